Source: an optimization exercise on an open RTL-to-GDS flow (aim: small area). Production flows keep margins and buffers that such runs may drop.
Function was checked by simulation only, so behaviour that the tests miss may differ from the original.
Runs are listed by start time; runs that overlapped did not see each other's results, and the first one shown may already differ from the original design.
The series may have gaps, and a smaller design here may also do less where the tests do not look.
Power and IR drop assume default switching activity.

$ cat design/flow/design.v
module clk_div_bank #(
   parameter int unsigned CHANNELS = 12,
   parameter int unsigned CNT_W    = 20,
   parameter int unsigned AW       = 4
) (
   input  logic                clk,
   input  logic                rst_n,
   input  logic                cfg_we,
   input  logic [AW-1:0]       cfg_addr,
   input  logic [CNT_W-1:0]    cfg_div,
   input  logic [CHANNELS-1:0] en,
   input  logic                sync,
   output logic [CHANNELS-1:0] cout,
   output logic [CHANNELS-1:0] tick,
   output logic [CHANNELS-1:0] cfg_pend
);
   localparam int unsigned CAP_SH = CNT_W - 1;
   localparam int unsigned HW     = CNT_W - 1;
   function automatic logic [HW-1:0] rst_half(input int unsigned idx);
      if (idx + 1 >= CAP_SH) rst_half = (HW'(1) << (CAP_SH - 1)) - HW'(1);
      else rst_half = (HW'(1) << idx) - HW'(1);
   endfunction
   logic [HW-1:0] wl_c;
   logic          wb_c;
   logic          whi_c;
   assign whi_c = |cfg_div[CNT_W-1:1];
   assign wb_c  = cfg_div[0] & whi_c;
   assign wl_c  = whi_c ? (cfg_div[CNT_W-1:1] - HW'(!cfg_div[0])) : '0;
   logic [CHANNELS-1:0] pf_q, cout_q, tick_q;
   for (genvar i = 0; i < CHANNELS; i++) begin : g_ch
      logic [HW-1:0] r_q, l_q, pl_q;
      logic          ph_q, b_q, pb_q;
      logic          wr, fresh, rz, r_b, r_b1, bnd, rst_c, end_hi, low_c;
      assign wr     = cfg_we && (cfg_addr == AW'(i));
      assign fresh  = !cout_q[i] && !ph_q;
      assign rz     = (r_q == '0);
      assign r_b    = (r_q == HW'(b_q));
      assign r_b1   = (r_q == HW'(b_q) + HW'(1));
      assign bnd    = !fresh && rz;
      assign rst_c  = !en[i] || sync || bnd;
      assign end_hi = !fresh && !ph_q && r_b1;
      assign low_c  = ph_q || r_b;
      always_ff @(posedge clk) begin
         r_q <= (fresh || end_hi) ? l_q : (r_q - HW'(1));
         if (wr) begin
            pl_q <= wl_c;
            pb_q <= wb_c;
         end
      end
      always_ff @(posedge clk or negedge rst_n) begin
         if (!rst_n) begin
            ph_q      <= 1'b0;
            l_q       <= rst_half(i);
            b_q       <= 1'b0;
            pf_q[i]   <= 1'b0;
            cout_q[i] <= 1'b0;
            tick_q[i] <= 1'b0;
         end else begin
            cout_q[i] <= !rst_c && (fresh || !low_c);
            tick_q[i] <= bnd && en[i] && !sync;
            if (rst_c) begin
               ph_q    <= 1'b0;
               pf_q[i] <= 1'b0;
               if (wr) begin
                  l_q <= wl_c;
                  b_q <= wb_c;
               end else if (pf_q[i]) begin
                  l_q <= pl_q;
                  b_q <= pb_q;
               end
            end else begin
               ph_q    <= !fresh && (low_c || r_b1);
               pf_q[i] <= pf_q[i] || wr;
            end
         end
      end
   end
   assign cout     = cout_q;
   assign tick     = tick_q;
   assign cfg_pend = pf_q;
endmodule
$ cat design/flow/run.sh
#!/bin/bash
# synth_recipe.tcl (not shown) runs the flow's synth.tcl, then flattens the netlist and writes it again
# the make line also repeats each setting of config.mk as NAME=value (left out here)
make -C /OpenROAD-flow-scripts/flow DESIGN_CONFIG=/design/flow/config.mk WORK_HOME=/design/flow/orfs CLKGATE_MAP_FILE= SYNTH_SCRIPT=/design/flow/synth_recipe.tcl finish
$ cat design/flow/config.mk
export PLATFORM = sky130hd
export DESIGN_NAME = clk_div_bank
export DESIGN_NICKNAME = clk_div_bank
export VERILOG_FILES = /design/flow/design.v
export SDC_FILE = /design/flow/constraint.sdc
export NUM_CORES = 4
export LEC_CHECK = 0
export CAP_MARGIN = 20
export CORE_MARGIN = 2
export CORE_UTILIZATION = 40
export SLEW_MARGIN = 20
$ cat design/flow/constraint.sdc
create_clock -name core_clock -period 5.0 [get_ports {clk}]
set_input_delay 1.0000 -clock core_clock [delete_from_list [all_inputs] [get_ports {clk}]]
set_output_delay 1.0000 -clock core_clock [all_outputs]
set_load 0.01 [all_outputs]
==> results of run 1 <==
==> state kept, by name (all words and copies together) (netlist names) <==
name       count
tick_q        12
g_ch.r_q     228
cout_q        12
pf_q          12
g_ch.l_q     228
g_ch.pl_q    228
g_ch.b_q      12
g_ch.pb_q     12
g_ch.ph_q     12
==> worst max-delay path, stage by stage <==
cell and delay [ps]:
clkdlybuf4s50_1 510, or4_1 520, buf_4 220, or2_1 560, o41a_1 550, or2_1 560, a221o_1 450
==> layer usage <==
layer	global-route usage	vias up	share of wire
met5	0	-	0.00025
met2	0.357	726	0.47
met3	0.0346	159	0.058
met4	0.0754	4	0.031
met1	0.284	12100	0.44
li1	-	11200	-
==> cell usage after synthesis, types with 11 or more instances <==
cell and instances:
a221o_1 19, or4_1 36, nor2_1 364, inv_1 58, o22ai_1 36, or2_2 12
buf_2 23, a21o_1 20, or3_1 27, xor2_1 67, nand3b_1 16, edfxtp_1 240
o31ai_1 13, clkbuf_1 129, dfstp_2 66, ha_1 26, o211ai_1 11, a2bb2oi_1 70
mux2_2 132, o2bb2ai_1 16, or3b_2 16, xnor2_1 132, a21oi_1 225, nor3_1 79
nand4_1 14, nand2_1 231, o32ai_1 18, nand3_1 25, nor2b_1 11, dfrtp_1 222
and2_1 22, a31oi_1 48, dfxtp_1 228, nor4_1 81, o21ai_0 141
==> cell type report <==
| cell class | instances | share of cell area |
|---|---|---|
| Clock buffer | 110 | 0.0620 |
| Inverter | 64 | 0.00636 |
| Clock inverter | 41 | 0.0118 |
| Sequential cell | 756 | 0.504 |
| Tap cell | 1070 | 0.0354 |
| Timing Repair Buffer | 160 | 0.0372 |
| Multi-Input combinational cell | 2047 | 0.343 |
==> cells by family after synthesis <==
group	Yosys count
AOI/OAI and AO/OA	696
xor gates and xnor gates	199
adders and majority gates	26
buffers and inverters	224
DFF	756
muxes	133
and+or+nand+nor	993
==> final timing paths <==
| path | slack (ps) | startpoint | to | cells past startpoint |
|---|---|---|---|---|
| hold / removal | 410 | rst_n | tick_q[9]$_DFF_PN0_ | 1 |
| max in group asynchronous | 3410 | rst_n | g_ch[3].l_q[0]$_DFFE_PN1P_ | 2 |
| min in group core_clock | 480 | g_ch[9].pl_q[10]$_DFFE_PP_ | g_ch[9].l_q[10]$_DFFE_PN0P_ | 1 |
| setup / recovery | 1130 | cfg_div[6] | g_ch[10].l_q[17]$_DFFE_PN0P_ | 7 |
| hold reg to reg | 480 | g_ch[9].pl_q[10]$_DFFE_PP_ | g_ch[9].l_q[10]$_DFFE_PN0P_ | 1 |
| setup reg to reg | 1680 | g_ch[7].r_q[6]$_DFF_P_ | g_ch[7].l_q[9]$_DFFE_PN0P_ | 5 |
==> layout by cell type, fill, tap and decap left out, types with 22 or more instances in the layout <==
cell and instances:
ha_1 26, a31oi_1 40, o21ai_0 141, or3_1 27, o22ai_1 34, nand3_1 25
dfstp_2 66, nor4_1 80, or4_1 36, xor2_1 67, a2bb2oi_1 70, xnor2_1 132
nor3_1 79, a21oi_1 225, dfxtp_1 228, inv_1 58, and2_1 22, edfxtp_1 240
nor2_1 364, dfrtp_1 222, buf_4 84, clkbuf_16 87, mux2_2 132, clkdlybuf4s50_1 74
nand2_1 231
==> power by group <==
part / leakage [nW] / internal, mW / switching (mW)
combinational: 5.22 / 1.23 / 1.27
sequential: 7.48 / 7.51 / 0.952
clock: 1.37 / 3.76 / 2.50
==> metrics by stage <==
step	area [um2]	setup WS, ps	util
floorplan	32800	1430	-
global placement	35000	633	0.428
detailed placement	35000	554	0.428
CTS	37800	1210	0.462
global route	37800	1070	0.463
finish	37800	1130	0.463
==> impl_metrics.env, run 1 <==
export IMPL_synth_area_mm2=0.0328
export IMPL_grt_total_usage=0.215
export IMPL_regArea_mm2=0.0191
export IMPL_avgViaCountPerCell=5.69
export IMPL_nets=3176
export IMPL_outcome="timing/DRC/antenna clean"
export IMPL_synth_top_area_share=0.220
export IMPL_gp_congestion=0.858
export IMPL_numCtsBuffers=81
export IMPL_grt_pass1_wl_um=141000
export IMPL_synth_comb_area_leader="simple AND/OR/NAND/NOR gates"
export IMPL_die_area_mm2=0.0844
export IMPL_postSynthCellCount=3027
export IMPL_path_clk_slew_ps=60
export IMPL_synthFlopType="edfxtp_1"
export IMPL_dp_hpwl_um=61500
export IMPL_required_ps=5510
export IMPL_endpoint_kind="flip-flop"
export IMPL_overflow=0
export IMPL_synth_cell_types=78
export IMPL_syn_nets=3093
export IMPL_finalPower_mw=17.2
export IMPL_wl_per_cell_um=21.6
export IMPL_syn2layout_area_growth_pct=15.1
export IMPL_clkLatencyLatePin_ps=640
export IMPL_detail_route_antenna_nets=0
export IMPL_hold_viol_final=0
export IMPL_cts_hold_buf=0
export IMPL_cp_max_fo=20
export IMPL_instances_no_fill=4248
export IMPL_fmax_mhz=258
export IMPL_port_buffers=75
export IMPL_start_util=0.402
export IMPL_ir_drop_uv=283
export IMPL_yosys_area_share_simple=0.147
export IMPL_setup_viol=0
export IMPL_cts_root_buf="clkbuf_16"
export IMPL_synth_top_area_cell="edfxtp_1"
export IMPL_antenna_found_initial=3
export IMPL_num_rows=105
export IMPL_drtIter0Drc=1946
export IMPL_synth_mux_area_frac=0.0456
export IMPL_synth_edf_count=240
export IMPL_core_area_mm2=0.0817
export IMPL_synth_fa_ha_area_frac=0.00991
export IMPL_vias=24200
export IMPL_rsz0062_at_grt="false"
export IMPL_fin_crit_ps=3870
export IMPL_p_per_area_mw_per_mm2=456
export IMPL_crit_type="input port to flip-flop"
export IMPL_final_max_slew_viol_count=0
export IMPL_synth_area_top_cells="edfxtp_1 22%, dfrtp_1 17%, dfxtp_1 14%"
export IMPL_arrival_ps=4380
export IMPL_multi_input_area_mm2=0.0130
export IMPL_drive_above_1_share=0.152
export IMPL_yosysWarnings=1
export IMPL_wirelength_um=92000
export IMPL_placed_cells=4097
export IMPL_h_tree_depth=3
export IMPL_postCtsSetupBuffers=0
export IMPL_top_level_ports=76
export IMPL_avgSynthCellArea_um2=10.8
export IMPL_yosysSeqAreaShare=0.581
export IMPL_async_reset_ff_frac=0.381
export IMPL_fin_skew_ps=25.7
export IMPL_cts_tree="built"
export IMPL_fillers=7457
export IMPL_synth_compound_area_frac=0.136
export IMPL_post_cts_resized=0
export IMPL_route_detailed_drc=0
export IMPL_total_leakage_power_nw=14.1
export IMPL_relSlewSlack=0.285
export IMPL_clock_sinks=756
export IMPL_first_pass_iters=6
export IMPL_diodes=0
export IMPL_fin_hold_ws_ps=411
export IMPL_drv_cap=0
export IMPL_die_x_um=290
export IMPL_hp_class="input port to async pin"
export IMPL_post_route_period_util=0.775
export IMPL_die_height_um=290
export IMPL_synth_xor_area_frac=0.0531
export IMPL_grt_start_max_net_pins=101
export IMPL_clk_path_buf_depth=3
export IMPL_ys_ff_latch=756
export IMPL_critPathLaunchType="input port"
export IMPL_tightest_slew_ps=1070
export IMPL_grt_pass1_vias=24000
export IMPL_setup_tns_final_ps=0
==> inputs of run 2 (changes only) <==
--- a/design/flow/design.v
+++ b/design/flow/design.v
@@ -31,6 +31,8 @@
       logic [HW-1:0] r_q, l_q, pl_q;
       logic          ph_q, b_q, pb_q;
       logic          wr, fresh, rz, r_b, r_b1, bnd, rst_c, end_hi, low_c;
+      logic [HW-1:0] xl;
+      logic          xb;
       assign wr     = cfg_we && (cfg_addr == AW'(i));
       assign fresh  = !cout_q[i] && !ph_q;
       assign rz     = (r_q == '0);
@@ -40,12 +42,12 @@
       assign rst_c  = !en[i] || sync || bnd;
       assign end_hi = !fresh && !ph_q && r_b1;
       assign low_c  = ph_q || r_b;
+      assign xl = (wl_c & {HW{wr}}) | (pl_q & {HW{!wr}});
+      assign xb = (wb_c & wr) | (pb_q & !wr);
       always_ff @(posedge clk) begin
          r_q <= (fresh || end_hi) ? l_q : (r_q - HW'(1));
-         if (wr) begin
-            pl_q <= wl_c;
-            pb_q <= wb_c;
-         end
+         pl_q <= xl;
+         pb_q <= xb;
       end
       always_ff @(posedge clk or negedge rst_n) begin
          if (!rst_n) begin
@@ -61,12 +63,9 @@
             if (rst_c) begin
                ph_q    <= 1'b0;
                pf_q[i] <= 1'b0;
-               if (wr) begin
-                  l_q <= wl_c;
-                  b_q <= wb_c;
-               end else if (pf_q[i]) begin
-                  l_q <= pl_q;
-                  b_q <= pb_q;
+               if (wr || pf_q[i]) begin
+                  l_q <= xl;
+                  b_q <= xb;
                end
             end else begin
                ph_q    <= !fresh && (low_c || r_b1);
==> design/flow/flow/run.sh (new file) <==
#!/bin/bash
# Standard layout, with a leaner clock tree (larger sink clusters, no dummy loads) and
# the smallest buffer on the ports.
set -euo pipefail
export CTS_ARGS="-sink_clustering_enable -repair_clock_nets -sink_clustering_size 30 -sink_clustering_max_diameter 60 -dont_use_dummy_load"
export BUFFER_PORTS_ARGS="-buffer_cell sky130_fd_sc_hd__buf_1"
bash standard.sh > standard_make.log 2>&1
==> design/flow/standard.sh (new file) <==
#!/bin/bash
# synth_recipe.tcl (not shown) runs the flow's synth.tcl, then flattens the netlist and writes it again
# the make line also repeats each setting of config.mk as NAME=value (left out here)
make -C /OpenROAD-flow-scripts/flow DESIGN_CONFIG=/design/flow/config.mk WORK_HOME=/design/flow/orfs CLKGATE_MAP_FILE= SYNTH_SCRIPT=/design/flow/synth_recipe.tcl "${@:-finish}"
--- a/design/flow/config.mk
+++ b/design/flow/config.mk
@@ -7,5 +7,5 @@
 export LEC_CHECK = 0
 export CAP_MARGIN = 20
 export CORE_MARGIN = 2
-export CORE_UTILIZATION = 40
+export CORE_UTILIZATION = 70
 export SLEW_MARGIN = 20
removed: design/flow/run.sh
==> impl_metrics.env, run 2 <==
export IMPL_synth_area_mm2=0.0313
export IMPL_port_buffers=75
export IMPL_h_tree_depth=2
export IMPL_synth_area_top_cells="dfxtp_1 30%, dfrtp_1 18%, mux2_2 6.7%"
export IMPL_overflow=0
export IMPL_fin_crit_ps=3390
export IMPL_post_cts_resized=0
export IMPL_ys_ff_latch=756
export IMPL_antenna_found_initial=4
export IMPL_total_leakage_power_nw=13.3
export IMPL_endpoint_kind="flip-flop"
export IMPL_p_sw_mw=4.81
export IMPL_first_pass_iters=6
export IMPL_arrival_ps=3860
export IMPL_hold_viol_final=0
export IMPL_r2r_start="g_ch[3].r_q[9]$_DFF_P_"
export IMPL_dp_slack_ps=1090
export IMPL_setup_tns_final_ps=0
export IMPL_placed_cells=3707
export IMPL_p_sw_frac=0.307
export IMPL_critPathLaunchType="input port"
export IMPL_drv_cap=0
export IMPL_path_clk_slew_ps=80
export IMPL_tightest_slew_ps=1080
export IMPL_grt_total_usage=0.323
export IMPL_path_depth=6
export IMPL_die_height_um=216
export IMPL_avgViaCountPerCell=6.12
export IMPL_wl_per_cell_um=19.8
export IMPL_synth_edf_count=0
export IMPL_fmax_mhz=295
export IMPL_vias=23000
export IMPL_die_area_mm2=0.0465
export IMPL_r2r_end="g_ch[3].l_q[7]$_DFFE_PN0P_"
export IMPL_cts_tree="built"
export IMPL_cts_root_buf="clkbuf_16"
export IMPL_crit_chain="buf_1 > nor4_1 > nand4b_1 > o22ai_2 > o21ai_0 > mux2_2"
export IMPL_drive_above_1_share=0.141
export IMPL_avgSynthCellArea_um2=9.95
export IMPL_layout_commonest_cell="dfxtp_1"
export IMPL_crit_slowest_cell="o22ai_2"
export IMPL_core_area_mm2=0.0442
export IMPL_path_buf_inv=1
export IMPL_syn_nets=3216
export IMPL_synth_compound_area_frac=0.131
export IMPL_numCtsBuffers=43
export IMPL_synth_common_cells="468 x dfxtp_1, 364 x nor2_1, 322 x nand2_1"
export IMPL_combPwrFrac=0.223
export IMPL_synth_fa_ha_area_frac=0.0104
export IMPL_setup_viol=0
export IMPL_async_reset_ff_frac=0.381
export IMPL_start_util=0.708
export IMPL_yosysWarnings=1
export IMPL_detail_route_antenna_nets=0
export IMPL_postSynthCellCount=3150
export IMPL_clk_path_buf_depth=3
export IMPL_postCtsSetupBuffers=0
export IMPL_syn2layout_area_growth_pct=6.19
export IMPL_worstRegToRegCells=5
export IMPL_ir_drop_uv=365
export IMPL_outcome="timing/DRC/antenna clean"
export IMPL_crit_type="input port to flip-flop"
export IMPL_grt_pass1_wl_um=120000
export IMPL_dp_hpwl_um=48100
export IMPL_required_ps=5470
export IMPL_top_level_ports=76
export IMPL_wirelength_um=74200
export IMPL_cts_hold_buf=0
export IMPL_r2r_slack_ps=1720
export IMPL_fin_skew_ps=43.3
export IMPL_synth_most_common_cell="dfxtp_1"
export IMPL_synth_cell_types=85
export IMPL_clkLatencyLatePin_ps=610
export IMPL_yosys_area_share_simple=0.168
export IMPL_seq_power_share=0.559
export IMPL_p_per_area_mw_per_mm2=471
export IMPL_final_max_slew_viol_count=0
export IMPL_grt_pass1_vias=22900
export IMPL_synth_mux_area_frac=0.0734
export IMPL_nets=3226
export IMPL_drtIter0Drc=1649
export IMPL_gp_congestion=0.848
export IMPL_route_detailed_drc=0
export IMPL_rsz0062_at_grt="false"
export IMPL_yosysSeqAreaShare=0.532
export IMPL_hp_class="input port to async pin"
export IMPL_critPathMaxStageDelay_ps=1010
export IMPL_cp_max_fo=12
export IMPL_clock_sinks=756
export IMPL_setup_slack_ps=1610
export IMPL_final_cell_mix="468 x dfxtp_1, 364 x nor2_1, 320 x nand2_1"
export IMPL_relSlewSlack=0.282
export IMPL_crit_family="compound AO/OA/AOI/OAI gates"
export IMPL_grt_start_max_net_pins=124
export IMPL_die_x_um=216
export IMPL_synth_xor_area_frac=0.0545
export IMPL_clkPwrFrac=0.218
export IMPL_num_rows=77
export IMPL_p_int_mw=10.9
export IMPL_instances_no_fill=3752
export IMPL_synth_top_area_cell="dfxtp_1"
export IMPL_synth_top_area_share=0.299
export IMPL_synth_comb_area_leader="simple AND/OR/NAND/NOR gates"
export IMPL_synthFlopType="dfxtp_1"
export IMPL_post_route_period_util=0.678
export IMPL_reg_top3="g_ch.l_q x228, g_ch.pl_q x228, g_ch.r_q x228"
[run 2: how the worst max path moves through the flow]
stage                                      start                           to  slack (ps)
final                                 cfg_div[4]  g_ch[5].l_q[12]$_DFFE_PN0P_        1610
after global routing                 cfg_div[16]  g_ch[5].l_q[12]$_DFFE_PN0P_        1530
after CTS                 g_ch[3].r_q[9]$_DFF_P_   g_ch[3].l_q[3]$_DFFE_PN0P_        1710
after detailed placement             cfg_div[16]  g_ch[4].l_q[12]$_DFFE_PN0P_        1090
after global placement                cfg_div[0]  g_ch[1].l_q[10]$_DFFE_PN0P_        1140
after floorplan                       cfg_div[0]  g_ch[2].l_q[10]$_DFFE_PN0P_        1940
[run 2: worst reg2reg max path, delay by kind of cell, from the launching register on]
family,cells,cell delay [ps]
compound gates,1,640
simple gates,3,1730
flops,1,360
mux,1,420
[run 2: kinds of logic after synthesis]
| family | count (synthesis) |
|---|---|
| fa+ha+maj | 26 |
| buf+inv | 222 |
| compound gates | 664 |
| xor+xnor | 195 |
| flops | 756 |
| simple gates | 1082 |
| mux | 205 |
[run 2: layout make-up]
cell class	instances	area [um2]
clock buffers	43	1080
flip-flops and latches	756	16700
multi-input cells	2172	13800
fillers	3174	11000
repair buffers	133	752
diodes	2	5.00
inverters	54	203
well taps	592	741
[run 2: per-stage QoR]
stage          utilization  cell area, um2  total power [mW]  hold slack, ps
6_report             0.752           33300              15.7             441
5_1_grt              0.752           33300              16.5             443
4_1_cts              0.752           33300              15.7             430
3_5_place_dp         0.728           32200              12.3             434
3_3_place_gp         0.727           32200              12.0             425
2_1_floorplan            -           31300              11.3             415
[run 2: power groups by stage]
stage                     Sequential (mW)  Clock [mW]  Combinational [mW]
after global routing                 8.95        3.65                3.93
after global placement               8.76           0                3.26
after CTS                            8.74        3.47                3.48
final                                8.76        3.42                3.49
after floorplan                      8.54           0                2.75
after detailed placement             8.85           0                3.45
[run 2: routing by layer]
| metal | vias up | share of wire | track usage |
|---|---|---|---|
| li1 | 11000 | - | - |
| met1 | 11300 | 0.42 | 0.417 |
| met2 | 574 | 0.49 | 0.561 |
| met3 | 141 | 0.054 | 0.0400 |
| met4 | 0 | 0.035 | 0.116 |
| met5 | - | 0 | 0 |
==> inputs of run 3 (changes only) <==
==> design/flow/flow/run.sh (replaced) <==
#!/bin/bash
# Standard layout, with a leaner clock tree (larger sink clusters, no dummy loads) and
# the smallest buffer on the ports.
set -euo pipefail
export CTS_ARGS="-sink_clustering_enable -repair_clock_nets -sink_clustering_size 35 -sink_clustering_max_diameter 80 -dont_use_dummy_load"
export BUFFER_PORTS_ARGS="-buffer_cell sky130_fd_sc_hd__buf_1"
bash standard.sh > standard_make.log 2>&1
==> impl_metrics.env, run 3 <==
export IMPL_outcome="timing/DRC/antenna clean"
export IMPL_synth_top_area_share=0.299
export IMPL_grt_pass1_wl_um=119000
export IMPL_cp_max_fo=12
export IMPL_fmax_mhz=296
export IMPL_final_max_slew_viol_count=0
export IMPL_die_height_um=216
export IMPL_relSlewSlack=0.302
export IMPL_die_x_um=216
export IMPL_cts_tree="built"
export IMPL_final_cell_mix="468 x dfxtp_1, 364 x nor2_1, 320 x nand2_1"
export IMPL_core_area_mm2=0.0442
export IMPL_detail_route_antenna_nets=0
export IMPL_wl_per_cell_um=19.6
export IMPL_postSynthCellCount=3150
export IMPL_layout_commonest_cell="dfxtp_1"
export IMPL_grt_met1_usage=0.414
export IMPL_cts_root_buf="clkbuf_16"
export IMPL_tightest_slew_ps=1050
export IMPL_avgSynthCellArea_um2=9.95
export IMPL_crit_family="compound AO/OA/AOI/OAI gates"
export IMPL_p_per_area_mw_per_mm2=465
export IMPL_drive_above_1_share=0.140
export IMPL_design_area_mm2=0.0331
export IMPL_busiest_layer="met2"
export IMPL_reg_top3="g_ch.l_q x228, g_ch.pl_q x228, g_ch.r_q x228"
export IMPL_critPathMaxStageDelay_ps=1000
export IMPL_ys_ff_latch=756
export IMPL_dp_hpwl_um=48100
export IMPL_cts_hold_buf=0
export IMPL_post_cts_resized=0
export IMPL_synth_cell_types=85
export IMPL_clkLatencyLatePin_ps=600
export IMPL_synth_area_top_cells="dfxtp_1 30%, dfrtp_1 18%, mux2_2 6.7%"
export IMPL_route_detailed_drc=0
export IMPL_vias=22900
export IMPL_async_reset_ff_frac=0.381
export IMPL_arrival_ps=3830
export IMPL_instances_no_fill=3746
export IMPL_synth_area_mm2=0.0313
export IMPL_post_route_period_util=0.675
export IMPL_syn_nets=3216
export IMPL_first_pass_iters=7
export IMPL_wirelength_um=73500
export IMPL_path_buf_inv=1
export IMPL_use_met2=0.549
export IMPL_crit_chain="buf_1 > nor4_1 > nand4b_1 > o22ai_2 > o21ai_0 > mux2_2"
export IMPL_synth_top_area_cell="dfxtp_1"
export IMPL_num_rows=77
export IMPL_postCtsSetupBuffers=0
export IMPL_critPathLaunchType="input port"
export IMPL_placed_cells=3707
export IMPL_required_ps=5460
export IMPL_path_clk_slew_ps=100
export IMPL_setup_tns_final_ps=0
export IMPL_hold_viol_final=0
export IMPL_yosysWarnings=1
export IMPL_port_buffers=75
export IMPL_synth_common_cells="468 x dfxtp_1, 364 x nor2_1, 322 x nand2_1"
export IMPL_synth_edf_count=0
export IMPL_clock_sinks=756
export IMPL_synth_most_common_cell="dfxtp_1"
export IMPL_total_leakage_power_nw=13.2
export IMPL_overflow=0
export IMPL_syn2layout_area_growth_pct=5.71
export IMPL_drtIter0Drc=1789
export IMPL_grt_pass1_vias=22600
export IMPL_h_tree_depth=2
export IMPL_gp_congestion=0.848
export IMPL_die_area_mm2=0.0465
export IMPL_rsz0062_at_grt="false"
export IMPL_fin_crit_ps=3370
export IMPL_grt_start_max_net_pins=124
export IMPL_dpl_cell_area_mm2=0.0322
export IMPL_setup_viol=0
export IMPL_synthFlopType="dfxtp_1"
export IMPL_nets=3220
export IMPL_clk_path_buf_depth=3
export IMPL_crit_slowest_cell="o22ai_2"
export IMPL_crit_type="input port to flip-flop"
export IMPL_use_met3=0.0397
export IMPL_hp_class="input port to async pin"
export IMPL_numCtsBuffers=37
export IMPL_yosysSeqAreaShare=0.532
export IMPL_endpoint_kind="flip-flop"
export IMPL_start_util=0.708
export IMPL_avgViaCountPerCell=6.10
export IMPL_antenna_found_initial=3
export IMPL_fin_skew_ps=58.3
export IMPL_drv_cap=0
export IMPL_grt_total_usage=0.319
export IMPL_top_level_ports=76
export IMPL_ir_drop_uv=393
run 3: cell counts after synthesis:
No cell type changed its count.
run 3: per-stage QoR:
step	total power [mW]	setup WS, ps	utilization	hold slack (ps)
floorplan	11.3	1940	-	415
global placement	12.0	1140	0.727	425
detailed placement	12.3	1090	0.728	434
CTS	15.4	1690	0.749	443
global route	16.3	1510	0.749	466
finish	15.4	1630	0.749	454
run 3: layout make-up:
cell class                 count  area [um2]
timing repair buffer         133         752
antenna                        2        5.00
sequential                   756       16700
clock buffer                  37         926
inverter                      54         203
multi-input combinational   2172       13800
fill                        3212       11100
tap                          592         741
run 3: path summary, 6_finish.rpt:
path / from / endpoint / slack, ps / cells past startpoint
worst max-delay path: cfg_div[4] / g_ch[5].l_q[12]$_DFFE_PN0P_ / 1630 / 6
worst min register to register: g_ch[10].pl_q[8]$_DFF_P_ / g_ch[10].l_q[8]$_DFFE_PN1P_ / 450 / 2
max in group asynchronous: rst_n / g_ch[9].ph_q$_DFF_PN0_ / 3400 / 2
worst max register to register: g_ch[3].r_q[9]$_DFF_P_ / g_ch[3].l_q[4]$_DFFE_PN0P_ / 1680 / 5
worst min-delay path: rst_n / pf_q[2]$_DFF_PN0_ / 450 / 1
min in group core_clock: g_ch[10].pl_q[8]$_DFF_P_ / g_ch[10].l_q[8]$_DFFE_PN1P_ / 450 / 2
run 3: kinds of logic after synthesis:
kind of cell / count (synthesis) / synth area share
simple gates: 1082 / 0.168
flops: 756 / 0.532
compound gates: 664 / 0.131
buf+inv: 222 / 0.0305
mux: 205 / 0.0734
xor+xnor: 195 / 0.0545
fa+ha+maj: 26 / 0.0104
run 3: report_power, final:
group	switching, mW	total, mW	leakage, nW	internal [mW]
sequential	1.07	8.75	7.48	7.69
combinational	1.85	3.48	5.30	1.63
clock	1.84	3.17	0.456	1.33
run 3: worst register-to-register path: cells and delay by family (launching register included):
family	cells	cell delay [ps]
AO/OA/AOI/OAI	1	670
flip-flops	1	360
multiplexers	1	430
AND/OR/NAND/NOR	3	1740
run 3: layer usage:
metal	vias up	routed length (um)
met3	135	3590
met1	11200	31400
li1	11000	-
met2	526	35800
met5	-	0
met4	0	2710
==> inputs of run 4 (changes only) <==
==> design/flow/flow/run.sh (replaced) <==
#!/bin/bash
set -euo pipefail
work=$PWD
export AREA_ABC_SCRIPT=$work/flow/abc_area.script
export CTS_ARGS="-sink_clustering_enable -repair_clock_nets -sink_clustering_size 30 -sink_clustering_max_diameter 60 -dont_use_dummy_load"
export BUFFER_PORTS_ARGS="-buffer_cell sky130_fd_sc_hd__buf_1"
{ head -n 1 synth_recipe.tcl; cat flow/abc_proc.tcl; tail -n +2 synth_recipe.tcl; } > synth_area.tcl
sed "s|SYNTH_SCRIPT=[^ ]*|SYNTH_SCRIPT=$work/synth_area.tcl|" standard.sh > synth_area.sh
bash synth_area.sh synth > synth_make.log 2>&1
bash standard.sh > standard_make.log 2>&1
==> design/flow/flow/abc_area.script (new file) <==
strash
&get -n
&st
&dch
&nf -R 1000
&st
&syn2
&dch
&nf -R 1000
&st
&dch
&nf -R 1000
&put
topo
==> design/flow/flow/abc_proc.tcl (new file) <==
# Run ABC with this flow's area-oriented script in place of the one ORFS picks; every other
# argument (liberty, dont_use cells, constraints) is kept as ORFS sets it.
proc abc {args} {
  set i [lsearch $args -script]
  if {$i >= 0} { lset args [expr {$i + 1}] $::env(AREA_ABC_SCRIPT) }
  yosys abc {*}$args
}
==> impl_metrics.env, run 4 <==
export IMPL_reg_top3="g_ch.l_q x228, g_ch.pl_q x228, g_ch.r_q x228"
export IMPL_critPathLaunchType="input port"
export IMPL_final_max_slew_viol_count=0
export IMPL_relSlewSlack=0.251
export IMPL_layout_commonest_cell="nor2_1"
export IMPL_yosysSeqAreaShare=0.577
export IMPL_dp_hpwl_um=43500
export IMPL_cts_hold_buf=0
export IMPL_detail_route_antenna_nets=0
export IMPL_worstRegToRegCells=7
export IMPL_fin_skew_ps=53.0
export IMPL_port_buffers=75
export IMPL_postCtsSetupBuffers=0
export IMPL_clk_path_buf_depth=3
export IMPL_drive_above_1_share=0.0616
export IMPL_synth_most_common_cell="nor2_1"
export IMPL_grt_pass1_wl_um=107000
export IMPL_drtIter0Drc=1527
export IMPL_regArea_mm2=0.0167
export IMPL_fillers=2797
export IMPL_syn2layout_area_growth_pct=8.58
export IMPL_drv_cap=0
export IMPL_synthFlopType="dfxtp_1"
export IMPL_first_pass_iters=5
export IMPL_avgViaCountPerCell=6.00
export IMPL_avgSynthCellArea_um2=10.3
export IMPL_clock_sinks=756
export IMPL_endpoint_kind="flip-flop"
export IMPL_ir_drop_uv=317
export IMPL_setup_tns_final_ps=0
export IMPL_synth_edf_count=0
export IMPL_hp_class="flip-flop to flip-flop"
export IMPL_required_ps=5490
export IMPL_synth_top_area_share=0.325
export IMPL_syn_nets=2875
export IMPL_grt_pass1_vias=20700
export IMPL_h_tree_depth=2
export IMPL_die_x_um=207
export IMPL_vias=21100
export IMPL_route_detailed_drc=0
export IMPL_grt_start_max_net_pins=169
export IMPL_arrival_ps=4430
export IMPL_fin_crit_ps=3940
export IMPL_yosysWarnings=1
export IMPL_tightest_slew_ps=1120
export IMPL_hold_viol_final=0
export IMPL_top_level_ports=76
export IMPL_overflow=0
export IMPL_fmax_mhz=254
export IMPL_p_per_area_mw_per_mm2=506
export IMPL_crit_type="input port to flip-flop"
export IMPL_wl_per_cell_um=18.8
export IMPL_core_area_mm2=0.0407
export IMPL_die_height_um=207
export IMPL_synth_area_top_cells="dfxtp_1 32%, dfrtp_1 19%, mux2_1 9.2%"
export IMPL_synth_common_cells="512 x nor2_1, 468 x dfxtp_1, 386 x a21oi_1"
export IMPL_outcome="timing/DRC/antenna clean"
export IMPL_ys_ff_latch=756
export IMPL_setup_viol=0
export IMPL_worstHoldPathCells=2
export IMPL_num_rows=74
export IMPL_cts_tree="built"
export IMPL_total_leakage_power_nw=12.5
export IMPL_clkLatencyLatePin_ps=610
export IMPL_cp_max_fo=12
export IMPL_path_clk_slew_ps=110
export IMPL_synth_area_mm2=0.0289
export IMPL_postSynthCellCount=2809
export IMPL_final_cell_mix="506 x nor2_1, 468 x dfxtp_1, 386 x a21oi_1"
export IMPL_start_util=0.709
export IMPL_post_cts_resized=0
export IMPL_wirelength_um=66000
export IMPL_die_area_mm2=0.0429
export IMPL_rsz0062_at_grt="false"
export IMPL_synth_top_area_cell="dfxtp_1"
export IMPL_gp_congestion=0.873
export IMPL_numCtsBuffers=40
export IMPL_post_route_period_util=0.788
export IMPL_grt_total_usage=0.308
export IMPL_dpl_cell_area_mm2=0.0303
export IMPL_cts_root_buf="clkbuf_16"
export IMPL_design_area_mm2=0.0313
export IMPL_multi_input_area_mm2=0.0121
export IMPL_async_reset_ff_frac=0.381
export IMPL_antenna_found_initial=5
export IMPL_nets=3041
export IMPL_synth_cell_types=42
[run 4: changes by cell type in the layout (fill, tap and decap cells not counted), sizes merged, moves of 16 or more]
cell,previous run,this run
nor2,367,512
a21oi,225,386
inv,54,0
clkinv,0,52
o21ai,208,108
nor3,84,57
xnor2,120,101
nand2,322,181
mux2,199,236
nor3b,7,24
o31ai,51,18
xor2,75,53
nor4,64,40
nand3b,14,30
[run 4: final timing paths]
kind | from | to | slack, ps
worst max-delay path | cfg_div[6] | g_ch[0].l_q[10]$_DFFE_PN0P_ | 1060
worst min-delay path | g_ch[0].pb_q$_DFF_P_ | g_ch[0].pb_q$_DFF_P_ | 460
worst max register to register | g_ch[9].r_q[9]$_DFF_P_ | g_ch[9].l_q[17]$_DFFE_PN0P_ | 1270
worst min register to register | g_ch[0].pb_q$_DFF_P_ | g_ch[0].pb_q$_DFF_P_ | 460
max in group asynchronous | rst_n | pf_q[7]$_DFF_PN0_ | 3530
min in group asynchronous | rst_n | tick_q[0]$_DFF_PN0_ | 530
[run 4: cell type report]
| type | count | area share |
|---|---|---|
| inverter | 52 | 0.00623 |
| antenna | 5 | 0.000399 |
| clock buffer | 40 | 0.0319 |
| multi-input combinational | 2001 | 0.387 |
| sequential | 756 | 0.531 |
| tap | 532 | 0.0212 |
| timing repair buffer | 124 | 0.0217 |
[run 4: routing by layer]
metal	track usage	wire, um
met2	0.509	31200
met1	0.416	28800
met5	0	0
met4	0.113	2240
met3	0.0447	3790
[run 4: worst max-delay path, stage by stage]
cell and delay, ps:
buf_1 120, nor4_1 890, nor3b_1 400, nand4_1 440, nand2_1 870, o21ai_0 320, mux2_1 370
[run 4: kinds of logic after synthesis]
family / after synthesis / share of synthesized area
flops: 756 / 0.577
fa+ha+maj: 26 / 0.0113
compound gates: 613 / 0.115
simple gates: 972 / 0.151
xor+xnor: 154 / 0.0467
buf+inv: 52 / 0.00676
mux: 236 / 0.0921
[run 4: stage by stage]
| step | instances | setup slack, ps | hold WS, ps | util | total power, mW |
|---|---|---|---|---|---|
| CTS | 3504 | 1150 | 464 | 0.769 | 15.9 |
| finish | 3510 | 1060 | 460 | 0.769 | 15.9 |
| floorplan | 2809 | 189 | 428 | - | 11.6 |
| detailed placement | 3464 | 512 | 447 | 0.744 | 12.7 |
| global route | 3509 | 894 | 491 | 0.769 | 16.8 |
| global placement | 3464 | 802 | 436 | 0.744 | 12.4 |
[run 4: where the power goes]
part / switching [mW] / leakage (nW) / internal (mW)
Combinational: 1.75 / 4.58 / 1.55
Sequential: 1.24 / 7.47 / 8.06
Clock: 1.83 / 0.493 / 1.43
Total: 4.83 / 12.5 / 11.0
==> inputs of run 5 (changes only) <==
==> design/flow/flow/run.sh (replaced) <==
#!/bin/bash
set -euo pipefail
work=$PWD
export AREA_ABC_SCRIPT=$work/flow/abc_area.script
export CTS_ARGS="-sink_clustering_enable -repair_clock_nets -sink_clustering_size 20 -sink_clustering_max_diameter 60 -buf_list sky130_fd_sc_hd__clkbuf_8 -dont_use_dummy_load"
export BUFFER_PORTS_ARGS="-buffer_cell sky130_fd_sc_hd__buf_1"
{ head -n 1 synth_recipe.tcl; cat flow/abc_proc.tcl; tail -n +2 synth_recipe.tcl; } > synth_area.tcl
sed "s|SYNTH_SCRIPT=[^ ]*|SYNTH_SCRIPT=$work/synth_area.tcl|" standard.sh > synth_area.sh
bash synth_area.sh synth > synth_make.log 2>&1
bash standard.sh > standard_make.log 2>&1
==> impl_metrics.env, run 5 <==
export IMPL_seq_power_share=0.612
export IMPL_p_sw_frac=0.312
export IMPL_post_route_period_util=0.777
export IMPL_synth_edf_count=0
export IMPL_num_rows=74
export IMPL_port_buffers=75
export IMPL_syn2layout_area_growth_pct=7.28
export IMPL_p_sw_mw=4.74
export IMPL_worstRegToRegCells=7
export IMPL_core_area_mm2=0.0407
export IMPL_avgSynthCellArea_um2=10.3
export IMPL_r2r_start="g_ch[9].r_q[9]$_DFF_P_"
export IMPL_post_cts_resized=0
export IMPL_yosysWarnings=1
export IMPL_cp_max_fo=12
export IMPL_cts_hold_buf=0
export IMPL_synth_area_mm2=0.0289
export IMPL_async_reset_ff_frac=0.381
export IMPL_synth_common_cells="512 x nor2_1, 468 x dfxtp_1, 386 x a21oi_1"
export IMPL_top_level_ports=76
export IMPL_synth_most_common_cell="nor2_1"
export IMPL_synth_top_area_cell="dfxtp_1"
export IMPL_drive_above_1_share=0.0631
export IMPL_crit_type="input port to flip-flop"
export IMPL_critPathLaunchType="input port"
export IMPL_ys_ff_latch=756
export IMPL_ir_drop_uv=287
export IMPL_arrival_ps=4460
export IMPL_clk_path_buf_depth=3
export IMPL_tightest_slew_ps=1100
export IMPL_crit_family="simple AND/OR/NAND/NOR gates"
export IMPL_drtIter0Drc=1490
export IMPL_die_x_um=207
export IMPL_crit_chain="buf_1 > nor4_1 > nor3b_1 > nand4_1 > nand2_1 > o21ai_0 > mux2_1"
export IMPL_synthFlopType="dfxtp_1"
export IMPL_fillers=2855
export IMPL_synth_cell_types=42
export IMPL_synth_top_area_share=0.325
export IMPL_critPathMaxStageDelay_ps=890
export IMPL_antenna_found_initial=4
export IMPL_drv_cap=0
export IMPL_reg_top3="g_ch.l_q x228, g_ch.pl_q x228, g_ch.r_q x228"
export IMPL_yosysSeqAreaShare=0.577
export IMPL_rsz0062_at_grt="false"
export IMPL_route_detailed_drc=0
export IMPL_crit_slowest_cell="nand2_1"
export IMPL_path_clk_slew_ps=120
export IMPL_fin_hold_ws_ps=372
export IMPL_die_height_um=207
export IMPL_wl_per_cell_um=18.6
export IMPL_grt_total_usage=0.305
export IMPL_layout_commonest_cell="nor2_1"
export IMPL_hold_viol_final=0
export IMPL_grt_pass1_wl_um=106000
export IMPL_grt_pass1_vias=20600
export IMPL_setup_viol=0
export IMPL_cts_tree="built"
export IMPL_detail_route_antenna_nets=0
export IMPL_start_util=0.709
export IMPL_r2r_slack_ps=1260
export IMPL_clkLatencyLatePin_ps=670
export IMPL_vias=21000
export IMPL_wirelength_um=65200
export IMPL_relSlewSlack=0.269
export IMPL_fmax_mhz=257
export IMPL_required_ps=5570
export IMPL_combPwrFrac=0.216
export IMPL_fin_skew_ps=57.7
export IMPL_fin_crit_ps=3890
export IMPL_endpoint_kind="flip-flop"
export IMPL_total_leakage_power_nw=12.4
export IMPL_syn_nets=2875
export IMPL_p_int_mw=10.4
export IMPL_die_area_mm2=0.0429
export IMPL_overflow=0
export IMPL_postCtsSetupBuffers=0
export IMPL_clkPwrFrac=0.172
export IMPL_h_tree_depth=2
export IMPL_first_pass_iters=5
export IMPL_numCtsBuffers=46
export IMPL_p_per_area_mw_per_mm2=490
export IMPL_path_buf_inv=1
export IMPL_hp_class="input port to async pin"
export IMPL_avgViaCountPerCell=5.97
export IMPL_nets=3046
export IMPL_gp_congestion=0.873
export IMPL_final_cell_mix="506 x nor2_1, 468 x dfxtp_1, 386 x a21oi_1"
export IMPL_setup_tns_final_ps=0
export IMPL_postSynthCellCount=2809
export IMPL_clock_sinks=756
export IMPL_final_max_slew_viol_count=0
export IMPL_synth_area_top_cells="dfxtp_1 32%, dfrtp_1 19%, mux2_1 9.2%"
export IMPL_r2r_end="g_ch[9].l_q[13]$_DFFE_PN0P_"
export IMPL_dp_hpwl_um=43500
export IMPL_outcome="timing/DRC/antenna clean"
export IMPL_cts_root_buf="clkbuf_8"
export IMPL_grt_start_max_net_pins=169
## run 5: changes by cell type in the layout (fill, tap and decap cells not counted)
cell,before,now
clkbuf_16,40,0
buf_4,47,46
clkbuf_8,0,46
## run 5: stage by stage
stage | util | total power [mW] | cell area, um2 | setup slack [ps] | cells
floorplan | - | 11.6 | 28900 | 189 | 2809
global placement | 0.744 | 12.4 | 30300 | 802 | 3464
detailed placement | 0.744 | 12.7 | 30300 | 512 | 3464
CTS | 0.760 | 15.2 | 31000 | 1240 | 3510
global route | 0.760 | 16.1 | 31000 | 952 | 3514
finish | 0.760 | 15.2 | 31000 | 1110 | 3515
## run 5: worst max-delay path by stage
stage                      startpoint                          end  slack [ps]  depth (start not counted)
2_1_floorplan                  cfg_we  g_ch[3].l_q[18]$_DFFE_PN0P_         190                          5
3_3_place_gp               cfg_div[6]  g_ch[4].l_q[13]$_DFFE_PN0P_         800                         10
3_5_place_dp               cfg_div[6]  g_ch[0].l_q[10]$_DFFE_PN0P_         510                          7
4_1_cts                    cfg_div[6]  g_ch[0].l_q[10]$_DFFE_PN0P_        1240                          7
5_1_grt        g_ch[9].r_q[9]$_DFF_P_  g_ch[9].l_q[16]$_DFFE_PN0P_         950                          7
6_report                   cfg_div[6]  g_ch[0].l_q[10]$_DFFE_PN0P_        1110                          7
## run 5: cell type report
class | instances | area, um2 | share of cell area
flip-flops and latches | 756 | 16700 | 0.538
multi-input cells | 2001 | 12100 | 0.392
diodes | 5 | 12.5 | 0.000404
repair buffers | 123 | 672 | 0.0217
clock buffers | 46 | 633 | 0.0204
inverters | 52 | 195 | 0.00630
well taps | 532 | 666 | 0.0215
## run 5: logic make-up after synthesis
group           after synthesis  share of synthesized area
flops                       756                      0.577
compound gates              613                      0.115
mux                         236                     0.0921
buf+inv                      52                    0.00676
simple gates                972                      0.151
xor+xnor                    154                     0.0467
fa+ha+maj                    26                     0.0113
## run 5: power groups by stage
| stage | clock [mW] | sequential (mW) | combinational, mW |
|---|---|---|---|
| 2_1_floorplan | 0 | 9.01 | 2.58 |
| 6_report | 2.60 | 9.29 | 3.28 |
| 5_1_grt | 2.86 | 9.51 | 3.76 |
| 4_1_cts | 2.65 | 9.27 | 3.29 |
| 3_5_place_dp | 0 | 9.39 | 3.27 |
| 3_3_place_gp | 0 | 9.29 | 3.08 |
## run 5: routing by layer
| layer | up-vias | wire (um) | global-route usage |
|---|---|---|---|
| li1 | 10200 | - | - |
| met1 | 10200 | 28700 | 0.419 |
| met2 | 502 | 30500 | 0.498 |
| met3 | 128 | 3960 | 0.0450 |
| met4 | 0 | 2160 | 0.104 |
| met5 | - | 0 | 0 |
## run 5: worst register-to-register path, cell delays in order, from the launching register on
cell and delay [ps]:
dfxtp_1 350, or3_1 380, or4_1 530, nor4_1 620, nand3b_1 210, nand3b_1 230
o21a_1 880, mux2_1 400
==> inputs of run 6 (changes only) <==
==> design/flow/flow/run.sh (replaced) <==
#!/bin/bash
set -euo pipefail
work=$PWD
export AREA_ABC_SCRIPT=$work/flow/abc_area.script
export CTS_ARGS="-sink_clustering_enable -repair_clock_nets -sink_clustering_size 16 -sink_clustering_max_diameter 60 -buf_list sky130_fd_sc_hd__clkbuf_8 -dont_use_dummy_load"
export BUFFER_PORTS_ARGS="-buffer_cell sky130_fd_sc_hd__buf_1"
{ head -n 1 synth_recipe.tcl; cat flow/abc_proc.tcl; tail -n +2 synth_recipe.tcl; } > synth_area.tcl
sed "s|SYNTH_SCRIPT=[^ ]*|SYNTH_SCRIPT=$work/synth_area.tcl|" standard.sh > synth_area.sh
bash synth_area.sh synth > synth_make.log 2>&1
bash standard.sh > standard_make.log 2>&1
==> impl_metrics.env, run 6 <==
export IMPL_critPathLaunchType="input port"
export IMPL_yosysWarnings=1
export IMPL_cts_root_buf="clkbuf_8"
export IMPL_arrival_ps=4480
export IMPL_grt_total_usage=0.305
export IMPL_fin_hold_ws_ps=395
export IMPL_wirelength_um=65700
export IMPL_p_per_area_mw_per_mm2=494
export IMPL_synth_top_area_cell="dfxtp_1"
export IMPL_synth_most_common_cell="nor2_1"
export IMPL_r2r_start="g_ch[9].r_q[10]$_DFF_P_"
export IMPL_tightest_slew_ps=1130
export IMPL_total_leakage_power_nw=12.4
export IMPL_avgSynthCellArea_um2=10.3
export IMPL_worstRegToRegCells=7
export IMPL_post_route_period_util=0.783
export IMPL_highest_layer="met4"
export IMPL_async_reset_ff_frac=0.381
export IMPL_synth_edf_count=0
export IMPL_route_met3_wl_um=3730
export IMPL_hold_viol_final=0
export IMPL_fin_util=0.763
export IMPL_setup_viol=0
export IMPL_core_area_mm2=0.0407
export IMPL_r2r_slack_ps=1290
export IMPL_avgViaCountPerCell=5.98
export IMPL_r2r_end="g_ch[9].l_q[13]$_DFFE_PN0P_"
export IMPL_rsz0062_at_grt="false"
export IMPL_relSlewSlack=0.244
export IMPL_wl_met2_um=30600
export IMPL_top_level_ports=76
export IMPL_cp_max_fo=12
export IMPL_detail_route_antenna_nets=0
export IMPL_outcome="timing/DRC/antenna clean"
export IMPL_reg_top3="g_ch.l_q x228, g_ch.pl_q x228, g_ch.r_q x228"
export IMPL_nets=3053
export IMPL_route_detailed_drc=0
export IMPL_die_height_um=207
export IMPL_synth_common_cells="512 x nor2_1, 468 x dfxtp_1, 386 x a21oi_1"
export IMPL_wl_per_cell_um=18.7
export IMPL_antenna_found_initial=5
export IMPL_synth_area_top_cells="dfxtp_1 32%, dfrtp_1 19%, mux2_1 9.2%"
export IMPL_numCtsBuffers=53
export IMPL_drive_above_1_share=0.0653
export IMPL_gp_congestion=0.873
export IMPL_final_max_slew_viol_count=0
export IMPL_clock_sinks=756
export IMPL_endpoint_kind="flip-flop"
export IMPL_postSynthCellCount=2809
export IMPL_setup_tns_final_ps=0
export IMPL_vias=21100
export IMPL_clkLatencyLatePin_ps=680
export IMPL_start_util=0.709
export IMPL_layout_commonest_cell="nor2_1"
export IMPL_post_cts_resized=0
export IMPL_yosysSeqAreaShare=0.577
export IMPL_overflow=0
export IMPL_fin_skew_ps=29.2
export IMPL_path_clk_slew_ps=100
export IMPL_dp_hpwl_um=43500
export IMPL_cts_tree="built"
export IMPL_syn_nets=2875
export IMPL_fmax_mhz=256
export IMPL_cts_hold_buf=0
export IMPL_dp_slack_ps=512
export IMPL_ys_ff_latch=756
export IMPL_die_x_um=207
export IMPL_synth_area_mm2=0.0289
export IMPL_synth_top_area_share=0.325
export IMPL_drtIter0Drc=1551
export IMPL_crit_type="input port to flip-flop"
export IMPL_drv_cap=0
export IMPL_num_rows=74
export IMPL_syn2layout_area_growth_pct=7.62
export IMPL_postCtsSetupBuffers=0
export IMPL_critPathLaunch="cfg_div[6]"
export IMPL_crit_end="g_ch[0].l_q[10]$_DFFE_PN0P_"
export IMPL_required_ps=5560
export IMPL_final_cell_mix="506 x nor2_1, 468 x dfxtp_1, 386 x a21oi_1"
export IMPL_grt_pass1_wl_um=106000
export IMPL_setup_slack_ps=1090
export IMPL_synth_cell_types=42
export IMPL_fin_crit_ps=3910
export IMPL_h_tree_depth=2
export IMPL_ir_drop_uv=368
export IMPL_grt_start_max_net_pins=169
export IMPL_first_pass_iters=5
export IMPL_wl_met1_um=29200
export IMPL_hp_class="input port to async pin"
export IMPL_finalPower_mw=15.3
export IMPL_clk_path_buf_depth=3
export IMPL_die_area_mm2=0.0429
export IMPL_grt_pass1_vias=20600
export IMPL_synthFlopType="dfxtp_1"
export IMPL_port_buffers=75
==> run 6: changes by cell type in the layout (fill, tap and decap cells not counted) <==
cell | before | now
clkbuf_8 | 46 | 53
==> run 6: cells by family after synthesis <==
kind of cell,count (synthesis),synth area share
AO/OA/AOI/OAI,613,0.115
XOR/XNOR,154,0.0467
adder cells (fa/ha/maj),26,0.0113
buffers and inverters,52,0.00676
flip-flops,756,0.577
multiplexers,236,0.0921
AND/OR/NAND/NOR,972,0.151
==> run 6: layer usage <==
layer | up-vias | GRT usage
li1 | 10200 | -
met1 | 10300 | 0.418
met2 | 522 | 0.496
met3 | 131 | 0.0494
met4 | 0 | 0.108
met5 | - | 0
==> run 6: power by group <==
| part | switching, mW | internal, mW |
|---|---|---|
| clock network | 1.80 | 0.950 |
| registers | 1.24 | 8.06 |
| logic | 1.74 | 1.54 |
==> run 6: final cells by class <==
class,instances,area (um2)
well taps,532,666
clock buffers,53,729
inverters,52,195
repair buffers,123,672
multi-input cells,2001,12100
fillers,2861,9670
diodes,5,12.5
flip-flops and latches,756,16700
==> run 6: worst max-delay path, cell delays in order <==
cell	delay, ps
buf_1	120
nor4_1	880
nor3b_1	410
nand4_1	450
nand2_1	910
o21ai_0	320
mux2_1	370
==> run 6: worst min path at each step <==
| stage | startpoint | endpoint | slack (ps) | cells after the start |
|---|---|---|---|---|
| floorplan | g_ch[0].pb_q$_DFF_P_ | g_ch[0].pb_q$_DFF_P_ | 430 | 2 |
| finish | rst_n | tick_q[0]$_DFF_PN0_ | 400 | 2 |
| CTS | rst_n | tick_q[0]$_DFF_PN0_ | 460 | 2 |
| global route | g_ch[8].pl_q[18]$_DFF_P_ | g_ch[8].pl_q[18]$_DFF_P_ | 490 | 2 |
| detailed placement | g_ch[4].pl_q[12]$_DFF_P_ | g_ch[4].pl_q[12]$_DFF_P_ | 450 | 2 |
| global placement | g_ch[0].pl_q[13]$_DFF_P_ | g_ch[0].pl_q[13]$_DFF_P_ | 440 | 2 |
==> run 6: metrics by stage <==
step                      area (um2)  cells
final                          31100   3522
after global routing           31100   3522
after CTS                      31000   3517
after detailed placement       30300   3464
after global placement         30300   3464
after floorplan                28900   2809
==> inputs of run 7 (changes only) <==
--- a/design/flow/design.v
+++ b/design/flow/design.v
@@ -28,11 +28,13 @@
    assign wl_c  = whi_c ? (cfg_div[CNT_W-1:1] - HW'(!cfg_div[0])) : '0;
    logic [CHANNELS-1:0] pf_q, cout_q, tick_q;
    for (genvar i = 0; i < CHANNELS; i++) begin : g_ch
-      logic [HW-1:0] r_q, l_q, pl_q;
+      logic [HW-1:0] r_q, rn_q, l_q, l_s, pl_q;
       logic          ph_q, b_q, pb_q;
       logic          wr, fresh, rz, r_b, r_b1, bnd, rst_c, end_hi, low_c;
       logic [HW-1:0] xl;
       logic          xb;
+      assign l_q    = l_s ^ rst_half(i);
+      assign r_q    = ~rn_q;
       assign wr     = cfg_we && (cfg_addr == AW'(i));
       assign fresh  = !cout_q[i] && !ph_q;
       assign rz     = (r_q == '0);
@@ -45,14 +47,14 @@
       assign xl = (wl_c & {HW{wr}}) | (pl_q & {HW{!wr}});
       assign xb = (wb_c & wr) | (pb_q & !wr);
       always_ff @(posedge clk) begin
-         r_q <= (fresh || end_hi) ? l_q : (r_q - HW'(1));
+         rn_q <= (fresh || end_hi) ? ~l_q : (rn_q + HW'(1));
          pl_q <= xl;
          pb_q <= xb;
       end
       always_ff @(posedge clk or negedge rst_n) begin
          if (!rst_n) begin
             ph_q      <= 1'b0;
-            l_q       <= rst_half(i);
+            l_s       <= '0;
             b_q       <= 1'b0;
             pf_q[i]   <= 1'b0;
             cout_q[i] <= 1'b0;
@@ -64,7 +66,7 @@
                ph_q    <= 1'b0;
                pf_q[i] <= 1'b0;
                if (wr || pf_q[i]) begin
-                  l_q <= xl;
+                  l_s <= xl ^ rst_half(i);
                   b_q <= xb;
                end
             end else begin
==> impl_metrics.env, run 7 <==
export IMPL_start_util=0.705
export IMPL_drv_cap=0
export IMPL_yosys_area_share_simple=0.162
export IMPL_tightest_slew_ps=1100
export IMPL_syn2layout_area_growth_pct=8.15
export IMPL_num_rows=74
export IMPL_synth_most_common_cell="dfxtp_1"
export IMPL_route_detailed_drc=0
export IMPL_fmax_mhz=287
export IMPL_synth_compound_area_frac=0.117
export IMPL_async_reset_ff_frac=0.381
export IMPL_hold_viol_final=0
export IMPL_clkLatencyLatePin_ps=680
export IMPL_overflow=0
export IMPL_post_route_period_util=0.696
export IMPL_synth_comb_area_leader="simple AND/OR/NAND/NOR gates"
export IMPL_outcome="timing/DRC/antenna clean"
export IMPL_grt_pass1_wl_um=106000
export IMPL_post_cts_resized=0
export IMPL_h_tree_depth=2
export IMPL_ir_drop_uv=366
export IMPL_cts_root_buf="clkbuf_8"
export IMPL_ys_ff_latch=756
export IMPL_die_height_um=206
export IMPL_instances_no_fill=3588
export IMPL_p_per_area_mw_per_mm2=479
export IMPL_wl_per_cell_um=18.3
export IMPL_synth_common_cells="468 x dfxtp_1, 439 x nand2_1, 330 x o21ai_0"
export IMPL_gp_congestion=0.891
export IMPL_yosysWarnings=1
export IMPL_yosysSeqAreaShare=0.580
export IMPL_avgViaCountPerCell=5.89
export IMPL_synthFlopType="dfxtp_1"
export IMPL_cts_tree="built"
export IMPL_drtIter0Drc=1678
export IMPL_drive_above_1_share=0.0469
export IMPL_postCtsSetupBuffers=0
export IMPL_numCtsBuffers=53
export IMPL_final_cell_mix="468 x dfxtp_1, 439 x nand2_1, 319 x nor2_1"
export IMPL_core_area_mm2=0.0406
export IMPL_grt_start_max_net_pins=167
export IMPL_top_level_ports=76
export IMPL_synth_top_area_share=0.328
export IMPL_critPathLaunchType="flip-flop"
export IMPL_fillers=2953
export IMPL_cts_hold_buf=0
export IMPL_wirelength_um=65800
export IMPL_total_leakage_power_nw=12.9
export IMPL_setup_tns_final_ps=0
export IMPL_grt_total_usage=0.318
export IMPL_port_buffers=75
export IMPL_avgSynthCellArea_um2=9.98
export IMPL_hp_class="input port to async pin"
export IMPL_die_x_um=206
export IMPL_synth_mux_area_frac=0.0782
export IMPL_first_pass_iters=5
export IMPL_clk_path_buf_depth=3
export IMPL_r2r_slack_ps=1520
export IMPL_vias=21100
export IMPL_endpoint_kind="flip-flop"
export IMPL_path_clk_slew_ps=90
export IMPL_nets=3108
export IMPL_synth_fa_ha_area_frac=0.00613
export IMPL_finalPower_mw=14.8
export IMPL_synth_area_mm2=0.0286
export IMPL_synth_cell_types=43
export IMPL_postSynthCellCount=2864
export IMPL_clock_sinks=756
export IMPL_final_max_slew_viol_count=0
export IMPL_die_area_mm2=0.0425
export IMPL_synth_area_top_cells="dfxtp_1 33%, dfrtp_1 25%, mux2_1 7.4%"
export IMPL_synth_edf_count=0
export IMPL_crit_type="flip-flop to flip-flop"
export IMPL_required_ps=5550
export IMPL_arrival_ps=4030
export IMPL_layout_commonest_cell="dfxtp_1"
export IMPL_detail_route_antenna_nets=0
export IMPL_reg_top3="g_ch.l_s x228, g_ch.pl_q x228, g_ch.rn_q x228"
export IMPL_setup_viol=0
export IMPL_cp_max_fo=15
export IMPL_grt_pass1_vias=20700
export IMPL_synth_xor_area_frac=0.0536
export IMPL_antenna_found_initial=3
export IMPL_dp_hpwl_um=43600
export IMPL_relSlewSlack=0.267
export IMPL_placed_cells=3530
export IMPL_fin_skew_ps=28.8
export IMPL_syn_nets=2918
export IMPL_fin_crit_ps=3480
export IMPL_synth_top_area_cell="dfxtp_1"
export IMPL_rsz0062_at_grt="false"
-- run 7: changes by cell type after synthesis, moves of 37 or more --
cell | previous run | this run
nor2_1 | 512 | 321
dfrtp_1 | 222 | 288
dfstp_2 | 66 | 0
a21oi_1 | 386 | 245
o21ai_0 | 108 | 330
mux2_1 | 236 | 187
a31oi_1 | 59 | 22
nand2_1 | 181 | 439
nand3_1 | 30 | 88
-- run 7: cells by family (layout without fill, tap and decap cells) --
kind of cell | after synthesis | count (layout)
AO/OA/AOI/OAI | 641 | 641
XOR/XNOR | 175 | 175
adder cells (fa/ha/maj) | 14 | 14
buffers and inverters | 19 | 207
flip-flops | 756 | 756
multiplexers | 200 | 200
other | 0 | 4
AND/OR/NAND/NOR | 1059 | 1059
-- run 7: where the power goes --
part	switching (mW)	internal, mW	total (mW)
clock	1.80	0.950	2.75
combinational	1.75	1.50	3.25
sequential	1.11	7.72	8.83
total	4.66	10.2	14.8
-- run 7: cell type report --
type	count	area [um2]	area share
clock buffer	53	729	0.0236
sequential	756	16600	0.536
timing repair buffer	135	781	0.0252
antenna	4	10.0	0.000324
multi-input combinational	2089	12100	0.391
tap	532	666	0.0215
inverter	19	71.3	0.00231
-- run 7: path summary, 6_finish.rpt --
path                                              end  depth (start not counted)                       start
setup / recovery           g_ch[8].l_s[9]$_DFFE_PN0P_                         10     g_ch[8].rn_q[0]$_DFF_P_
hold reg to reg               g_ch[2].rn_q[5]$_DFF_P_                          1  g_ch[2].l_s[5]$_DFFE_PN0P_
max in group asynchronous     g_ch[9].b_q$_DFFE_PN0P_                          2                       rst_n
hold / removal                    cout_q[1]$_DFF_PN0_                          1                       rst_n
min in group core_clock       g_ch[2].rn_q[5]$_DFF_P_                          1  g_ch[2].l_s[5]$_DFFE_PN0P_
setup reg to reg           g_ch[8].l_s[9]$_DFFE_PN0P_                         10     g_ch[8].rn_q[0]$_DFF_P_
-- run 7: critical path: stages, from the launching register on --
cell and delay (ps):
dfxtp_1 430, ha_1 220, and3_1 220, nor2b_1 440, nand2_1 160, nor2_1 190
nand3b_1 130, nand3_1 170, a21boi_2 690, buf_4 350, mux2_1 340
-- run 7: routing by layer --
| layer | track usage | vias to the layer above | wire length (um) |
|---|---|---|---|
| li1 | - | 10300 | - |
| met1 | 0.424 | 10300 | 29000 |
| met2 | 0.524 | 424 | 31100 |
| met3 | 0.0505 | 144 | 3090 |
| met4 | 0.123 | 2 | 2530 |
| met5 | 0 | - | 15 |
-- run 7: per-stage QoR --
stage / cell area, um2 / utilization / setup WS, ps / hold slack, ps
after floorplan: 28600 / - / 373 / 416
after global placement: 30100 / 0.743 / 916 / 428
after detailed placement: 30100 / 0.743 / 979 / 429
after CTS: 30900 / 0.761 / 1570 / 170
after global routing: 30900 / 0.762 / 1230 / 183
final: 30900 / 0.763 / 1520 / 207
==> inputs of run 8 (changes only) <==
--- a/design/flow/design.v
+++ b/design/flow/design.v
@@ -28,12 +28,13 @@
    assign wl_c  = whi_c ? (cfg_div[CNT_W-1:1] - HW'(!cfg_div[0])) : '0;
    logic [CHANNELS-1:0] pf_q, cout_q, tick_q;
    for (genvar i = 0; i < CHANNELS; i++) begin : g_ch
-      logic [HW-1:0] r_q, rn_q, l_q, l_s, pl_q;
-      logic          ph_q, b_q, pb_q;
+      logic [HW-1:0] r_q, rn_q, l_q, lr_q, pl_q;
+      logic          ph_q, b_q, br_q, pb_q, dflt_q, commit;
       logic          wr, fresh, rz, r_b, r_b1, bnd, rst_c, end_hi, low_c;
       logic [HW-1:0] xl;
       logic          xb;
-      assign l_q    = l_s ^ rst_half(i);
+      assign l_q    = dflt_q ? rst_half(i) : lr_q;
+      assign b_q    = br_q && !dflt_q;
       assign r_q    = ~rn_q;
       assign wr     = cfg_we && (cfg_addr == AW'(i));
       assign fresh  = !cout_q[i] && !ph_q;
@@ -44,18 +45,22 @@
       assign rst_c  = !en[i] || sync || bnd;
       assign end_hi = !fresh && !ph_q && r_b1;
       assign low_c  = ph_q || r_b;
+      assign commit = rst_c && (wr || pf_q[i]);
       assign xl = (wl_c & {HW{wr}}) | (pl_q & {HW{!wr}});
       assign xb = (wb_c & wr) | (pb_q & !wr);
       always_ff @(posedge clk) begin
          rn_q <= (fresh || end_hi) ? ~l_q : (rn_q + HW'(1));
+         if (commit) begin
+            lr_q <= xl;
+            br_q <= xb;
+         end
          pl_q <= xl;
          pb_q <= xb;
       end
       always_ff @(posedge clk or negedge rst_n) begin
          if (!rst_n) begin
             ph_q      <= 1'b0;
-            l_s       <= '0;
-            b_q       <= 1'b0;
+            dflt_q    <= 1'b1;
             pf_q[i]   <= 1'b0;
             cout_q[i] <= 1'b0;
             tick_q[i] <= 1'b0;
@@ -65,10 +70,7 @@
             if (rst_c) begin
                ph_q    <= 1'b0;
                pf_q[i] <= 1'b0;
-               if (wr || pf_q[i]) begin
-                  l_s <= xl ^ rst_half(i);
-                  b_q <= xb;
-               end
+               if (wr || pf_q[i]) dflt_q <= 1'b0;
             end else begin
                ph_q    <= !fresh && (low_c || r_b1);
                pf_q[i] <= pf_q[i] || wr;
==> impl_metrics.env, run 8 <==
export IMPL_synth_top_area_cell="dfxtp_1"
export IMPL_yosysWarnings=1
export IMPL_relSlewSlack=0.238
export IMPL_synth_xor_area_frac=0.0482
export IMPL_num_rows=72
export IMPL_dp_slack_ps=916
export IMPL_clk_path_buf_depth=3
export IMPL_final_max_slew_viol_count=0
export IMPL_grt_pass1_wl_um=101000
export IMPL_drtIter0Drc=1809
export IMPL_synth_common_cells="468 x dfxtp_1, 317 x nor2_1, 259 x nand2_1"
export IMPL_path_clk_slew_ps=100
export IMPL_avgSynthCellArea_um2=10.9
export IMPL_syn2layout_area_growth_pct=7.64
export IMPL_fmax_mhz=283
export IMPL_setup_slack_ps=1470
export IMPL_antenna_found_initial=7
export IMPL_setup_tns_final_ps=0
export IMPL_setup_viol=0
export IMPL_reg_top3="g_ch.lr_q x228, g_ch.pl_q x228, g_ch.rn_q x228"
export IMPL_ys_ff_latch=768
export IMPL_die_height_um=203
export IMPL_hold_viol_final=0
export IMPL_r2r_start="g_ch[11].rn_q[8]$_DFF_P_"
export IMPL_seq_power_share=0.655
export IMPL_critPathLaunchType="input port"
export IMPL_p_sw_mw=2.86
export IMPL_fillers=2632
export IMPL_dp_hpwl_um=42300
export IMPL_drive_above_1_share=0.0503
export IMPL_nets=2778
export IMPL_cts_root_buf="clkbuf_8"
export IMPL_rsz0062_at_grt="false"
export IMPL_fin_crit_ps=3530
export IMPL_core_area_mm2=0.0389
export IMPL_combPwrFrac=0.103
export IMPL_avgViaCountPerCell=6.08
export IMPL_synth_comb_area_leader="simple AND/OR/NAND/NOR gates"
export IMPL_hold_end="g_ch[4].rn_q[15]$_DFF_P_"
export IMPL_synth_cell_types=51
export IMPL_first_pass_iters=6
export IMPL_detail_route_antenna_nets=0
export IMPL_grt_total_usage=0.313
export IMPL_yosys_area_share_simple=0.147
export IMPL_clkLatencyLatePin_ps=680
export IMPL_numCtsBuffers=54
export IMPL_top_level_ports=76
export IMPL_outcome="timing/DRC/antenna clean"
export IMPL_cp_max_fo=20
export IMPL_grt_pass1_vias=19300
export IMPL_port_buffers=75
export IMPL_worstRegToRegCells=10
export IMPL_layout_commonest_cell="dfxtp_1"
export IMPL_cts_tree="built"
export IMPL_wirelength_um=63500
export IMPL_endpoint_kind="flip-flop"
export IMPL_required_ps=5360
export IMPL_ir_drop_uv=400
export IMPL_regArea_mm2=0.0181
export IMPL_die_x_um=203
export IMPL_async_reset_ff_frac=0.0781
export IMPL_worstHoldPathCells=1
export IMPL_fin_skew_ps=37.2
export IMPL_synth_mux_area_frac=0
export IMPL_overflow=0
export IMPL_synthFlopType="dfxtp_1"
export IMPL_vias=19700
export IMPL_arrival_ps=3890
export IMPL_r2r_end="g_ch[11].rn_q[8]$_DFF_P_"
export IMPL_final_cell_mix="468 x dfxtp_1, 306 x nor2_1, 259 x nand2_1"
export IMPL_clock_sinks=768
export IMPL_multi_input_area_mm2=0.00961
export IMPL_h_tree_depth=2
export IMPL_synth_compound_area_frac=0.141
export IMPL_yosysSeqAreaShare=0.651
export IMPL_synth_most_common_cell="dfxtp_1"
export IMPL_p_int_mw=8.62
export IMPL_hp_class="flip-flop to flip-flop"
export IMPL_worstHoldStart="g_ch[4].lr_q[15]$_DFFE_PP_"
export IMPL_synth_fa_ha_area_frac=0.00630
export IMPL_gp_congestion=0.885
export IMPL_grt_start_max_net_pins=61
export IMPL_drv_cap=0
export IMPL_post_route_period_util=0.707
export IMPL_die_area_mm2=0.0413
export IMPL_cts_hold_buf=0
export IMPL_total_leakage_power_nw=10.9
export IMPL_crit_type="input port to flip-flop"
export IMPL_wl_per_cell_um=19.6
export IMPL_synth_area_top_cells="dfxtp_1 34%, edfxtp_1 26%, a21oi_1 4.5%"
export IMPL_synth_top_area_share=0.337
export IMPL_syn_nets=2603
export IMPL_tightest_slew_ps=1140
export IMPL_postCtsSetupBuffers=0
export IMPL_post_cts_resized=0
export IMPL_start_util=0.714
export IMPL_p_per_area_mw_per_mm2=384
export IMPL_synth_area_mm2=0.0278
export IMPL_synth_edf_count=240
export IMPL_r2r_slack_ps=1550
export IMPL_clkPwrFrac=0.241
export IMPL_postSynthCellCount=2549
export IMPL_p_sw_frac=0.249
export IMPL_route_detailed_drc=0
## run 8: cell count changes after synthesis, sizes merged, moves of 30 or more
| cell | before | now |
|---|---|---|
| nor2b | 8 | 44 |
| clkinv | 19 | 52 |
| xnor2 | 116 | 76 |
| o22ai | 3 | 33 |
| edfxtp | 0 | 240 |
| o21ai | 330 | 191 |
| nand2 | 439 | 259 |
| mux2 | 187 | 0 |
| dfrtp | 288 | 48 |
| a22oi | 0 | 76 |
## run 8: cell type report
| cell class | count | area share |
|---|---|---|
| Inverter | 52 | 0.00653 |
| Tap cell | 518 | 0.0217 |
| Multi-Input combinational cell | 1729 | 0.321 |
| Clock buffer | 54 | 0.0249 |
| Sequential cell | 768 | 0.605 |
| Timing Repair Buffer | 119 | 0.0206 |
| Antenna cell | 2 | 0.000167 |
## run 8: through the flow
step	hold slack, ps	power [mW]	util	std cells	instance area (um2)
global route	409	12.0	0.768	3241	29900
global placement	404	8.70	0.749	3186	29100
floorplan	396	8.39	-	2549	27800
finish	391	11.5	0.768	3242	29900
detailed placement	410	8.83	0.749	3186	29100
CTS	398	11.5	0.768	3240	29900
## run 8: worst max-delay path by stage
| stage | from | to | cells after the start |
|---|---|---|---|
| after floorplan | cfg_addr[2] | g_ch[3].br_q$_DFFE_PP_ | 4 |
| after global placement | cfg_div[11] | g_ch[2].lr_q[12]$_DFFE_PP_ | 6 |
| after detailed placement | cfg_div[11] | g_ch[8].lr_q[12]$_DFFE_PP_ | 6 |
| after CTS | cfg_div[11] | g_ch[4].lr_q[12]$_DFFE_PP_ | 6 |
| after global routing | g_ch[11].rn_q[8]$_DFF_P_ | g_ch[11].rn_q[6]$_DFF_P_ | 10 |
| final | cfg_div[11] | g_ch[0].lr_q[9]$_DFFE_PP_ | 6 |
## run 8: logic make-up after synthesis
| logic type | Yosys count |
|---|---|
| xor gates and xnor gates | 153 |
| AOI/OAI and AO/OA | 671 |
| adders and majority gates | 14 |
| buffers and inverters | 52 |
| DFF | 768 |
| and+or+nand+nor | 891 |
## run 8: power groups by stage
| stage | combinational [mW] | clock [mW] | sequential, mW |
|---|---|---|---|
| 2_1_floorplan | 0.828 | 0 | 7.56 |
| 3_3_place_gp | 1.08 | 0 | 7.62 |
| 3_5_place_dp | 1.18 | 0 | 7.65 |
| 4_1_cts | 1.18 | 2.81 | 7.52 |
| 5_1_grt | 1.35 | 3.02 | 7.59 |
| 6_report | 1.18 | 2.77 | 7.52 |
## run 8: worst max-delay path, cell delays in order
cell and delay [ps]:
buf_1 110, nor3_1 370, nor4b_1 480, nand3_1 680, nand2_1 970, o21ai_0 280
## run 8: layer usage
metal,routed length [um],global-route usage
met5,50,0
met4,2180,0.108
met3,4190,0.0548
met2,30400,0.519
met1,26700,0.420
==> inputs of run 9 (changes only) <==
==> design/flow/flow/abc_area.script (replaced) <==
strash
&get -n
&st
&dc2
&dch
&nf -R 1000
&st
&dc2
&syn2
&dch
&nf -R 1000
&st
&dch
&nf -R 1000
&put
topo
==> impl_metrics.env, run 9 <==
export IMPL_diodes=0
export IMPL_syn2layout_area_growth_pct=7.40
export IMPL_synth_mux_area_frac=0.000362
export IMPL_setup_viol=0
export IMPL_layout_commonest_cell="dfxtp_1"
export IMPL_grt_pass1_wl_um=98700
export IMPL_rsz0062_at_grt="false"
export IMPL_r2r_start="g_ch[11].rn_q[10]$_DFF_P_"
export IMPL_numCtsBuffers=54
export IMPL_clk_path_buf_depth=3
export IMPL_detail_route_antenna_nets=0
export IMPL_critPathMaxStageDelay_ps=770
export IMPL_required_ps=5600
export IMPL_design_area_mm2=0.0297
export IMPL_die_x_um=203
export IMPL_arrival_ps=3900
export IMPL_clkPwrFrac=0.246
export IMPL_grt_pass1_vias=18800
export IMPL_synth_fa_ha_area_frac=0.00633
export IMPL_r2r_slack_ps=1690
export IMPL_final_max_slew_viol_count=0
export IMPL_syn_nets=2551
export IMPL_synth_cell_types=47
export IMPL_postSynthCellCount=2497
export IMPL_grt_start_max_net_pins=43
export IMPL_instances_no_fill=3180
export IMPL_clkLatencyLatePin_ps=680
export IMPL_async_reset_ff_frac=0.0781
export IMPL_cts_root_buf="clkbuf_8"
export IMPL_fillers=2667
export IMPL_drive_above_1_share=0.0462
export IMPL_p_int_mw=8.50
export IMPL_fin_util=0.766
export IMPL_placed_cells=3125
export IMPL_cp_max_fo=11
export IMPL_worstRegToRegCells=8
export IMPL_drtIter0Drc=1526
export IMPL_clock_sinks=768
export IMPL_die_area_mm2=0.0412
export IMPL_hp_class="input port to async pin"
export IMPL_reg_top3="g_ch.lr_q x228, g_ch.pl_q x228, g_ch.rn_q x228"
export IMPL_synth_comb_area_leader="simple AND/OR/NAND/NOR gates"
export IMPL_endpoint_kind="flip-flop"
export IMPL_p_sw_frac=0.242
export IMPL_avgViaCountPerCell=6.13
export IMPL_cts_tree="built"
export IMPL_dpl_cell_area_mm2=0.0290
export IMPL_grt_total_usage=0.306
export IMPL_post_route_period_util=0.661
export IMPL_finalPower_mw=11.2
export IMPL_synth_edf_count=240
export IMPL_vias=19500
export IMPL_gp_congestion=0.877
export IMPL_critPathLaunchType="flip-flop"
export IMPL_fmax_mhz=303
export IMPL_tightest_slew_ps=1070
export IMPL_setup_tns_final_ps=0
export IMPL_outcome="timing/DRC/antenna clean"
export IMPL_postCtsSetupBuffers=0
export IMPL_synth_common_cells="468 x dfxtp_1, 273 x nor2_1, 263 x nand2_1"
export IMPL_crit_family="simple AND/OR/NAND/NOR gates"
export IMPL_path_buf_inv=0
export IMPL_route_detailed_drc=0
export IMPL_path_clk_slew_ps=100
export IMPL_first_pass_iters=5
export IMPL_num_rows=72
export IMPL_total_leakage_power_nw=10.7
export IMPL_synth_xor_area_frac=0.0497
export IMPL_synth_top_area_share=0.338
export IMPL_setup_slack_ps=1690
export IMPL_synth_area_top_cells="dfxtp_1 34%, edfxtp_1 26%, dfrtp_1 4.3%"
export IMPL_yosys_area_share_simple=0.148
export IMPL_top_level_ports=76
export IMPL_synth_compound_area_frac=0.138
export IMPL_avgSynthCellArea_um2=11.1
export IMPL_cts_hold_buf=0
export IMPL_h_tree_depth=2
export IMPL_fin_hold_ws_ps=322
export IMPL_wl_per_cell_um=19.5
export IMPL_port_buffers=75
export IMPL_start_util=0.713
export IMPL_relSlewSlack=0.286
export IMPL_die_height_um=203
export IMPL_yosysSeqAreaShare=0.654
export IMPL_yosysWarnings=1
export IMPL_dp_slack_ps=1190
export IMPL_hold_viol_final=0
export IMPL_crit_chain="nand3_1 > nor2_1 > nand4_1 > nor4_1 > o2111ai_1 > a21oi_1 > nand2b_1 > o22ai_1"
export IMPL_r2r_end="g_ch[11].rn_q[4]$_DFF_P_"
export IMPL_synth_most_common_cell="dfxtp_1"
export IMPL_synth_area_mm2=0.0277
export IMPL_crit_slowest_cell="a21oi_1"
export IMPL_p_per_area_mw_per_mm2=377
export IMPL_wirelength_um=62000
export IMPL_antenna_found_initial=4
export IMPL_post_cts_resized=0
export IMPL_drv_cap=0
export IMPL_nets=2718
export IMPL_final_cell_mix="468 x dfxtp_1, 266 x nor2_1, 263 x nand2_1"
export IMPL_synthFlopType="dfxtp_1"
export IMPL_dp_hpwl_um=40600
export IMPL_fin_crit_ps=3310
export IMPL_ir_drop_uv=294
export IMPL_seq_power_share=0.661
export IMPL_core_area_mm2=0.0388
export IMPL_synth_top_area_cell="dfxtp_1"
export IMPL_p_sw_mw=2.72
export IMPL_overflow=0
export IMPL_fin_skew_ps=43.5
export IMPL_crit_type="flip-flop to flip-flop"
export IMPL_combPwrFrac=0.093
export IMPL_ys_ff_latch=768
-- run 9: cell count changes in the layout (fill, tap and decap cells not counted), sizes merged, moves of 8 or more --
cell / previous run / this run
a21oi: 248 / 221
a22oi: 76 / 98
and3: 35 / 26
buf: 119 / 109
clkinv: 52 / 33
nand2b: 16 / 27
nand3b: 6 / 14
nand4: 31 / 40
nor2: 317 / 273
nor3: 21 / 32
o21ai: 191 / 169
xnor2: 76 / 63
xor2: 77 / 94
-- run 9: power groups by stage --
stage / logic (mW) / clock network (mW) / registers (mW)
2_1_floorplan: 0.718 / 0 / 7.48
3_3_place_gp: 0.941 / 0 / 7.52
3_5_place_dp: 1.02 / 0 / 7.56
4_1_cts: 1.03 / 2.81 / 7.42
5_1_grt: 1.19 / 3.03 / 7.48
6_report: 1.04 / 2.76 / 7.42
-- run 9: cell type report --
class                           count  area [um2]  share of cell area
Sequential cell                   768       18100               0.609
Tap cell                          518         648              0.0218
Timing Repair Buffer              111         579              0.0195
Inverter                           33         124             0.00417
Multi-Input combinational cell   1696        9550               0.321
Clock buffer                       54         743              0.0250
-- run 9: worst max-delay path by stage --
stage	cells past startpoint	from	end	slack, ps
after CTS	8	g_ch[11].rn_q[10]$_DFF_P_	g_ch[11].rn_q[4]$_DFF_P_	1760
after global routing	8	g_ch[11].rn_q[8]$_DFF_P_	g_ch[11].rn_q[4]$_DFF_P_	1430
after global placement	10	cfg_div[0]	g_ch[4].lr_q[16]$_DFFE_PP_	1030
final	8	g_ch[11].rn_q[10]$_DFF_P_	g_ch[11].rn_q[4]$_DFF_P_	1690
after floorplan	3	cfg_addr[0]	g_ch[4].br_q$_DFFE_PP_	780
after detailed placement	6	cfg_div[12]	g_ch[3].lr_q[6]$_DFFE_PP_	1190
-- run 9: kinds of logic (layout without fill, tap and decap cells) --
logic type,after synthesis,in the layout
buffers and inverters,33,198
XOR/XNOR,157,157
adder cells (fa/ha/maj),14,14
AO/OA/AOI/OAI,645,645
multiplexers,1,1
flip-flops,768,768
AND/OR/NAND/NOR,879,879
-- run 9: layer usage --
layer	track usage	up-vias	wire (um)
li1	-	9338	-
met3	0.0364	101	4250
met5	0	-	0
met2	0.499	626	29400
met4	0.0915	0	1680
met1	0.436	9423	26700
==> inputs of run 10 (changes only) <==
==> design/flow/flow/abc_area.script (replaced) <==
strash
&get -n
&st
&dc2
&dch
&nf -R 1000
&st
&dc2
&syn2
&dch
&nf -R 1000
&st
&dch
&nf -R 1000
&put
strash
&get -n
&st
&dc2
&dch
&nf -R 1000
&st
&dch
&nf -R 1000
&put
strash
&get -n
&st
&dc2
&dch
&nf -R 1000
&st
&dch
&nf -R 1000
&put
topo
==> impl_metrics.env, run 10 <==
export IMPL_setup_slack_ps=1430
export IMPL_die_area_mm2=0.0409
export IMPL_total_leakage_power_nw=10.8
export IMPL_tightest_slew_ps=1070
export IMPL_clkLatencyLatePin_ps=660
export IMPL_fmax_mhz=280
export IMPL_endpoint_kind="flip-flop"
export IMPL_setup_viol=0
export IMPL_drive_above_1_share=0.0471
export IMPL_outcome="timing/DRC/antenna clean"
export IMPL_top_level_ports=76
export IMPL_synthFlopType="dfxtp_1"
export IMPL_cts_tree="built"
export IMPL_post_cts_resized=0
export IMPL_final_cell_mix="468 x dfxtp_1, 268 x nand2_1, 268 x a21oi_1"
export IMPL_core_area_mm2=0.0387
export IMPL_avgViaCountPerCell=6.22
export IMPL_syn_nets=2540
export IMPL_hold_viol_final=0
export IMPL_wirelength_um=63300
export IMPL_synth_common_cells="468 x dfxtp_1, 269 x a21oi_1, 269 x nor2_1"
export IMPL_syn2layout_area_growth_pct=7.51
export IMPL_die_height_um=202
export IMPL_rsz0062_at_grt="false"
export IMPL_drv_cap=0
export IMPL_drtIter0Drc=1898
export IMPL_synth_cell_types=48
export IMPL_dpl_cell_area_mm2=0.0288
export IMPL_multi_input_area_mm2=0.00938
export IMPL_dp_slack_ps=1110
export IMPL_nets=2709
export IMPL_synth_most_common_cell="dfxtp_1"
export IMPL_ir_drop_uv=339
export IMPL_cts_root_buf="clkbuf_8"
export IMPL_worstHoldStart="g_ch[0].lr_q[12]$_DFFE_PP_"
export IMPL_fillers=2673
export IMPL_grt_start_max_net_pins=61
export IMPL_grt_total_usage=0.310
export IMPL_die_x_um=202
export IMPL_path_clk_slew_ps=100
export IMPL_first_pass_iters=5
export IMPL_synth_area_mm2=0.0275
export IMPL_worstHoldPathCells=1
export IMPL_clk_path_buf_depth=3
export IMPL_antenna_found_initial=5
export IMPL_required_ps=5530
export IMPL_grt_pass1_wl_um=98700
export IMPL_combPwrFrac=0.094
export IMPL_synth_top_area_share=0.341
export IMPL_dp_hpwl_um=42400
export IMPL_route_detailed_drc=0
export IMPL_clkPwrFrac=0.245
export IMPL_grt_pass1_vias=18800
export IMPL_p_sw_mw=2.75
export IMPL_crit_type="flip-flop to flip-flop"
export IMPL_h_tree_depth=2
export IMPL_worstRegToRegCells=7
export IMPL_overflow=0
export IMPL_p_int_mw=8.51
export IMPL_start_util=0.710
export IMPL_critPathLaunchType="flip-flop"
export IMPL_final_max_slew_viol_count=0
export IMPL_postCtsSetupBuffers=0
export IMPL_r2r_start="g_ch[10].rn_q[9]$_DFF_P_"
export IMPL_layout_commonest_cell="dfxtp_1"
export IMPL_relSlewSlack=0.284
export IMPL_arrival_ps=4100
export IMPL_yosysWarnings=1
export IMPL_post_route_period_util=0.714
export IMPL_critPathLaunch="g_ch[10].rn_q[9]$_DFF_P_"
export IMPL_gp_congestion=0.880
export IMPL_placed_cells=3117
export IMPL_fin_skew_ps=40.0
export IMPL_fin_crit_ps=3570
export IMPL_regArea_mm2=0.0181
export IMPL_design_area_mm2=0.0296
export IMPL_wl_per_cell_um=19.9
export IMPL_num_rows=72
export IMPL_synth_area_top_cells="dfxtp_1 34%, edfxtp_1 26%, a21oi_1 4.9%"
export IMPL_reg_top3="g_ch.lr_q x228, g_ch.pl_q x228, g_ch.rn_q x228"
export IMPL_port_buffers=75
export IMPL_postSynthCellCount=2486
export IMPL_synth_top_area_cell="dfxtp_1"
export IMPL_vias=19700
export IMPL_async_reset_ff_frac=0.0781
export IMPL_yosysSeqAreaShare=0.658
export IMPL_clock_sinks=768
export IMPL_cp_max_fo=12
export IMPL_setup_tns_final_ps=0
export IMPL_p_per_area_mw_per_mm2=381
export IMPL_synth_edf_count=240
export IMPL_seq_power_share=0.661
export IMPL_avgSynthCellArea_um2=11.1
export IMPL_instances_no_fill=3173
export IMPL_ys_ff_latch=768
export IMPL_detail_route_antenna_nets=0
export IMPL_cts_hold_buf=0
export IMPL_numCtsBuffers=54
export IMPL_p_sw_frac=0.244
export IMPL_hp_class="flip-flop to flip-flop"
run 10: changes by cell type after synthesis, moves of 11 or more:
| cell | previous run | this run |
|---|---|---|
| a31oi_1 | 39 | 26 |
| xnor2_1 | 63 | 50 |
| o21ai_0 | 169 | 189 |
| a21oi_1 | 221 | 269 |
| and3_1 | 26 | 37 |
| xor2_1 | 94 | 68 |
| nor3_1 | 32 | 20 |
run 10: per-layer routing:
layer  track usage  share of wire  routed length (um)  vias to the layer above
met5             0        0.00044                  28                        -
met4         0.107          0.031                1940                        6
met3        0.0500          0.086                5450                      120
met2         0.508           0.47               29900                      766
met1         0.424           0.41               26000                     9478
li1              -              -                   -                     9355
run 10: power by group through the flow:
stage	Clock, mW	Sequential (mW)	Combinational (mW)
CTS	2.81	7.44	1.05
detailed placement	0	7.58	1.05
global route	3.02	7.50	1.20
global placement	0	7.55	0.958
floorplan	0	7.50	0.725
finish	2.76	7.45	1.06
run 10: critical path: stages, from the launching register on:
cell and delay, ps:
dfxtp_1 410, nand3_1 130, or3_1 410, or4_1 550, a2111o_1 360, a21oi_1 850
nand2_1 480, o32ai_1 250
run 10: through the flow:
| step | utilization | hold WS [ps] | power [mW] |
|---|---|---|---|
| 6_report | 0.763 | 413 | 11.3 |
| 2_1_floorplan | - | 396 | 8.22 |
| 3_3_place_gp | 0.743 | 400 | 8.51 |
| 3_5_place_dp | 0.744 | 404 | 8.63 |
| 5_1_grt | 0.763 | 421 | 11.7 |
| 4_1_cts | 0.763 | 416 | 11.3 |
run 10: path summary, 6_finish.rpt:
| kind | slack (ps) | to |
|---|---|---|
| worst min register to register | 410 | g_ch[0].rn_q[12]$_DFF_P_ |
| worst max-delay path | 1430 | g_ch[10].rn_q[3]$_DFF_P_ |
| max in group asynchronous | 3810 | pf_q[10]$_DFF_PN0_ |
| worst max register to register | 1430 | g_ch[10].rn_q[3]$_DFF_P_ |
| min in group asynchronous | 530 | pf_q[0]$_DFF_PN0_ |
| worst min-delay path | 410 | g_ch[0].rn_q[12]$_DFF_P_ |
run 10: cells by family (layout without fill, tap and decap cells):
logic type | after synthesis | count (layout) | synth area share
buf+inv | 30 | 197 | 0.00409
other cells | 0 | 2 | 0
mux | 4 | 4 | 0.00146
xor+xnor | 118 | 118 | 0.0376
compound gates | 701 | 701 | 0.149
simple gates | 851 | 851 | 0.143
fa+ha+maj | 14 | 14 | 0.00637
flops | 768 | 768 | 0.658
run 10: layout make-up:
cell class,count,area share
antenna,2,0.000169
timing repair buffer,113,0.0200
clock buffer,54,0.0251
tap,518,0.0219
multi-input combinational,1688,0.317
inverter,30,0.00381
sequential,768,0.612
==> inputs of run 11 (changes only) <==
==> design/flow/flow/run.sh (replaced) <==
#!/bin/bash
set -euo pipefail
work=$PWD
export AREA_ABC_SCRIPT=$work/flow/abc_area.script
export CTS_ARGS="-sink_clustering_enable -repair_clock_nets -sink_clustering_size 18 -sink_clustering_max_diameter 60 -buf_list sky130_fd_sc_hd__clkbuf_8 -dont_use_dummy_load"
export BUFFER_PORTS_ARGS="-buffer_cell sky130_fd_sc_hd__buf_1"
{ head -n 1 synth_recipe.tcl; cat flow/abc_proc.tcl; tail -n +2 synth_recipe.tcl; } > synth_area.tcl
sed "s|SYNTH_SCRIPT=[^ ]*|SYNTH_SCRIPT=$work/synth_area.tcl|" standard.sh > synth_area.sh
bash synth_area.sh synth > synth_make.log 2>&1
bash standard.sh > standard_make.log 2>&1
==> impl_metrics.env, run 11 <==
export IMPL_outcome="timing/DRC/antenna clean"
export IMPL_multi_input_area_mm2=0.00938
export IMPL_first_pass_iters=5
export IMPL_use_met3=0.0521
export IMPL_required_ps=5540
export IMPL_crit_family="simple AND/OR/NAND/NOR gates"
export IMPL_busiest_layer="met2"
export IMPL_worstHoldPathCells=1
export IMPL_synth_edf_count=240
export IMPL_design_area_mm2=0.0295
export IMPL_synth_area_top_cells="dfxtp_1 34%, edfxtp_1 26%, a21oi_1 4.9%"
export IMPL_clkLatencyLatePin_ps=670
export IMPL_antenna_found_initial=5
export IMPL_synth_common_cells="468 x dfxtp_1, 269 x a21oi_1, 269 x nor2_1"
export IMPL_p_per_area_mw_per_mm2=379
export IMPL_avgViaCountPerCell=6.20
export IMPL_fmax_mhz=282
export IMPL_use_met2=0.512
export IMPL_hold_end="g_ch[8].rn_q[13]$_DFF_P_"
export IMPL_setup_tns_final_ps=0
export IMPL_num_rows=72
export IMPL_post_cts_resized=0
export IMPL_regArea_mm2=0.0181
export IMPL_crit_chain="nand3_1 > or3_1 > or4_1 > a2111o_1 > a21oi_1 > nand2_1 > o32ai_1"
export IMPL_worstHoldStart="g_ch[8].lr_q[13]$_DFFE_PP_"
export IMPL_die_height_um=202
export IMPL_avgSynthCellArea_um2=11.1
export IMPL_async_reset_ff_frac=0.0781
export IMPL_grt_total_usage=0.310
export IMPL_wirelength_um=63400
export IMPL_fin_skew_ps=41.9
export IMPL_overflow=0
export IMPL_path_clk_slew_ps=110
export IMPL_nets=2705
export IMPL_cts_root_buf="clkbuf_8"
export IMPL_die_x_um=202
export IMPL_grt_pass1_wl_um=98800
export IMPL_layout_commonest_cell="dfxtp_1"
export IMPL_synthFlopType="dfxtp_1"
export IMPL_final_max_slew_viol_count=0
export IMPL_dp_hpwl_um=42400
export IMPL_yosysSeqAreaShare=0.658
export IMPL_arrival_ps=4090
export IMPL_yosysWarnings=1
export IMPL_drtIter0Drc=1751
export IMPL_clock_sinks=768
export IMPL_postSynthCellCount=2486
export IMPL_fin_crit_ps=3550
export IMPL_drv_cap=0
export IMPL_setup_viol=0
export IMPL_reg_top3="g_ch.lr_q x228, g_ch.pl_q x228, g_ch.rn_q x228"
export IMPL_relSlewSlack=0.285
export IMPL_worstRegToRegCells=7
export IMPL_final_cell_mix="468 x dfxtp_1, 268 x nand2_1, 268 x a21oi_1"
export IMPL_synth_top_area_cell="dfxtp_1"
export IMPL_post_route_period_util=0.709
export IMPL_wl_per_cell_um=20.0
export IMPL_syn2layout_area_growth_pct=7.30
export IMPL_tightest_slew_ps=1070
export IMPL_critPathLaunchType="flip-flop"
export IMPL_hp_class="flip-flop to flip-flop"
export IMPL_r2r_end="g_ch[10].rn_q[3]$_DFF_P_"
export IMPL_top_level_ports=76
export IMPL_grt_met1_usage=0.424
export IMPL_ir_drop_uv=289
export IMPL_synth_top_area_share=0.341
export IMPL_port_buffers=75
export IMPL_clk_path_buf_depth=3
export IMPL_cp_max_fo=12
export IMPL_ys_ff_latch=768
export IMPL_syn_nets=2540
export IMPL_h_tree_depth=2
export IMPL_critPathMaxStageDelay_ps=840
export IMPL_grt_pass1_vias=18800
export IMPL_cts_tree="built"
export IMPL_vias=19700
export IMPL_numCtsBuffers=50
export IMPL_rsz0062_at_grt="false"
export IMPL_dpl_cell_area_mm2=0.0288
export IMPL_core_area_mm2=0.0387
export IMPL_r2r_slack_ps=1450
export IMPL_r2r_start="g_ch[10].rn_q[9]$_DFF_P_"
export IMPL_crit_slowest_cell="a21oi_1"
export IMPL_path_buf_inv=0
export IMPL_synth_cell_types=48
export IMPL_cts_hold_buf=0
export IMPL_route_detailed_drc=0
export IMPL_drive_above_1_share=0.0457
export IMPL_synth_area_mm2=0.0275
export IMPL_endpoint_kind="flip-flop"
export IMPL_fillers=2668
export IMPL_start_util=0.710
export IMPL_synth_most_common_cell="dfxtp_1"
export IMPL_crit_type="flip-flop to flip-flop"
export IMPL_die_area_mm2=0.0409
export IMPL_gp_congestion=0.880
export IMPL_total_leakage_power_nw=10.8
export IMPL_postCtsSetupBuffers=0
export IMPL_grt_start_max_net_pins=61
export IMPL_hold_viol_final=0
export IMPL_detail_route_antenna_nets=0
run 11: cell counts after synthesis:
Identical to the previous run, type by type.
run 11: logic make-up after synthesis:
| family | Yosys count | synth area share |
|---|---|---|
| mux | 4 | 0.00146 |
| buf+inv | 30 | 0.00409 |
| compound gates | 701 | 0.149 |
| simple gates | 851 | 0.143 |
| fa+ha+maj | 14 | 0.00637 |
| flops | 768 | 0.658 |
| xor+xnor | 118 | 0.0376 |
run 11: layout make-up:
type	count	share of cell area
antenna	1	0.0000848
clock buffer	50	0.0233
inverter	30	0.00382
multi-input combinational	1688	0.318
sequential	768	0.613
tap	518	0.0220
timing repair buffer	113	0.0201
run 11: how the worst max path moves through the flow:
stage	from	to	slack, ps	cells past startpoint
global placement	cfg_div[8]	g_ch[0].lr_q[3]$_DFFE_PP_	1120	5
CTS	g_ch[10].rn_q[9]$_DFF_P_	g_ch[10].rn_q[3]$_DFF_P_	1460	7
floorplan	cfg_addr[0]	g_ch[4].br_q$_DFFE_PP_	700	3
detailed placement	cfg_div[8]	g_ch[4].lr_q[3]$_DFFE_PP_	1110	5
finish	g_ch[10].rn_q[9]$_DFF_P_	g_ch[10].rn_q[3]$_DFF_P_	1450	7
global route	g_ch[10].rn_q[9]$_DFF_P_	g_ch[10].rn_q[3]$_DFF_P_	1150	7
run 11: worst reg2reg max path: stages (launching register included):
cell	delay, ps
dfxtp_1	420
nand3_1	130
or3_1	400
or4_1	550
a2111o_1	360
a21oi_1	840
nand2_1	470
o32ai_1	240
run 11: per-stage QoR:
stage | hold slack, ps | worst slack, ps | utilization | power (mW) | cells
after floorplan | 396 | 705 | - | 8.22 | 2486
after CTS | 417 | 1460 | 0.762 | 11.2 | 3167
final | 412 | 1450 | 0.762 | 11.2 | 3168
after detailed placement | 404 | 1110 | 0.744 | 8.63 | 3117
after global placement | 400 | 1120 | 0.743 | 8.51 | 3116
after global routing | 435 | 1150 | 0.762 | 11.6 | 3167
run 11: power breakdown:
| group | leakage (nW) | switching, mW | total, mW | internal [mW] |
|---|---|---|---|---|
| sequential | 6.90 | 0.279 | 7.45 | 7.17 |
| combinational | 3.54 | 0.678 | 1.06 | 0.380 |
| clock | 0.360 | 1.78 | 2.68 | 0.900 |
| total | 10.8 | 2.73 | 11.2 | 8.45 |
run 11: routing by layer:
layer	vias to the layer above	part of all wire
li1	9345	-
met1	9465	0.41
met2	719	0.48
met3	121	0.082
met4	6	0.029
met5	-	0.00054
==> inputs of run 12 (changes only) <==
--- a/design/flow/config.mk
+++ b/design/flow/config.mk
@@ -7,5 +7,5 @@
 export LEC_CHECK = 0
 export CAP_MARGIN = 20
 export CORE_MARGIN = 2
-export CORE_UTILIZATION = 70
+export CORE_UTILIZATION = 80
 export SLEW_MARGIN = 20
==> impl_metrics.env, run 12 <==
export IMPL_reg_top3="g_ch.lr_q x228, g_ch.pl_q x228, g_ch.rn_q x228"
export IMPL_clk_path_buf_depth=3
export IMPL_yosysSeqAreaShare=0.658
export IMPL_first_pass_iters=6
export IMPL_nets=2700
export IMPL_clkPwrFrac=0.235
export IMPL_synth_most_common_cell="dfxtp_1"
export IMPL_cts_tree="built"
export IMPL_grt_pass1_vias=19700
export IMPL_combPwrFrac=0.098
export IMPL_relSlewSlack=0.273
export IMPL_overflow=0
export IMPL_instances_no_fill=3096
export IMPL_syn_nets=2540
export IMPL_synth_edf_count=240
export IMPL_multi_input_area_mm2=0.00940
export IMPL_detail_route_antenna_nets=0
export IMPL_top_level_ports=76
export IMPL_drv_cap=0
export IMPL_post_route_period_util=0.749
export IMPL_rsz0062_at_grt="false"
export IMPL_path_clk_slew_ps=100
export IMPL_wirelength_um=64800
export IMPL_route_detailed_drc=0
export IMPL_h_tree_depth=2
export IMPL_tightest_slew_ps=1090
export IMPL_syn2layout_area_growth_pct=6.86
export IMPL_yosysWarnings=1
export IMPL_hold_viol_final=0
export IMPL_endpoint_kind="flip-flop"
export IMPL_dp_slack_ps=1210
export IMPL_ys_ff_latch=768
export IMPL_core_area_mm2=0.0337
export IMPL_clkLatencyLatePin_ps=620
export IMPL_p_sw_frac=0.246
export IMPL_synth_common_cells="468 x dfxtp_1, 269 x a21oi_1, 269 x nor2_1"
export IMPL_die_x_um=189
export IMPL_avgSynthCellArea_um2=11.1
export IMPL_outcome="timing/DRC/antenna clean"
export IMPL_async_reset_ff_frac=0.0781
export IMPL_p_int_mw=8.43
export IMPL_dp_hpwl_um=41600
export IMPL_regArea_mm2=0.0181
export IMPL_gp_congestion=0.888
export IMPL_grt_start_max_net_pins=61
export IMPL_drive_above_1_share=0.0443
export IMPL_synthFlopType="dfxtp_1"
export IMPL_numCtsBuffers=49
export IMPL_die_area_mm2=0.0359
export IMPL_postSynthCellCount=2486
export IMPL_postCtsSetupBuffers=0
export IMPL_setup_slack_ps=1250
export IMPL_grt_pass1_wl_um=101000
export IMPL_layout_commonest_cell="dfxtp_1"
export IMPL_grt_total_usage=0.360
export IMPL_wl_per_cell_um=20.9
export IMPL_p_per_area_mw_per_mm2=380
export IMPL_use_met3=0.0563
export IMPL_fin_hold_ws_ps=408
export IMPL_synth_area_top_cells="dfxtp_1 34%, edfxtp_1 26%, a21oi_1 4.9%"
export IMPL_seq_power_share=0.667
export IMPL_final_max_slew_viol_count=0
export IMPL_synth_top_area_cell="dfxtp_1"
export IMPL_synth_top_area_share=0.341
export IMPL_setup_tns_final_ps=0
export IMPL_crit_type="flip-flop to flip-flop"
export IMPL_cts_hold_buf=0
export IMPL_busiest_layer="met2"
export IMPL_drtIter0Drc=2046
export IMPL_p_sw_mw=2.75
export IMPL_fin_crit_ps=3750
export IMPL_ir_drop_uv=367
export IMPL_use_met2=0.594
export IMPL_total_leakage_power_nw=10.8
export IMPL_final_cell_mix="468 x dfxtp_1, 268 x a21oi_1, 267 x nand2_1"
export IMPL_synth_area_mm2=0.0275
export IMPL_fin_skew_ps=40.0
export IMPL_fmax_mhz=267
export IMPL_required_ps=5410
export IMPL_die_height_um=189
export IMPL_synth_cell_types=48
export IMPL_start_util=0.816
export IMPL_cp_max_fo=16
export IMPL_fillers=1686
export IMPL_antenna_found_initial=7
export IMPL_vias=20400
export IMPL_num_rows=67
export IMPL_avgViaCountPerCell=6.60
export IMPL_critPathLaunchType="flip-flop"
export IMPL_hp_class="flip-flop to flip-flop"
export IMPL_placed_cells=3043
export IMPL_cts_root_buf="clkbuf_8"
export IMPL_port_buffers=75
export IMPL_arrival_ps=4150
export IMPL_setup_viol=0
export IMPL_clock_sinks=768
export IMPL_post_cts_resized=0
export IMPL_grt_met1_usage=0.481
## run 12: cell counts after synthesis
Identical to the previous run, type by type.
## run 12: worst paths after layout
| path | startpoint | to | slack (ps) | cells after the start |
|---|---|---|---|---|
| worst max-delay path | g_ch[3].rn_q[8]$_DFF_P_ | g_ch[3].rn_q[12]$_DFF_P_ | 1250 | 8 |
| worst min-delay path | g_ch[5].lr_q[18]$_DFFE_PP_ | g_ch[5].rn_q[18]$_DFF_P_ | 410 | 1 |
| worst max register to register | g_ch[3].rn_q[8]$_DFF_P_ | g_ch[3].rn_q[12]$_DFF_P_ | 1250 | 8 |
| worst min register to register | g_ch[5].lr_q[18]$_DFFE_PP_ | g_ch[5].rn_q[18]$_DFF_P_ | 410 | 1 |
| max in group asynchronous | rst_n | cout_q[9]$_DFF_PN0_ | 3790 | 1 |
| min in group asynchronous | rst_n | cout_q[1]$_DFF_PN0_ | 550 | 1 |
## run 12: per-stage QoR
stage	total power [mW]	utilization	cell area [um2]
2_1_floorplan	8.22	-	27500
3_5_place_dp	8.65	0.852	28700
4_1_cts	11.2	0.872	29400
3_3_place_gp	8.49	0.851	28700
6_report	11.2	0.872	29400
5_1_grt	11.6	0.872	29400
## run 12: cells by family after synthesis
family,synth area share
XOR/XNOR,0.0376
adder cells (fa/ha/maj),0.00637
flip-flops,0.658
buffers and inverters,0.00409
multiplexers,0.00146
AND/OR/NAND/NOR,0.143
AO/OA/AOI/OAI,0.149
## run 12: power by group through the flow
stage	Combinational [mW]	Clock, mW	Sequential [mW]
4_1_cts	1.08	2.63	7.45
6_report	1.10	2.62	7.46
2_1_floorplan	0.725	0	7.50
3_3_place_gp	0.948	0	7.54
5_1_grt	1.22	2.84	7.51
3_5_place_dp	1.06	0	7.59
## run 12: cell type report
| cell class | count | area share |
|---|---|---|
| flip-flops and latches | 768 | 0.616 |
| inverters | 30 | 0.00383 |
| multi-input cells | 1688 | 0.320 |
| well taps | 448 | 0.0191 |
| repair buffers | 109 | 0.0184 |
| clock buffers | 49 | 0.0229 |
| diodes | 4 | 0.000341 |
## run 12: critical path, cell delays in order (launching register included)
cell,delay (ps)
dfxtp_1,440
nand3_1,120
nor3_1,320
nand2_1,130
nor4_1,710
o2111ai_1,300
a21o_1,430
nor2_1,890
a22oi_1,210
## run 12: metal layers
metal,up-vias,share of wire
met2,1019,0.48
met1,9875,0.39
met3,200,0.092
met5,-,0
li1,9337,-
met4,0,0.041

-- what the ideal ports hide --
The flow's constraints put no driver on any port. The routed layouts listed below were extracted and timed again, unchanged, in two steps. Step 1 sets driving cells, clkbuf_16 on the clock port and buf_2 on the other inputs (assumed; they add their load-dependent delay and slew). Step 2 moves the port delays by t, midway between the first and last clock arrival at a register: inputs arrive t later, outputs are due t later. That takes back most of the time a late clock gives input paths. a / b / c = ideal ports / drivers / drivers and shift; a / b = the first two.
| run | t (ns) | slack for setup (ns) | latest minus earliest clock arrival (ns) | slew at the worst register clock pin (ns) | worst data-port slew with drivers (ns) |
|---|---|---|---|---|---|
| run 1 | 0.689 | 1.127 / 1.165 / 0.476 | 0.028 / 0.028 | 0.06 / 0.06 | 0.10 |
| run 2 | 0.645 | 1.608 / 1.649 / 1.004 | 0.052 / 0.051 | 0.11 / 0.11 | 0.11 |
| run 3 | 0.626 | 1.626 / 1.667 / 1.041 | 0.069 / 0.068 | 0.12 / 0.12 | 0.11 |
| run 4 | 0.643 | 1.059 / 1.100 / 0.457 | 0.067 / 0.068 | 0.11 / 0.11 | 0.09 |
| run 5 | 0.701 | 1.114 / 1.150 / 0.449 | 0.068 / 0.068 | 0.12 / 0.12 | 0.10 |
| run 6 | 0.720 | 1.086 / 1.121 / 0.401 | 0.032 / 0.032 | 0.10 / 0.10 | 0.10 |
| run 7 | 0.718 | 1.522 / 1.522 / 0.853 | 0.034 / 0.033 | 0.10 / 0.10 | 0.10 |
| run 8 | 0.707 | 1.466 / 1.495 / 0.789 | 0.043 / 0.043 | 0.10 / 0.10 | 0.10 |
| run 9 | 0.706 | 1.695 / 1.695 / 1.107 | 0.046 / 0.046 | 0.10 / 0.10 | 0.08 |
| run 10 | 0.695 | 1.430 / 1.430 / 1.053 | 0.053 / 0.054 | 0.10 / 0.10 | 0.11 |
| run 11 | 0.701 | 1.454 / 1.454 / 1.067 | 0.051 / 0.051 | 0.11 / 0.11 | 0.11 |
| run 12 | 0.647 | 1.253 / 1.253 / 1.026 | 0.056 / 0.055 | 0.11 / 0.11 | 0.10 |
After both steps setup and hold are still met in every run listed. The setup slack of run 6, which loses most, moves by +0.035 ns with the drivers and by -0.685 ns with both steps.
